This design comes from an exercise in tuning for small area on the open sky130 flow, not from production work.
Where RTL was checked, it was by simulation tests only, not by an equivalence proof against the original.
The runs stand in the order in which they began. Some may have run side by side, so a run need not build on the results above it, and the first need not be the original design.
The series may have gaps, and a smaller design here may also do less where the tests do not look.
The RTL of run 4 was laid out without a check of its function.

==> flow/design.v <==
package calc_pkg;
    localparam int BUTTON_WIDTH = 5;
    localparam int SWITCH_WIDTH = 15;
    localparam int BTN_LEFT  = 0;
    localparam int BTN_RIGHT = 1;
    localparam int BTN_UP    = 2;
    localparam int BTN_DOWN  = 3;
    localparam int BTN_MID   = 4;
    localparam int OP_ADD = 0;
    localparam int OP_SUB = 1;
    localparam int OP_MUL = 2;
    typedef logic [BUTTON_WIDTH-1:0] button_t;
    typedef logic [SWITCH_WIDTH-1:0] switch_t;
    typedef logic [3:0]              bcd_t;
    typedef logic [7:0]              seg_t;
    typedef logic [3:0]              ctrl_t;
    typedef logic signed [20:0]      result_t;
    typedef logic [19:0]             mag_t;
    typedef logic [6:0][3:0]         bcd_word_t;
    localparam bcd_t CODE_BLANK = 4'd10;
    localparam bcd_t CODE_MINUS = 4'd11;
    typedef struct packed {
        logic sign;
        bcd_t d2;
        bcd_t d1;
        bcd_t d0;
    } operand_t;
    typedef enum logic [1:0] {
        OP_NONE,
        ADD,
        SUB,
        MUL
    } op_t;
    typedef enum logic [2:0] {
        IDLE,
        INPUT_A,
        INPUT_B,
        EXE,
        CONVERT,
        DISPLAY
    } ctrl_state_t;
    typedef enum logic [1:0] {
        CUR_DIGIT0,
        CUR_DIGIT1,
        CUR_DIGIT2,
        CUR_SIGN
    } cursor_t;
    localparam logic [127:0] SEG_TABLE = {
        8'b1111_1111, 8'b1111_1111, 8'b1111_1111, 8'b1111_1111,
        8'b1111_1101, 8'b1111_1111, 8'b0001_1001, 8'b0000_0001,
        8'b0001_1111, 8'b0100_0001, 8'b0100_1001, 8'b1001_1001,
        8'b0000_1101, 8'b0010_0101, 8'b1001_1111, 8'b0000_0011
    };
endpackage
module button_conditioner
#(
    parameter int DEBOUNCE_CYCLES = 2 ** 16
) (
    input  logic    clk,
    input  logic    arst_n,
    input  calc_pkg::button_t board_button,
    output calc_pkg::button_t press
);
    localparam int CNT_W = $clog2(DEBOUNCE_CYCLES + 1);
    logic [CNT_W-1:0] stable_cnt [calc_pkg::BUTTON_WIDTH];
    calc_pkg::button_t          level;
    calc_pkg::button_t          level_d;
    calc_pkg::button_t          rise;
    calc_pkg::button_t          press_next;
    always_ff @(posedge clk or negedge arst_n) begin
        if (!arst_n) begin
            for (int i = 0; i < calc_pkg::BUTTON_WIDTH; i++) begin
                stable_cnt[i] <= '0;
            end
            level   <= '0;
            level_d <= '0;
            press   <= '0;
        end else begin
            for (int i = 0; i < calc_pkg::BUTTON_WIDTH; i++) begin
                if (board_button[i] == level[i]) begin
                    stable_cnt[i] <= '0;
                end else if (stable_cnt[i] == CNT_W'(DEBOUNCE_CYCLES - 1)) begin
                    stable_cnt[i] <= '0;
                    level[i]      <= board_button[i];
                end else begin
                    stable_cnt[i] <= stable_cnt[i] + 1'b1;
                end
            end
            level_d <= level;
            press   <= press_next;
        end
    end
    assign rise = level & ~level_d;
    always_comb begin
        press_next = '0;
        for (int i = 0; i < calc_pkg::BUTTON_WIDTH; i++) begin
            press_next[i] = rise[i] & ~(|(level & calc_pkg::button_t'((1 << i) - 1)));
        end
    end
endmodule
module operand_entry
(
    input  logic        clk,
    input  logic        arst_n,
    input  calc_pkg::ctrl_state_t state,
    input  logic        entry_clear,
    input  calc_pkg::button_t     press,
    output calc_pkg::operand_t    entry
);
    calc_pkg::cursor_t cursor;
    logic    live;
    logic    step;
    function automatic calc_pkg::bcd_t step_digit(calc_pkg::bcd_t d, logic up);
        calc_pkg::bcd_t nxt;
        if (up) begin
            nxt = (d == calc_pkg::bcd_t'(9)) ? calc_pkg::bcd_t'(0) : d + calc_pkg::bcd_t'(1);
        end else begin
            nxt = (d == calc_pkg::bcd_t'(0)) ? calc_pkg::bcd_t'(9) : d - calc_pkg::bcd_t'(1);
        end
        step_digit = nxt;
    endfunction
    assign live = (state == calc_pkg::INPUT_A) || (state == calc_pkg::INPUT_B);
    assign step = press[calc_pkg::BTN_UP] | press[calc_pkg::BTN_DOWN];
    always_ff @(posedge clk or negedge arst_n) begin
        if (!arst_n) begin
            cursor <= calc_pkg::CUR_DIGIT0;
            entry  <= '0;
        end else if (entry_clear) begin
            cursor <= calc_pkg::CUR_DIGIT0;
            entry  <= '0;
        end else if (live) begin
            if (press[calc_pkg::BTN_LEFT] && cursor != calc_pkg::CUR_SIGN) begin
                cursor <= calc_pkg::cursor_t'(cursor + 2'd1);
            end else if (press[calc_pkg::BTN_RIGHT] && cursor != calc_pkg::CUR_DIGIT0) begin
                cursor <= calc_pkg::cursor_t'(cursor - 2'd1);
            end
            if (step) begin
                case (cursor)
                    calc_pkg::CUR_DIGIT0: entry.d0 <= step_digit(entry.d0, press[calc_pkg::BTN_UP]);
                    calc_pkg::CUR_DIGIT1: entry.d1 <= step_digit(entry.d1, press[calc_pkg::BTN_UP]);
                    calc_pkg::CUR_DIGIT2: entry.d2 <= step_digit(entry.d2, press[calc_pkg::BTN_UP]);
                    default:    entry.sign <= ~entry.sign;
                endcase
            end
        end
    end
endmodule
module calc_control
(
    input  logic        clk,
    input  logic        arst_n,
    input  calc_pkg::button_t     press,
    input  logic        result_valid,
    input  calc_pkg::mag_t        magnitude,
    input  logic        invalid,
    input  logic        conv_done,
    output calc_pkg::ctrl_state_t state,
    output logic        entry_clear,
    output logic        capture_a,
    output logic        capture_b,
    output logic        page,
    output logic        exe_done,
    output logic [2:0]  display_stage
);
    calc_pkg::ctrl_state_t state_next;
    logic        mid;
    logic        two_pages;
    logic        page_step;
    assign mid = press[calc_pkg::BTN_MID];
    assign page_step = (state == calc_pkg::DISPLAY) && mid && !page && two_pages && !invalid;
    always_comb begin
        case (state)
            calc_pkg::IDLE:    state_next = calc_pkg::INPUT_A;
            calc_pkg::INPUT_A: state_next = mid ? calc_pkg::INPUT_B : calc_pkg::INPUT_A;
            calc_pkg::INPUT_B: state_next = mid ? calc_pkg::EXE : calc_pkg::INPUT_B;
            calc_pkg::EXE:     state_next = calc_pkg::CONVERT;
            calc_pkg::CONVERT: state_next = conv_done ? calc_pkg::DISPLAY : calc_pkg::CONVERT;
            calc_pkg::DISPLAY: state_next = (mid && !page_step) ? calc_pkg::INPUT_A : calc_pkg::DISPLAY;
            default: state_next = calc_pkg::IDLE;
        endcase
    end
    assign capture_a   = (state == calc_pkg::INPUT_A) && mid;
    assign capture_b   = (state == calc_pkg::INPUT_B) && mid;
    assign entry_clear = (state_next != state) && ((state_next == calc_pkg::INPUT_A) || (state_next == calc_pkg::INPUT_B)
                                                || (state_next == calc_pkg::EXE));
    always_ff @(posedge clk or negedge arst_n) begin
        if (!arst_n) begin
            state     <= calc_pkg::IDLE;
            page      <= 1'b0;
            two_pages <= 1'b0;
        end else begin
            state <= state_next;
            if (page_step) begin
                page <= 1'b1;
            end else if (state_next != calc_pkg::DISPLAY) begin
                page <= 1'b0;
            end
            if (result_valid) begin
                two_pages <= (magnitude >= calc_pkg::mag_t'(1000));
            end
        end
    end
    assign exe_done      = (state == calc_pkg::DISPLAY);
    assign display_stage = {2'b00, page} + 3'd1;
endmodule
module calc_execute
(
    input  logic     clk,
    input  logic     arst_n,
    input  calc_pkg::switch_t  board_switch,
    input  calc_pkg::operand_t entry,
    input  logic     capture_a,
    input  logic     capture_b,
    output logic     result_valid,
    output calc_pkg::mag_t     magnitude,
    output logic     negative,
    output logic     invalid
);
    calc_pkg::operand_t a_q;
    calc_pkg::operand_t b_q;
    calc_pkg::switch_t  sw_q;
    logic     pending;
    calc_pkg::op_t      op;
    calc_pkg::result_t  a_val;
    calc_pkg::result_t  b_val;
    calc_pkg::result_t  result;
    function automatic calc_pkg::result_t to_binary(calc_pkg::operand_t opnd);
        calc_pkg::result_t value;
        value = calc_pkg::result_t'(opnd.d2) * 21'sd100 + calc_pkg::result_t'(opnd.d1) * 21'sd10
              + calc_pkg::result_t'(opnd.d0);
        to_binary = opnd.sign ? -value : value;
    endfunction
    always_ff @(posedge clk or negedge arst_n) begin
        if (!arst_n) begin
            sw_q         <= '0;
            pending      <= 1'b0;
            result_valid <= 1'b0;
        end else begin
            if (capture_b) begin
                sw_q <= board_switch;
            end
            pending      <= capture_b;
            result_valid <= pending;
        end
    end
    always_ff @(posedge clk) begin
        if (capture_a) begin
            a_q <= entry;
        end
        if (capture_b) begin
            b_q <= entry;
        end
        if (pending) begin
            negative  <= result[20];
            magnitude <= result[20] ? calc_pkg::mag_t'(-result) : calc_pkg::mag_t'(result);
        end
    end
    always_comb begin
        op = calc_pkg::OP_NONE;
        if (sw_q[calc_pkg::OP_ADD]) begin
            op = calc_pkg::ADD;
        end else if (sw_q[calc_pkg::OP_SUB]) begin
            op = calc_pkg::SUB;
        end else if (sw_q[calc_pkg::OP_MUL]) begin
            op = calc_pkg::MUL;
        end
    end
    always_comb begin
        a_val = to_binary(a_q);
        b_val = to_binary(b_q);
        case (op)
            calc_pkg::ADD:     result = a_val + b_val;
            calc_pkg::SUB:     result = a_val - b_val;
            calc_pkg::MUL:     result = a_val * b_val;
            default: result = '0;
        endcase
    end
    assign invalid = (op == calc_pkg::OP_NONE);
endmodule
module bin_to_bcd
(
    input  logic      clk,
    input  logic      arst_n,
    input  logic      start,
    input  calc_pkg::mag_t      magnitude,
    output logic [27:0]          bcd,
    output logic      conv_done
);
    localparam int STEPS = 20;   
    localparam int CNT_W = $clog2(STEPS);
    calc_pkg::mag_t             shift_q;
    logic [CNT_W-1:0] step_cnt;
    logic             busy;
    logic [27:0]      adjusted;
    always_comb begin
        for (int i = 0; i < 7; i++) begin
            adjusted[4*i +: 4] = (bcd[4*i +: 4] >= calc_pkg::bcd_t'(5)) ? bcd[4*i +: 4] + calc_pkg::bcd_t'(3)
                                                                : bcd[4*i +: 4];
        end
    end
    assign conv_done = busy && (step_cnt == CNT_W'(STEPS - 1));
    always_ff @(posedge clk or negedge arst_n) begin
        if (!arst_n) begin
            busy     <= 1'b0;
            step_cnt <= '0;
            bcd      <= '0;
        end else if (start) begin
            busy     <= 1'b1;
            step_cnt <= '0;
            bcd      <= '0;
        end else if (busy) begin
            bcd      <= {adjusted[26:0], shift_q[STEPS-1]};
            step_cnt <= step_cnt + 1'b1;
            if (conv_done) begin
                busy <= 1'b0;
            end
        end
    end
    always_ff @(posedge clk) begin
        if (start) begin
            shift_q <= magnitude;
        end else if (busy) begin
            shift_q <= shift_q << 1;
        end
    end
endmodule
module seven_seg_scan
#(
    parameter int SCAN_DIV_BITS = 10
) (
    input  logic        clk,
    input  logic        arst_n,
    input  calc_pkg::ctrl_state_t state,
    input  calc_pkg::operand_t    entry,
    input  logic [27:0]            bcd,
    input  logic        negative,
    input  logic        invalid,
    input  logic        page,
    output calc_pkg::ctrl_t       digit_ctrl,
    output calc_pkg::seg_t        digit_seg
);
    logic [SCAN_DIV_BITS-1:0] div_cnt;
    logic                     tick;
    logic [1:0]               pos;
    calc_pkg::ctrl_state_t              state_q;
    logic                     state_change;
    logic [6:0]               lead_blank;
    logic [27:0]                        shown;
    logic                     upper_used;
    logic                     in_entry;
    logic                     enable;
    calc_pkg::bcd_t                     code;
    assign tick         = &div_cnt;
    assign state_change = (state != state_q);
    always_ff @(posedge clk or negedge arst_n) begin
        if (!arst_n) begin
            div_cnt <= '0;
            pos     <= '0;
            state_q <= calc_pkg::IDLE;
        end else begin
            state_q <= state;
            if (state_change) begin
                div_cnt <= '0;
                pos     <= '0;
            end else begin
                div_cnt <= div_cnt + 1'b1;
                if (tick) begin
                    pos <= pos + 2'd1;
                end
            end
        end
    end
    always_comb begin
        lead_blank[6] = (bcd[27:24] == calc_pkg::bcd_t'(0));
        for (int i = 5; i >= 1; i--) begin
            lead_blank[i] = lead_blank[i+1] && (bcd[4*i +: 4] == calc_pkg::bcd_t'(0));
        end
        lead_blank[0] = 1'b0;
        for (int i = 0; i < 7; i++) begin
            shown[4*i +: 4] = lead_blank[i] ? calc_pkg::CODE_BLANK : bcd[4*i +: 4];
        end
    end
    assign upper_used = ~lead_blank[3];
    assign in_entry = (state == calc_pkg::INPUT_A) || (state == calc_pkg::INPUT_B);
    assign enable   = in_entry || ((state == calc_pkg::DISPLAY) && !invalid);
    always_comb begin
        code = calc_pkg::CODE_BLANK;
        if (in_entry) begin
            case (pos)
                2'd0:    code = entry.d0;
                2'd1:    code = entry.d1;
                2'd2:    code = entry.d2;
                default: code = entry.sign ? calc_pkg::CODE_MINUS : calc_pkg::CODE_BLANK;
            endcase
        end else if (state == calc_pkg::DISPLAY) begin
            if (page) begin
                code = shown[4*pos +: 4];
            end else if (pos == 2'd3) begin
                code = negative ? calc_pkg::CODE_MINUS : calc_pkg::CODE_BLANK;
            end else if (upper_used) begin
                code = shown[4*pos + 16 +: 4];
            end else begin
                code = shown[4*pos +: 4];
            end
        end
    end
    assign digit_ctrl = enable ? ~(calc_pkg::ctrl_t'(1) << pos) : '1;
    assign digit_seg  = calc_pkg::SEG_TABLE[8*code +: 8];
endmodule
module calc_top
#(
    parameter int DEBOUNCE_CYCLES = 4,
    parameter int SCAN_DIV_BITS   = 2
) (
    input  logic       clk,
    input  logic       arst_n,
    input  calc_pkg::button_t    board_button,
    input  calc_pkg::switch_t    board_switch,
    output calc_pkg::ctrl_t      digit_ctrl,
    output calc_pkg::seg_t       digit_seg,
    output logic       exe_done,
    output logic [2:0] display_stage
);
    calc_pkg::button_t     press;
    calc_pkg::ctrl_state_t state;
    logic        entry_clear;
    logic        capture_a;
    logic        capture_b;
    logic        page;
    calc_pkg::operand_t    entry;
    logic        result_valid;
    calc_pkg::mag_t        magnitude;
    logic        negative;
    logic        invalid;
    calc_pkg::bcd_word_t   bcd;
    logic        conv_done;
    button_conditioner #(
        .DEBOUNCE_CYCLES(DEBOUNCE_CYCLES)
    ) button_i (
        .clk(clk), .arst_n(arst_n), .board_button(board_button), .press(press)
    );
    calc_control control_i (
        .clk(clk), .arst_n(arst_n), .press(press), .result_valid(result_valid),
        .magnitude(magnitude), .invalid(invalid), .conv_done(conv_done), .state(state),
        .entry_clear(entry_clear), .capture_a(capture_a), .capture_b(capture_b),
        .page(page), .exe_done(exe_done), .display_stage(display_stage)
    );
    operand_entry entry_i (
        .clk(clk), .arst_n(arst_n), .state(state), .entry_clear(entry_clear),
        .press(press), .entry(entry)
    );
    calc_execute execute_i (
        .clk(clk), .arst_n(arst_n), .board_switch(board_switch), .entry(entry),
        .capture_a(capture_a), .capture_b(capture_b), .result_valid(result_valid),
        .magnitude(magnitude), .negative(negative), .invalid(invalid)
    );
    bin_to_bcd convert_i (
        .clk(clk), .arst_n(arst_n), .start(result_valid), .magnitude(magnitude),
        .bcd(bcd), .conv_done(conv_done)
    );
    seven_seg_scan #(
        .SCAN_DIV_BITS(SCAN_DIV_BITS)
    ) scan_i (
        .clk(clk), .arst_n(arst_n), .state(state), .entry(entry), .bcd(bcd),
        .negative(negative), .invalid(invalid), .page(page),
        .digit_ctrl(digit_ctrl), .digit_seg(digit_seg)
    );
endmodule
==> flow/run.sh <==
#!/bin/bash
# synth_recipe.tcl (not shown) runs the flow's synth.tcl, then flattens the netlist and writes it again
# the make line also repeats each setting of config.mk as NAME=value (left out here)
make -C /OpenROAD-flow-scripts/flow DESIGN_CONFIG=/design/flow/config.mk WORK_HOME=/design/flow/orfs CLKGATE_MAP_FILE= SYNTH_SCRIPT=/design/flow/synth_recipe.tcl finish
==> flow/config.mk <==
export PLATFORM = sky130hd
export DESIGN_NAME = calc_top
export DESIGN_NICKNAME = calc_top
export VERILOG_FILES = /design/flow/design.v
export SDC_FILE = /design/flow/constraint.sdc
export NUM_CORES = 4
export LEC_CHECK = 0
export CAP_MARGIN = 20
export CORE_MARGIN = 2
export CORE_UTILIZATION = 40
export SLEW_MARGIN = 20
==> flow/constraint.sdc <==
create_clock -name core_clock -period 12.0 [get_ports {clk}]
set_input_delay 2.4000 -clock core_clock [delete_from_list [all_inputs] [get_ports {clk}]]
set_output_delay 2.4000 -clock core_clock [all_outputs]
set_load 0.01 [all_outputs]
==> results of run 1 <==
-- layout make-up --
class | count | area share [%]
Sequential cell | 163 | 20.75
Timing Repair Buffer | 57 | 2.268
Clock buffer | 17 | 1.998
Tap cell | 664 | 3.902
Inverter | 376 | 6.628
Clock inverter | 15 | 0.7756
Multi-Input combinational cell | 1620 | 63.68
-- repair_timing --
action / in CTS / in global routing
setup buffers: 0 / 0
gates resized for setup: 0 / 4
setup endpoints to repair: 0 / 11
hold endpoints to repair: 0 / 0
-- state kept, by name (all words and copies together) (netlist names), 2 cells and up --
| register | count |
|---|---|
| execute_i.magnitude | 20 |
| button_i.press | 5 |
| execute_i.b_q | 13 |
| scan_i.div_cnt | 2 |
| convert_i.bcd | 28 |
| entry_i.entry | 13 |
| button_i.level_d | 5 |
| scan_i.pos | 2 |
| convert_i.shift_q | 20 |
| button_i.level | 5 |
| execute_i.a_q | 13 |
| button_i.stable_cnt | 15 |
| control_i.state | 3 |
| scan_i.state_q | 3 |
| convert_i.step_cnt | 5 |
| execute_i.sw_q | 3 |
| entry_i.cursor | 2 |
-- worst paths after layout --
path                            slack, ns                         to  cells after the start                 from
worst max-delay path                 0.56     execute_i.magnitude[6]                     40     execute_i.b_q[5]
worst min-delay path                 0.39          button_i.press[0]                      1  button_i.level_d[0]
worst max register to register       0.56     execute_i.magnitude[6]                     40     execute_i.b_q[5]
worst min register to register       0.39          button_i.press[0]                      1  button_i.level_d[0]
max in group asynchronous            8.83     execute_i.result_valid                      2               arst_n
min in group asynchronous            1.88  button_i.stable_cnt[4][2]                      1               arst_n
-- per-stage QoR --
stage          setup slack, ns  hold WS [ns]
4_1_cts                 0.3480        0.3965
6_report                0.5626        0.3874
5_1_grt                0.07137        0.4177
3_3_place_gp            0.5973        0.3915
2_1_floorplan            1.305        0.3519
3_5_place_dp            0.3795        0.3916
-- Yosys cell counts (14+ instances only) --
library cell	instances	area (sq um)
sky130_fd_sc_hd__fa_1	166	3323
sky130_fd_sc_hd__nor2b_1	35	219.0
sky130_fd_sc_hd__dfrtp_1	96	2402
sky130_fd_sc_hd__nor2_1	173	649.4
sky130_fd_sc_hd__or2_2	14	87.58
sky130_fd_sc_hd__o21ai_0	83	415.4
sky130_fd_sc_hd__a21oi_1	114	570.6
sky130_fd_sc_hd__nor3b_1	16	120.1
sky130_fd_sc_hd__nand2b_1	22	137.6
sky130_fd_sc_hd__inv_1	373	1400
sky130_fd_sc_hd__a21o_1	24	180.2
sky130_fd_sc_hd__nand3_1	35	175.2
sky130_fd_sc_hd__o21a_1	20	150.1
sky130_fd_sc_hd__or3_1	19	118.9
sky130_fd_sc_hd__mux2i_1	17	170.2
sky130_fd_sc_hd__nand2_1	223	837.1
sky130_fd_sc_hd__nor3_1	36	180.2
sky130_fd_sc_hd__a211oi_1	18	135.1
sky130_fd_sc_hd__edfxtp_1	67	2012
sky130_fd_sc_hd__and2_1	22	137.6
sky130_fd_sc_hd__xnor2_1	96	840.8
sky130_fd_sc_hd__ha_1	213	2665
sky130_fd_sc_hd__mux2_2	28	315.3
sky130_fd_sc_hd__clkbuf_1	55	206.5
sky130_fd_sc_hd__a31oi_1	29	181.4
sky130_fd_sc_hd__xor2_1	34	297.8
-- metal layers --
layer / routed length [um] / track usage (%) / up-vias / part of all wire [%]
met2: 23030 / 33.40 / 301 / 49
met5: 0 / 0 / - / 0
met3: 1702 / 1.639 / 58 / 3.6
li1: - / - / 7417 / -
met1: 21620 / 25.53 / 7469 / 46
met4: 1121 / 6.259 / 0 / 2.4
-- cell families after synthesis --
kind of cell / share of synthesized area (%)
adder cells (fa/ha/maj): 30.42
AO/OA/AOI/OAI: 13.72
buffers and inverters: 8.963
multiplexers: 2.466
AND/OR/NAND/NOR: 15.48
flip-flops: 22.43
XOR/XNOR: 6.490
other: 0.03815
==> run notes, run 1 <==
----------------------------------------------------
[Final layout]
  Final net count ... 2636
  Most used cells in the layout excluding fill and tap cells ... 373 x sky130_fd_sc_hd__inv_1, 223 x sky130_fd_sc_hd__nand2_1, 213 x sky130_fd_sc_hd__ha_1
  Area growth from synthesis to layout ... 8.181%
  Register area ... 0.004418 sq mm
  Fill cell count ... 4825
  Final std cell area, no fill ... 0.02129 sq mm
  Fraction of the core area covered by cells at the end of the flow ... 43.68%
  Area taken by multi-input logic gates ... 0.01356 sq mm
  # diodes ... 0
  Final standard cell count with taps included and fillers excluded ... 2912
  Most common cell after layout, fill and taps aside ... sky130_fd_sc_hd__inv_1
  Fraction of final layout cells with drive strength greater than 1 ... 6.450%

[Clock tree]
  Clock latency at the later pin of the worst-skew pair ... 0.44 ns
  Root cell of the clock tree ... sky130_fd_sc_hd__clkbuf_16
  Clock H-tree levels ... 4
  Post-CTS Hold Fix Bufs ... 0
  Clock transition at the register clock pins on the worst setup and hold paths after CTS ... 0.07 ns
  Number of buffers inserted during clock tree synthesis ... 17
  Clock sink total ... 163
  Worst-case clock buffer depth ... 2
  TritonCTS clock tree ... built

[Critical path]
  Required time worst endpoint ... 12.20 ns
  Crit path launch type ... register
  Critical path start-end classification ... register to register
  Number of buffers and inverters on the critical path ... 6
  Crit path max fanout ... 13
  Critical path capture point type ... register
  CP dominant cell by count ... sky130_fd_sc_hd__fa_1
  Slowest cell on crit path ... sky130_fd_sc_hd__or4b_2
  Kind of cell adding the most delay to the critical path ... adder cells
  Arrival time of the worst setup path ... 11.64 ns
  Largest stage delay on the critical path ... 0.59 ns

[Timing]
  Clock skew after layout ... 0.01113 ns
  Shortest period the worst path allows ... 11.44 ns
  RSZ-0062 raised after global routing ... false
  Post-Route Setup TNS ... 0 ns
  Slew headroom ... 33.26%
  Maximum achievable frequency ... 87.43 MHz
  Final slew viol count ... 0
  Final Hold Viols ... 0
  Final setup violation count ... 0
  Slew at the pin closest to its max-slew limit ... 0.9975 ns
  Tcrit/Tclk final ... 95.31%

[Placement]
  Placement Cell Area ... 0.02067 sq mm
  Count of port buffers added during placement ... 23
  Routability congestion estimate ... 0.8669
  Dpl cells ... 2880
  Dpl hpwl ... 36730 um

[Synth]
  Post-synth top flop ... sky130_fd_sc_hd__dfrtp_1
  Number of nets in the synthesized netlist ... 2637
  Count of mapped cells out of synthesis ... 2236
  Distinct cells, synth ... 96
  Synth Register Bits ... 163
  Area of the mapped netlist ... 0.01968 sq mm
  Post-synth ARST share ... 58.90%
  Sequential cell area fraction in the yosys report ... 22.43%
  Mean instance size in the synthesized netlist ... 8.803 sq um
  Warnings from Yosys ... 7
  EDFF count, synth ... 67

[Global route]
  Via count of the first global-routing pass ... 15340
  Wire length of the first global-routing pass ... 78770 um
  Number of antenna violations at the first check in global routing ... 0
  Global Route Usage Sum ... 19.32%
  Leftover overflow at the end of global routing ... 0
  Largest net degree at the start of global routing ... 70

[Routing]
  Count of antenna-violating nets left after detailed routing ... 0
  Pre-Repair DR Iteration Count ... 5
  Violation count after the first detailed-routing iteration ... 940
  Via density ... 5.235
  Number of vias in the routed layout ... 15250
  Per-cell routed wire length ... 16.30 um
  Final WL ... 47470 um
  Drt drc ... 0

[Die]
  I/O pin cnt ... 38
  Initial cell density of the core ... 40.38%
  Area of the die ... 0.05100 sq mm
  Vertical die dimension ... 225.8 um
  Placement row count ... 81
  Die Width ... 225.8 um
  Core region area ... 0.04875 sq mm

[Flow run]
  Number of violations of the max-capacitance limit ... 0

[Outcome]
  Status ... finished clean

[Min path]
  Type of the most critical hold path ... register to register

----------------------------------------------------
Power of run 1 is left out: the tool's default activity adds up to more than one toggle a clock period on the data nets, which glitch-free logic cannot reach.
==> run 2, diff against run 1 <==
==> flow/design.v (replaced) <==
package calc_pkg;
    localparam int BUTTON_WIDTH = 5;
    localparam int SWITCH_WIDTH = 15;
    localparam int BTN_LEFT  = 0;
    localparam int BTN_RIGHT = 1;
    localparam int BTN_UP    = 2;
    localparam int BTN_DOWN  = 3;
    localparam int BTN_MID   = 4;
    localparam int OP_ADD = 0;
    localparam int OP_SUB = 1;
    localparam int OP_MUL = 2;
    typedef logic [BUTTON_WIDTH-1:0] button_t;
    typedef logic [SWITCH_WIDTH-1:0] switch_t;
    typedef logic [3:0]              bcd_t;
    typedef logic [7:0]              seg_t;
    typedef logic [3:0]              ctrl_t;
    typedef logic signed [20:0]      result_t;
    typedef logic [19:0]             mag_t;
    typedef logic [6:0][3:0]         bcd_word_t;
    localparam bcd_t CODE_BLANK = 4'd10;
    localparam bcd_t CODE_MINUS = 4'd11;
    typedef struct packed {
        logic sign;
        bcd_t d2;
        bcd_t d1;
        bcd_t d0;
    } operand_t;
    typedef enum logic [1:0] {
        OP_NONE,
        ADD,
        SUB,
        MUL
    } op_t;
    typedef enum logic [2:0] {
        IDLE,
        INPUT_A,
        INPUT_B,
        EXE,
        CONVERT,
        DISPLAY
    } ctrl_state_t;
    typedef enum logic [1:0] {
        CUR_DIGIT0,
        CUR_DIGIT1,
        CUR_DIGIT2,
        CUR_SIGN
    } cursor_t;
    localparam logic [127:0] SEG_TABLE = {
        8'b1111_1111, 8'b1111_1111, 8'b1111_1111, 8'b1111_1111,
        8'b1111_1101, 8'b1111_1111, 8'b0001_1001, 8'b0000_0001,
        8'b0001_1111, 8'b0100_0001, 8'b0100_1001, 8'b1001_1001,
        8'b0000_1101, 8'b0010_0101, 8'b1001_1111, 8'b0000_0011
    };
endpackage
module button_conditioner
#(
    parameter int DEBOUNCE_CYCLES = 4
) (
    input  logic       clk,
    input  logic       arst_n,
    input  logic [4:0] board_button,
    output logic [4:0] press
);
    localparam int DW = (DEBOUNCE_CYCLES > 1) ? $clog2(DEBOUNCE_CYCLES) : 1;
    logic [DW-1:0] dcnt [5];
    logic [4:0]    lvl;
    logic [4:0]    lvl_d;
    logic [4:0]    press_next;
    always_ff @(posedge clk or negedge arst_n) begin
        if (!arst_n) begin
            for (int i = 0; i < 5; i++) begin
                dcnt[i] <= '0;
            end
            lvl <= '0;
        end else begin
            for (int i = 0; i < 5; i++) begin
                if (board_button[i] == lvl[i]) begin
                    dcnt[i] <= '0;
                end else if (dcnt[i] == DW'(DEBOUNCE_CYCLES - 1)) begin
                    dcnt[i] <= '0;
                    lvl[i]  <= board_button[i];
                end else begin
                    dcnt[i] <= dcnt[i] + 1'b1;
                end
            end
        end
    end
    always_comb begin
        for (int i = 0; i < 5; i++) begin
            press_next[i] = lvl[i] & ~lvl_d[i] & ~(|(lvl & 5'((1 << i) - 1)));
        end
    end
    always_ff @(posedge clk) begin
        lvl_d <= lvl;
        press <= press_next;
    end
endmodule
module operand_entry
(
    input  logic        clk,
    input  logic        in_entry,
    input  logic        entry_clear,
    input  logic [4:0]  press,
    output logic        sign,
    output logic [11:0] digits
);
    logic [1:0] cursor;
    logic [3:0] cur;
    logic [3:0] stepped;
    logic       up;
    logic       step;
    assign up   = press[2];
    assign step = press[2] | press[3];
    always_comb begin
        case (cursor)
            2'd0:    cur = digits[3:0];
            2'd1:    cur = digits[7:4];
            default: cur = digits[11:8];
        endcase
        if (up) begin
            stepped = (cur == 4'd9) ? 4'd0 : cur + 4'd1;
        end else begin
            stepped = (cur == 4'd0) ? 4'd9 : cur - 4'd1;
        end
    end
    always_ff @(posedge clk) begin
        if (entry_clear) begin
            cursor <= 2'd0;
            sign   <= 1'b0;
            digits <= 12'd0;
        end else if (in_entry) begin
            if (press[0] && cursor != 2'd3) begin
                cursor <= cursor + 2'd1;
            end else if (press[1] && cursor != 2'd0) begin
                cursor <= cursor - 2'd1;
            end
            if (step) begin
                case (cursor)
                    2'd0:    digits[3:0]  <= stepped;
                    2'd1:    digits[7:4]  <= stepped;
                    2'd2:    digits[11:8] <= stepped;
                    default: sign         <= ~sign;
                endcase
            end
        end
    end
endmodule
module calc_control
#(
    parameter int SCAN_DIV_BITS = 2
) (
    input  logic       clk,
    input  logic       arst_n,
    input  logic       mid,
    input  logic       valid,
    input  logic       upper_used,
    output logic [2:0] state,
    output logic [4:0] cnt,
    output logic [1:0] pos,
    output logic       page,
    output logic       capture_a,
    output logic       capture_b,
    output logic       leave_disp,
    output logic       exe_done,
    output logic [2:0] display_stage
);
    localparam logic [2:0] S_IDLE    = 3'd0;
    localparam logic [2:0] S_INPUT_A = 3'd1;
    localparam logic [2:0] S_INPUT_B = 3'd2;
    localparam logic [2:0] S_EXE     = 3'd3;
    localparam logic [2:0] S_CONVERT = 3'd4;
    localparam logic [2:0] S_DISPLAY = 3'd5;
    localparam int CW = (SCAN_DIV_BITS + 2 > 5) ? SCAN_DIV_BITS + 2 : 5;
    logic [2:0]    state_next;
    logic          changed;
    logic [3:0]    cnt_lo;
    logic [CW-5:0] cnt_hi;
    logic [CW-1:0] c;
    logic          is_disp;
    logic          page_step;
    logic          conv_done;
    assign c       = {cnt_hi, cnt_lo};
    assign cnt     = c[4:0];
    assign pos     = c[SCAN_DIV_BITS +: 2];
    assign is_disp = (state == S_DISPLAY);
    assign conv_done  = (c == CW'(19));
    assign page_step  = is_disp & mid & ~page & upper_used & valid;
    assign leave_disp = is_disp & mid & ~page_step;
    assign capture_a  = (state == S_INPUT_A) & mid;
    assign capture_b  = (state == S_INPUT_B) & mid;
    always_comb begin
        case (state)
            S_IDLE:    state_next = S_INPUT_A;
            S_INPUT_A: state_next = mid ? S_INPUT_B : S_INPUT_A;
            S_INPUT_B: state_next = mid ? S_EXE : S_INPUT_B;
            S_EXE:     state_next = S_CONVERT;
            S_CONVERT: state_next = conv_done ? S_DISPLAY : S_CONVERT;
            S_DISPLAY: state_next = leave_disp ? S_INPUT_A : S_DISPLAY;
            default:   state_next = S_IDLE;
        endcase
    end
    always_ff @(posedge clk or negedge arst_n) begin
        if (!arst_n) begin
            state   <= S_IDLE;
            page    <= 1'b0;
            changed <= 1'b0;
            cnt_lo  <= '0;
        end else begin
            state   <= state_next;
            page    <= is_disp & (page ? ~mid : page_step);
            changed <= (state_next != state);
            cnt_lo  <= changed ? 4'd0 : cnt_lo + 4'd1;
        end
    end
    always_ff @(posedge clk) begin
        cnt_hi <= changed ? '0 : cnt_hi + (&cnt_lo);
    end
    assign exe_done      = is_disp;
    assign display_stage = {1'b0, page, ~page};
endmodule
module calc_execute
(
    input  logic        clk,
    input  logic        is_idle,
    input  logic        is_conv,
    input  logic        is_disp,
    input  logic [4:0]  cnt,
    input  logic        capture_a,
    input  logic        capture_b,
    input  logic        leave_disp,
    input  logic [2:0]  op_switch,
    input  logic        e_sign,
    input  logic [11:0] e_digits,
    output logic [23:0] r,
    output logic        negative_raw,
    output logic        valid
);
    logic [10:0] a_bits;    
    logic        a_sign;
    logic [1:0]  op;        
    logic mul, addsub, is_sub, diff;
    logic horner, hold, clr, zmode, last;
    logic abit, zb;
    logic sel_e, sel_k, comp_x, bit_in;
    logic [11:0] bv;
    logic [11:0] x;
    logic ge;
    logic [23:0] r_next;
    assign mul    = ~op[1] & op[0];
    assign addsub = op[1];
    assign is_sub = op[1] & ~op[0];
    assign valid  = op[1] | op[0];
    assign diff   = addsub & (a_sign ^ e_sign ^ is_sub);
    assign horner = is_conv & ~cnt[4] & (cnt[3] | (cnt[2] & cnt[1]));    
    assign last   = horner & (cnt[3:0] == 4'd15);
    assign hold   = (is_disp & ~leave_disp) | (is_conv & cnt[4]);
    assign clr    = is_idle | leave_disp;
    assign zmode  = ~horner;
    logic [15:0] a_pad;
    assign a_pad = {5'd0, a_bits};
    assign abit  = a_pad[~cnt[3:0]];
    assign zb = r[12] | (r[11:8] > 4'd5)
              | ((r[11:8] == 4'd5) & ((r[7:4] > 4'd1) | ((r[7:4] == 4'd1) & (r[3:0] >= 4'd2))));
    function automatic logic [3:0] nines(input logic [3:0] d);
        nines = {~(d[3] | d[2] | d[1]), d[2] ^ d[1], d[1], ~d[0]};
    endfunction
    assign comp_x = diff & horner;
    assign bv     = comp_x ? {nines(e_digits[11:8]), nines(e_digits[7:4]), nines(e_digits[3:0])}
                           : e_digits;
    assign sel_e  = capture_a | (horner & ((mul & abit) | (last & addsub)));
    assign sel_k  = zmode & zb;
    assign x      = (sel_e ? bv : 12'd0) | (sel_k ? 12'h976 : 12'd0);
    assign bit_in = horner & addsub & abit;
    function automatic logic [3:0] half_adj(input logic [3:0] d);
        logic g;
        logic [2:0] m;
        g    = d[3] | (d[2] & (d[1] | d[0]));
        m[2] = (d[2] & ~d[1] & ~d[0]) | (d[3] & d[0]);
        m[1] = (~d[2] & d[1]) | (d[2] & d[1] & d[0]) | (d[3] & ~d[0]);
        m[0] = (~d[3] & ~d[2] & d[0]) | (d[2] & d[1] & ~d[0]) | (d[3] & ~d[0]);
        half_adj = {g, m};
    endfunction
    always_comb begin
        logic [3:0]  h;
        logic [23:0] nd;
        logic [4:0]  c;
        logic [3:0]  s;
        logic [3:0]  xd;
        logic        co;
        logic        dcar;
        logic        acar;
        dcar = bit_in;
        for (int k = 0; k < 6; k++) begin
            h = half_adj(r[4*k +: 4]);
            nd[4*k +: 4] = {h[2:0], dcar};
            dcar = h[3];
        end
        ge = (nd[11:0] >= e_digits);
        acar = last & diff & ge;
        for (int k = 0; k < 6; k++) begin
            if (k < 3) begin
                xd   = x[4*k +: 4];
                c[0] = acar;
                for (int b = 0; b < 4; b++) begin
                    s[b]   = nd[4*k+b] ^ xd[b] ^ c[b];
                    c[b+1] = (nd[4*k+b] & xd[b]) | (c[b] & (nd[4*k+b] ^ xd[b]));
                end
                co = c[4] | (s[3] & (s[2] | s[1]));
                r_next[4*k+0] = s[0];
                r_next[4*k+1] = s[1] ^ co;
                r_next[4*k+2] = s[2] ^ (co & ~s[1]);
                r_next[4*k+3] = s[3] ^ (co & (s[2] | s[1]));
                acar = co;
                if (k == 2) begin
                    acar = co & ~(last & diff);
                end
            end else begin
                co = acar & nd[4*k] & nd[4*k+3];
                r_next[4*k+0] = nd[4*k] ^ acar;
                r_next[4*k+1] = (nd[4*k+1] ^ (nd[4*k] & acar)) & ~co;
                r_next[4*k+2] = nd[4*k+2] ^ (nd[4*k+1] & nd[4*k] & acar);
                r_next[4*k+3] = (nd[4*k+3] ^ (nd[4*k+2] & nd[4*k+1] & nd[4*k] & acar)) & ~co;
                acar = co;
            end
        end
        if (last & diff & ~ge) begin
            r_next[11:0] = {nines(r_next[11:8]), nines(r_next[7:4]), nines(r_next[3:0])};
        end
        if (zmode) begin
            r_next[15:13] = 3'd0;
        end
    end
    always_ff @(posedge clk) begin
        if (clr) begin
            r <= '0;
        end else if (!hold) begin
            r <= r_next;
        end
    end
    always_ff @(posedge clk) begin
        if (capture_a) begin
            a_bits <= 11'd1;
            a_sign <= e_sign;
        end else if (!a_bits[10]) begin
            a_bits <= {a_bits[9:0], zb};
        end
        if (capture_b) begin
            op[1] <= op_switch[0] | op_switch[1];
            op[0] <= op_switch[0] | (~op_switch[1] & op_switch[2]);
        end
        if (last) begin
            negative_raw <= mul ? (a_sign ^ e_sign) : (a_sign ^ (diff & ~ge));
        end
    end
endmodule
module seven_seg_scan
(
    input  logic        in_entry,
    input  logic        is_disp,
    input  logic [1:0]  pos,
    input  logic        page,
    input  logic        e_sign,
    input  logic [11:0] e_digits,
    input  logic [23:0] r,
    input  logic        negative_raw,
    input  logic        valid,
    output logic        upper_used,
    output logic [3:0]  digit_ctrl,
    output logic [7:0]  digit_seg
);
    localparam logic [3:0] CODE_BLANK = 4'd10;
    localparam logic [3:0] CODE_MINUS = 4'd11;
    logic [5:0]  lead_blank;
    logic [27:0] shown;
    logic        negative;
    logic        enable;
    logic [3:0]  code;
    always_comb begin
        lead_blank[5] = (r[23:20] == 4'd0);
        for (int i = 4; i >= 1; i--) begin
            lead_blank[i] = lead_blank[i+1] && (r[4*i +: 4] == 4'd0);
        end
        lead_blank[0] = 1'b0;
        for (int i = 0; i < 6; i++) begin
            shown[4*i +: 4] = lead_blank[i] ? CODE_BLANK : r[4*i +: 4];
        end
        shown[27:24] = CODE_BLANK;
    end
    assign upper_used = ~lead_blank[3];
    assign negative   = negative_raw & ~(lead_blank[1] & (r[3:0] == 4'd0));
    assign enable     = in_entry | (is_disp & valid);
    always_comb begin
        code = CODE_BLANK;
        if (in_entry) begin
            case (pos)
                2'd0:    code = e_digits[3:0];
                2'd1:    code = e_digits[7:4];
                2'd2:    code = e_digits[11:8];
                default: code = e_sign ? CODE_MINUS : CODE_BLANK;
            endcase
        end else if (is_disp) begin
            if (page) begin
                code = shown[4*pos +: 4];
            end else if (pos == 2'd3) begin
                code = negative ? CODE_MINUS : CODE_BLANK;
            end else if (upper_used) begin
                code = shown[4*pos + 16 +: 4];
            end else begin
                code = shown[4*pos +: 4];
            end
        end
    end
    assign digit_ctrl = enable ? ~(4'd1 << pos) : 4'hF;
    assign digit_seg  = calc_pkg::SEG_TABLE[8*code +: 8];
endmodule
module calc_top
#(
    parameter int DEBOUNCE_CYCLES = 4,
    parameter int SCAN_DIV_BITS   = 2
) (
    input  logic        clk,
    input  logic        arst_n,
    input  logic [4:0]  board_button,
    input  logic [14:0] board_switch,
    output logic [3:0]  digit_ctrl,
    output logic [7:0]  digit_seg,
    output logic        exe_done,
    output logic [2:0]  display_stage
);
    localparam logic [2:0] S_IDLE    = 3'd0;
    localparam logic [2:0] S_INPUT_A = 3'd1;
    localparam logic [2:0] S_INPUT_B = 3'd2;
    localparam logic [2:0] S_CONVERT = 3'd4;
    localparam logic [2:0] S_DISPLAY = 3'd5;
    logic [4:0]  press;
    logic [2:0]  state;
    logic [4:0]  cnt;
    logic [1:0]  pos;
    logic        page;
    logic        capture_a;
    logic        capture_b;
    logic        leave_disp;
    logic        is_idle, in_entry, is_conv, is_disp;
    logic        entry_clear;
    logic        e_sign;
    logic [11:0] e_digits;
    logic [23:0] r;
    logic        negative_raw;
    logic        valid;
    logic        upper_used;
    button_conditioner #(
        .DEBOUNCE_CYCLES(DEBOUNCE_CYCLES)
    ) button_i (
        .clk(clk), .arst_n(arst_n), .board_button(board_button), .press(press)
    );
    calc_control #(
        .SCAN_DIV_BITS(SCAN_DIV_BITS)
    ) control_i (
        .clk(clk), .arst_n(arst_n), .mid(press[4]), .valid(valid), .upper_used(upper_used),
        .state(state), .cnt(cnt), .pos(pos), .page(page), .capture_a(capture_a),
        .capture_b(capture_b), .leave_disp(leave_disp), .exe_done(exe_done),
        .display_stage(display_stage)
    );
    assign is_idle  = (state == S_IDLE);
    assign in_entry = (state == S_INPUT_A) | (state == S_INPUT_B);
    assign is_conv  = (state == S_CONVERT);
    assign is_disp  = (state == S_DISPLAY);
    assign entry_clear = is_idle | capture_a | leave_disp;
    operand_entry entry_i (
        .clk(clk), .in_entry(in_entry), .entry_clear(entry_clear), .press(press),
        .sign(e_sign), .digits(e_digits)
    );
    calc_execute execute_i (
        .clk(clk), .is_idle(is_idle), .is_conv(is_conv), .is_disp(is_disp), .cnt(cnt),
        .capture_a(capture_a), .capture_b(capture_b), .leave_disp(leave_disp),
        .op_switch(board_switch[2:0]), .e_sign(e_sign), .e_digits(e_digits), .r(r),
        .negative_raw(negative_raw), .valid(valid)
    );
    seven_seg_scan scan_i (
        .in_entry(in_entry), .is_disp(is_disp), .pos(pos), .page(page), .e_sign(e_sign),
        .e_digits(e_digits), .r(r), .negative_raw(negative_raw), .valid(valid),
        .upper_used(upper_used), .digit_ctrl(digit_ctrl), .digit_seg(digit_seg)
    );
endmodule
--- a/flow/config.mk
+++ b/flow/config.mk
@@ -5,7 +5,8 @@
 export SDC_FILE = /design/flow/constraint.sdc
 export NUM_CORES = 4
 export LEC_CHECK = 0
+export ABC_AREA = 1
 export CAP_MARGIN = 20
 export CORE_MARGIN = 2
-export CORE_UTILIZATION = 40
+export CORE_UTILIZATION = 70
 export SLEW_MARGIN = 20
==> run 2 against run 1 <==
Maximum frequency increased by 16%. Register-to-register slack improved by 1.6 ns. Sequential share of layout area up 8.6 points. Critical path depth is 4 higher. Non-clock buffer count fell by 34. First-iteration DRC count fell by 52%. Still clean on timing, DRC and antenna. Global-route usage up 13 points. Utilization rose by 33 points. Synthesized cell count shrank 61%. Setup slack better by 1.6 ns. Critical path type unchanged.
==> run notes, run 2 <==
----------------------------------------------------
[Outcome]
  Status ... finished clean (unchanged)

[Synth]
  Most area-consuming cells after synthesis ... sky130_fd_sc_hd__dfxtp_1 20%, sky130_fd_sc_hd__dfrtp_1 9.8%, sky130_fd_sc_hd__nand2_1 9.6% (was sky130_fd_sc_hd__fa_1 17%, sky130_fd_sc_hd__ha_1 14%, sky130_fd_sc_hd__dfrtp_1 12%)
  Synth Register Bits ... 89 (was 163)
  Count of mapped cells out of synthesis ... 876 (was 2236)
  Mean instance size in the synthesized netlist ... 7.017 sq um (was 8.803 sq um)
  Fraction of post-synthesis cell area in the top cell type by area ... 19.87% (was 16.88%)
  Leading cell type by number of instances after synthesis ... sky130_fd_sc_hd__nand2_1 (was sky130_fd_sc_hd__inv_1)
  Cell accounting for the most synthesized area ... sky130_fd_sc_hd__dfxtp_1 (was sky130_fd_sc_hd__fa_1)
  EDFF count, synth ... 4 (was 67)
  Warnings from Yosys ... 6 (was 7)
  Area of the mapped netlist ... 0.006147 sq mm (was 0.01968 sq mm)
  Commonest cells in the netlist ... 158 x sky130_fd_sc_hd__nand2_1, 137 x sky130_fd_sc_hd__inv_1, 94 x sky130_fd_sc_hd__nor2_1 (was 373 x sky130_fd_sc_hd__inv_1, 223 x sky130_fd_sc_hd__nand2_1, 213 x sky130_fd_sc_hd__ha_1)
  Post-synth ARST share ... 26.97% (was 58.90%)
  Sequential cell area fraction in the yosys report ... 31.59% (was 22.43%)
  Number of nets in the synthesized netlist ... 944 (was 2637)
  Distinct cells, synth ... 51 (was 96)
  Post-synth top flop ... sky130_fd_sc_hd__dfxtp_1 (was sky130_fd_sc_hd__dfrtp_1)

[Clock tree]
  Number of buffers inserted during clock tree synthesis ... 9 (was 17)
  Number of resized instances in the post-cts repair step ... 0 (unchanged)
  Clock sink total ... 89 (was 163)
  Root cell of the clock tree ... sky130_fd_sc_hd__clkbuf_8 (was sky130_fd_sc_hd__clkbuf_16)
  Clock H-tree levels ... 3 (was 4)
  Worst-case clock buffer depth ... 2 (unchanged)
  Clock latency at the later pin of the worst-skew pair ... 0.38 ns (was 0.44 ns)
  Clock transition at the register clock pins on the worst setup and hold paths after CTS ... 0.09 ns (was 0.07 ns)
  Number of setup buffers added after CTS ... 0 (unchanged)
  TritonCTS clock tree ... built (unchanged)
  Post-CTS Hold Fix Bufs ... 0 (unchanged)

[Routing]
  Per-cell routed wire length ... 15.11 um (was 16.30 um)
  Number of vias in the routed layout ... 5940 (was 15250)
  Violation count after the first detailed-routing iteration ... 451 (was 940)
  Pre-Repair DR Iteration Count ... 8 (was 5)
  Drt drc ... 0 (unchanged)
  Count of antenna-violating nets left after detailed routing ... 0 (unchanged)
  Via density ... 5.905 (was 5.235)
  Final WL ... 15200 um (was 47470 um)

[Global route]
  Largest net degree at the start of global routing ... 25 (was 70)
  Global Route Usage Sum ... 32.72% (was 19.32%)
  Wire length of the first global-routing pass ... 25750 um (was 78770 um)
  Number of antenna violations at the first check in global routing ... 0 (unchanged)
  Via count of the first global-routing pass ... 5721 (was 15340)
  Leftover overflow at the end of global routing ... 0 (unchanged)

[Timing]
  Final Hold Viols ... 0 (unchanged)
  Clock skew after layout ... 0.01537 ns (was 0.01113 ns)
  Slew headroom ... 42.99% (was 33.26%)
  Tcrit/Tclk final ... 82.06% (was 95.31%)
  RSZ-0062 raised after global routing ... false (unchanged)
  Maximum achievable frequency ... 101.5 MHz (was 87.43 MHz)
  Final slew viol count ... 0 (unchanged)
  Final setup violation count ... 0 (unchanged)
  Post-Route Setup TNS ... 0 ns (unchanged)
  Slew at the pin closest to its max-slew limit ... 0.8520 ns (was 0.9975 ns)
  Worst hold slack after final layout ... 0.3982 ns (was 0.3874 ns)
  Shortest period the worst path allows ... 9.848 ns (was 11.44 ns)

[Die]
  Die Width ... 97.71 um (was 225.8 um)
  Vertical die dimension ... 97.71 um (was 225.8 um)
  I/O pin cnt ... 38 (unchanged)
  Initial cell density of the core ... 71.18% (was 40.38%)
  Area of the die ... 0.009547 sq mm (was 0.05100 sq mm)
  Placement row count ... 34 (was 81)
  Core region area ... 0.008636 sq mm (was 0.04875 sq mm)

[Min path]
  Depth of the worst hold-timing path ... 1 (unchanged)
  Min-Delay Startpoint ... button_i.lvl_d[4] (was button_i.level_d[0])
  Type of the most critical hold path ... register to register (unchanged)
  Min-Delay Endpoint ... button_i.press[4] (was button_i.press[0])

[Critical path]
  Critical path capture point type ... register (unchanged)
  Worst R2R End ... execute_i.r[21] (was execute_i.magnitude[6])
  Crit path launch type ... register (unchanged)
  Critical path start-end classification ... register to register (unchanged)
  Required time worst endpoint ... 12.30 ns (was 12.20 ns)
  Flop2flop setup slack ... 2.15 ns (was 0.56 ns)
  Largest stage delay on the critical path ... 0.72 ns (was 0.59 ns)
  Depth of the most critical reg-to-reg path ... 44 (was 40)
  Arrival time of the worst setup path ... 10.15 ns (was 11.64 ns)
  Slowest cell on crit path ... sky130_fd_sc_hd__dfrtp_1 (was sky130_fd_sc_hd__or4b_2)
  Source of the worst register-to-register timing path ... control_i.cnt_lo[2] (was execute_i.b_q[5])
  Crit path max fanout ... 9 (was 13)
  CP dominant cell by count ... sky130_fd_sc_hd__fa_1 (unchanged)

[Final layout]
  Most flops, register ... execute_i.r (was convert_i.bcd)
  Fill cell count ... 688 (was 4825)
  Biggest regs ... execute_i.r x24, entry_i.digits x12, execute_i.a_bits x11 (was convert_i.bcd x28, convert_i.shift_q x20, execute_i.magnitude x20)
  Area growth from synthesis to layout ... 7.470% (was 8.181%)
  Number of flip-flops in the largest register ... 24 (was 28)
  Fraction of final layout cells with drive strength greater than 1 ... 6.013% (was 6.450%)
  Final net count ... 961 (was 2636)
  # diodes ... 0 (unchanged)
  Most used cells in the layout excluding fill and tap cells ... 158 x sky130_fd_sc_hd__nand2_1, 137 x sky130_fd_sc_hd__inv_1, 94 x sky130_fd_sc_hd__nor2_1 (was 373 x sky130_fd_sc_hd__inv_1, 223 x sky130_fd_sc_hd__nand2_1, 213 x sky130_fd_sc_hd__ha_1)
  Most common cell after layout, fill and taps aside ... sky130_fd_sc_hd__nand2_1 (was sky130_fd_sc_hd__inv_1)

[Placement]
  Count of port buffers added during placement ... 23 (unchanged)
  Dpl hpwl ... 11460 um (was 36730 um)
  Routability congestion estimate ... 0.9974 (was 0.8669)

[Flow run]
  Number of violations of the max-capacitance limit ... 0 (unchanged)

----------------------------------------------------
run 2: cell types whose count changed in the layout (fill, tap and decap cells not counted), moves of 33 or more:
cell,change
sky130_fd_sc_hd__a21oi_1,-33
sky130_fd_sc_hd__buf_4,-35
sky130_fd_sc_hd__dfrtp_1,-71
sky130_fd_sc_hd__dfxtp_1,+61
sky130_fd_sc_hd__edfxtp_1,-63
sky130_fd_sc_hd__fa_1,-154
sky130_fd_sc_hd__ha_1,-179
sky130_fd_sc_hd__inv_1,-236
sky130_fd_sc_hd__nand2_1,-65
sky130_fd_sc_hd__nor2_1,-79
sky130_fd_sc_hd__nor2b_1,-35
sky130_fd_sc_hd__xnor2_1,-87
run 2: metal layers:
| metal | global-route usage, % | wire length [um] |
|---|---|---|
| met1 | 39.86 | 6314 |
| met5 | 0 | 0 |
| met4 | 15.06 | 470 |
| met3 | 4.317 | 899 |
| met2 | 57.67 | 7517 |
run 2: kinds of logic (layout without fill, tap and decap cells):
logic type	Yosys count	in the layout	synth area share, %
xor+xnor	20	20	2.850
compound gates	211	211	18.93
other cells	2	2	0.1222
fa+ha+maj	46	46	10.83
flops	89	89	31.59
mux	2	2	0.3257
buf+inv	164	186	10.97
simple gates	342	342	24.38
run 2: how the worst max path moves through the flow:
stage | startpoint | to
after floorplan | control_i.cnt_lo[0] | execute_i.r[23]
after global placement | control_i.cnt_lo[2] | execute_i.r[23]
after detailed placement | control_i.cnt_lo[2] | execute_i.r[21]
after CTS | control_i.cnt_lo[2] | execute_i.r[21]
after global routing | execute_i.a_bits[10] | execute_i.r[21]
final | control_i.cnt_lo[2] | execute_i.r[21]
run 2: cell type report:
type                    instances  area (sq um)  area share (%)
clock buffers                  11         152.6           2.311
clock inverters                 5         67.56           1.023
inverters                     147         553.0           8.371
multi-input cells             623          3531           53.45
flip-flops and latches         89          1942           29.39
well taps                     108         135.1           2.045
repair buffers                 23         225.2           3.409
run 2: per-stage QoR:
stage	setup slack, ns	instances	cell area [sq um]	util [%]
2_1_floorplan	3.541	876	6147	-
3_3_place_gp	2.558	990	6391	74.01
3_5_place_dp	2.305	990	6391	74.01
4_1_cts	2.250	1006	6611	76.56
5_1_grt	1.375	1006	6606	76.50
6_report	2.152	1006	6606	76.50
run 2: critical path, delay by kind of cell (launching register included):
kind,cells,cell delay (ns)
AO/OA/AOI/OAI,6,1.05
adder cells (fa/ha/maj),16,5.31
flip-flops,1,0.72
AND/OR/NAND/NOR,14,1.97
buffers and inverters,7,0.58
multiplexers,1,0.15
Power of run 2 is left out for the same reason.
==> run 3, diff against run 2 <==
--- a/flow/config.mk
+++ b/flow/config.mk
@@ -8,5 +8,5 @@
 export ABC_AREA = 1
 export CAP_MARGIN = 20
 export CORE_MARGIN = 2
-export CORE_UTILIZATION = 70
+export CORE_UTILIZATION = 40
 export SLEW_MARGIN = 20
==> run 3 against run 2 <==
Still clean on timing, DRC and antenna. Critical path depth is the same. Clock skew down 0.0091 ns. Area after synthesis is the same. Critical path type unchanged. Critical endpoint unchanged.
==> run notes, run 3 <==
----------------------------------------------------
[Placement]
  Placement Cell Area ... 0.006499 sq mm (was 0.006391 sq mm)
  Count of port buffers added during placement ... 23 (unchanged)
  Dpl hpwl ... 11450 um (was 11460 um)
  Routability congestion estimate ... 0.8721 (was 0.9974)

[Critical path]
  Critical path capture point type ... register (unchanged)
  Arrival time of the worst setup path ... 10.22 ns (was 10.15 ns)
  Depth of the most critical reg-to-reg path ... 44 (unchanged)
  Worst R2R End ... execute_i.r[21] (unchanged)
  Crit path max fanout ... 9 (unchanged)
  Required time worst endpoint ... 12.29 ns (was 12.30 ns)
  Critical path start-end classification ... register to register (unchanged)
  Slowest cell on crit path ... sky130_fd_sc_hd__dfrtp_1 (unchanged)
  Flop2flop setup slack ... 2.07 ns (was 2.15 ns)
  Worst Setup SP ... control_i.cnt_lo[2] (unchanged)
  CP dominant cell by count ... sky130_fd_sc_hd__fa_1 (unchanged)
  Largest stage delay on the critical path ... 0.73 ns (was 0.72 ns)
  Source of the worst register-to-register timing path ... control_i.cnt_lo[2] (unchanged)
  Crit path launch type ... register (unchanged)

[Routing]
  Number of vias in the routed layout ... 5478 (was 5940)
  Pre-Repair DR Iteration Count ... 5 (was 8)
  Violation count after the first detailed-routing iteration ... 371 (was 451)
  Drt drc ... 0 (unchanged)
  Final WL ... 14910 um (was 15200 um)
  Via density ... 5.040 (was 5.905)
  Count of antenna-violating nets left after detailed routing ... 0 (unchanged)
  Per-cell routed wire length ... 13.72 um (was 15.11 um)

[Global route]
  Wire length of the first global-routing pass ... 25250 um (was 25750 um)
  Via count of the first global-routing pass ... 5260 (was 5721)
  Number of antenna violations at the first check in global routing ... 0 (unchanged)
  Global Route Usage Sum ... 19.20% (was 32.72%)
  Leftover overflow at the end of global routing ... 0 (unchanged)
  Largest net degree at the start of global routing ... 25 (unchanged)

[Clock tree]
  Worst-case clock buffer depth ... 2 (unchanged)
  Post-CTS Hold Fix Bufs ... 0 (unchanged)
  Clock transition at the register clock pins on the worst setup and hold paths after CTS ... 0.07 ns (was 0.09 ns)
  Number of resized instances in the post-cts repair step ... 0 (unchanged)
  TritonCTS clock tree ... built (unchanged)
  Number of setup buffers added after CTS ... 0 (unchanged)
  Clock latency at the later pin of the worst-skew pair ... 0.36 ns (was 0.38 ns)
  Root cell of the clock tree ... sky130_fd_sc_hd__clkbuf_16 (was sky130_fd_sc_hd__clkbuf_8)
  Clock H-tree levels ... 3 (unchanged)
  Clock sink total ... 89 (unchanged)
  Number of buffers inserted during clock tree synthesis ... 9 (unchanged)

[Synth]
  Mean instance size in the synthesized netlist ... 7.017 sq um (unchanged)
  Fraction of post-synthesis cell area in the top cell type by area ... 19.87% (unchanged)
  Post-synth ARST share ... 26.97% (unchanged)
  EDFF count, synth ... 4 (unchanged)
  Cell accounting for the most synthesized area ... sky130_fd_sc_hd__dfxtp_1 (unchanged)
  Commonest cells in the netlist ... 158 x sky130_fd_sc_hd__nand2_1, 137 x sky130_fd_sc_hd__inv_1, 94 x sky130_fd_sc_hd__nor2_1 (unchanged)
  Most area-consuming cells after synthesis ... sky130_fd_sc_hd__dfxtp_1 20%, sky130_fd_sc_hd__dfrtp_1 9.8%, sky130_fd_sc_hd__nand2_1 9.6% (unchanged)
  Synth Register Bits ... 89 (unchanged)
  Count of mapped cells out of synthesis ... 876 (unchanged)
  Distinct cells, synth ... 51 (unchanged)
  Number of nets in the synthesized netlist ... 944 (unchanged)
  Sequential cell area fraction in the yosys report ... 31.59% (unchanged)
  Post-synth top flop ... sky130_fd_sc_hd__dfxtp_1 (unchanged)
  Area of the mapped netlist ... 0.006147 sq mm (unchanged)
  Warnings from Yosys ... 6 (unchanged)
  Leading cell type by number of instances after synthesis ... sky130_fd_sc_hd__nand2_1 (unchanged)

[Final layout]
  Most common cell after layout, fill and taps aside ... sky130_fd_sc_hd__nand2_1 (unchanged)
  Final net count ... 962 (was 961)
  Final std cell area, no fill ... 0.006795 sq mm (was 0.006606 sq mm)
  Area growth from synthesis to layout ... 10.54% (was 7.470%)
  # diodes ... 0 (unchanged)
  Number of flip-flops in the largest register ... 24 (unchanged)
  Most used cells in the layout excluding fill and tap cells ... 158 x sky130_fd_sc_hd__nand2_1, 137 x sky130_fd_sc_hd__inv_1, 94 x sky130_fd_sc_hd__nor2_1 (unchanged)
  Most flops, register ... execute_i.r (unchanged)
  Biggest regs ... execute_i.r x24, entry_i.digits x12, execute_i.a_bits x11 (unchanged)
  Fraction of final layout cells with drive strength greater than 1 ... 6.007% (was 6.013%)

[Die]
  Placement row count ... 45 (was 34)
  Die Width ... 128.0 um (was 97.71 um)
  Initial cell density of the core ... 40.74% (was 71.18%)
  Vertical die dimension ... 128.0 um (was 97.71 um)
  I/O pin cnt ... 38 (unchanged)
  Core region area ... 0.01509 sq mm (was 0.008636 sq mm)
  Area of the die ... 0.01638 sq mm (was 0.009547 sq mm)

[Timing]
  Tcrit/Tclk final ... 82.79% (was 82.06%)
  Shortest period the worst path allows ... 9.934 ns (was 9.848 ns)
  Final Hold Viols ... 0 (unchanged)
  Maximum achievable frequency ... 100.7 MHz (was 101.5 MHz)
  Slew at the pin closest to its max-slew limit ... 0.9010 ns (was 0.8520 ns)
  Post-Route Setup TNS ... 0 ns (unchanged)
  RSZ-0062 raised after global routing ... false (unchanged)
  Final setup violation count ... 0 (unchanged)
  Slew headroom ... 39.71% (was 42.99%)
  Final slew viol count ... 0 (unchanged)
  Clock skew after layout ... 0.006225 ns (was 0.01537 ns)

[Min path]
  Min-Delay Endpoint ... button_i.press[0] (was button_i.press[4])
  Min-Delay Startpoint ... button_i.lvl_d[0] (was button_i.lvl_d[4])
  Depth of the worst hold-timing path ... 1 (unchanged)
  Type of the most critical hold path ... register to register (unchanged)

[Outcome]
  Status ... finished clean (unchanged)

[Flow run]
  Number of violations of the max-capacitance limit ... 0 (unchanged)

----------------------------------------------------
[run 3: cell counts after synthesis]
No cell type changed its count.
[run 3: worst max-delay path by stage]
stage / endpoint / slack, ns / cells after the start
after floorplan: execute_i.r[23] / 3.54 / 46
after global placement: execute_i.r[21] / 2.25 / 44
after detailed placement: execute_i.r[21] / 2.15 / 44
after CTS: execute_i.r[21] / 2.09 / 44
after global routing: execute_i.r[23] / 1.18 / 43
final: execute_i.r[21] / 2.07 / 44
[run 3: worst max-delay path: cells and delay by family, from the launching register on]
family / cells / cell delay, ns
adders and majority gates: 16 / 5.28
buffers and inverters: 7 / 0.55
AOI/OAI and AO/OA: 6 / 1.16
muxes: 1 / 0.16
DFF: 1 / 0.73
and+or+nand+nor: 14 / 1.94
[run 3: through the flow]
| stage | hold WS, ns | std cells | utilization, % | setup slack (ns) |
|---|---|---|---|---|
| 5_1_grt | 0.4027 | 1087 | 45.03 | 1.175 |
| 3_3_place_gp | 0.3738 | 1071 | 43.07 | 2.249 |
| 6_report | 0.3829 | 1087 | 45.03 | 2.066 |
| 4_1_cts | 0.3873 | 1087 | 45.03 | 2.087 |
| 2_1_floorplan | 0.3682 | 876 | - | 3.541 |
| 3_5_place_dp | 0.3774 | 1071 | 43.07 | 2.155 |
[run 3: area by class of cell]
type / count / area (sq um)
Fill cell: 1554 / 8294
Clock buffer: 11 / 254.0
Inverter: 147 / 553.0
Tap cell: 188 / 235.2
Timing Repair Buffer: 24 / 237.7
Clock inverter: 5 / 42.54
Multi-Input combinational cell: 623 / 3531
Sequential cell: 89 / 1942
[run 3: layer usage]
metal,track usage (%),part of all wire [%],vias to the layer above
met5,0,0,-
met3,4.007,3.4,19
li1,-,-,2881
met1,25.35,50,2492
met4,4.977,1.3,0
met2,32.12,46,86
[run 3: logic make-up after synthesis]
logic type | count (synthesis) | synth area share (%)
AO/OA/AOI/OAI | 211 | 18.93
XOR/XNOR | 20 | 2.850
adder cells (fa/ha/maj) | 46 | 10.83
buffers and inverters | 164 | 10.97
flip-flops | 89 | 31.59
multiplexers | 2 | 0.3257
other | 2 | 0.1222
AND/OR/NAND/NOR | 342 | 24.38
Power of run 3 is not shown: the default activity estimate is doubtful for this run.
==> run 4, diff against run 3 <==
--- a/flow/design.v
+++ b/flow/design.v
@@ -239,9 +239,9 @@
     logic        a_sign;
     logic [1:0]  op;        
     logic mul, addsub, is_sub, diff;
-    logic horner, hold, clr, zmode, last;
+    logic horner, last, zmode;
     logic abit, zb;
-    logic sel_e, sel_k, comp_x, bit_in;
+    logic sel_e, sel_k, bit_in;
     logic [11:0] bv;
     logic [11:0] x;
     logic ge;
@@ -251,22 +251,26 @@
     assign is_sub = op[1] & ~op[0];
     assign valid  = op[1] | op[0];
     assign diff   = addsub & (a_sign ^ e_sign ^ is_sub);
-    assign horner = is_conv & ~cnt[4] & (cnt[3] | (cnt[2] & cnt[1]));    
-    assign last   = horner & (cnt[3:0] == 4'd15);
-    assign hold   = (is_disp & ~leave_disp) | (is_conv & cnt[4]);
-    assign clr    = is_idle | leave_disp;
+    assign horner = is_conv & (cnt[4] | (cnt[3] & (cnt[2] | cnt[1])));
+    assign last   = is_conv & (cnt == 5'd19);
     assign zmode  = ~horner;
-    logic [15:0] a_pad;
-    assign a_pad = {5'd0, a_bits};
-    assign abit  = a_pad[~cnt[3:0]];
-    assign zb = r[12] | (r[11:8] > 4'd5)
-              | ((r[11:8] == 4'd5) & ((r[7:4] > 4'd1) | ((r[7:4] == 4'd1) & (r[3:0] >= 4'd2))));
+    assign abit   = a_bits[9];
+    function automatic logic gt5(input logic [3:0] d);
+        gt5 = d[3] | (d[2] & d[1]);
+    endfunction
+    function automatic logic is5(input logic [3:0] d);
+        is5 = d[2] & ~d[1] & d[0];
+    endfunction
+    function automatic logic gt1(input logic [3:0] d);
+        gt1 = d[3] | d[2] | d[1];
+    endfunction
+    assign zb = r[12] | gt5(r[11:8])
+              | (is5(r[11:8]) & (gt1(r[7:4]) | (~gt1(r[7:4]) & r[4] & gt1(r[3:0]))));
     function automatic logic [3:0] nines(input logic [3:0] d);
         nines = {~(d[3] | d[2] | d[1]), d[2] ^ d[1], d[1], ~d[0]};
     endfunction
-    assign comp_x = diff & horner;
-    assign bv     = comp_x ? {nines(e_digits[11:8]), nines(e_digits[7:4]), nines(e_digits[3:0])}
-                           : e_digits;
+    assign bv     = (diff & horner) ? {nines(e_digits[11:8]), nines(e_digits[7:4]), nines(e_digits[3:0])}
+                         : e_digits;
     assign sel_e  = capture_a | (horner & ((mul & abit) | (last & addsub)));
     assign sel_k  = zmode & zb;
     assign x      = (sel_e ? bv : 12'd0) | (sel_k ? 12'h976 : 12'd0);
@@ -276,7 +280,7 @@
         logic [2:0] m;
         g    = d[3] | (d[2] & (d[1] | d[0]));
         m[2] = (d[2] & ~d[1] & ~d[0]) | (d[3] & d[0]);
-        m[1] = (~d[2] & d[1]) | (d[2] & d[1] & d[0]) | (d[3] & ~d[0]);
+        m[1] = (d[1] & (~d[2] | d[0])) | (d[3] & ~d[0]);
         m[0] = (~d[3] & ~d[2] & d[0]) | (d[2] & d[1] & ~d[0]) | (d[3] & ~d[0]);
         half_adj = {g, m};
     endfunction
@@ -286,6 +290,7 @@
         logic [4:0]  c;
         logic [3:0]  s;
         logic [3:0]  xd;
+        logic [12:0] gc;
         logic        co;
         logic        dcar;
         logic        acar;
@@ -295,7 +300,11 @@
             nd[4*k +: 4] = {h[2:0], dcar};
             dcar = h[3];
         end
-        ge = (nd[11:0] >= e_digits);
+        gc[0] = 1'b1;
+        for (int b = 0; b < 12; b++) begin
+            gc[b+1] = (nd[b] & ~e_digits[b]) | (gc[b] & (nd[b] | ~e_digits[b]));
+        end
+        ge = gc[12];
         acar = last & diff & ge;
         for (int k = 0; k < 6; k++) begin
             if (k < 3) begin
@@ -331,9 +340,9 @@
         end
     end
     always_ff @(posedge clk) begin
-        if (clr) begin
+        if (is_idle || leave_disp) begin
             r <= '0;
-        end else if (!hold) begin
+        end else if (!is_disp) begin
             r <= r_next;
         end
     end
@@ -341,7 +350,7 @@
         if (capture_a) begin
             a_bits <= 11'd1;
             a_sign <= e_sign;
-        end else if (!a_bits[10]) begin
+        end else if (!a_bits[10] || horner) begin
             a_bits <= {a_bits[9:0], zb};
         end
         if (capture_b) begin
--- a/flow/config.mk
+++ b/flow/config.mk
@@ -8,5 +8,6 @@
 export ABC_AREA = 1
 export CAP_MARGIN = 20
 export CORE_MARGIN = 2
-export CORE_UTILIZATION = 40
+export CORE_UTILIZATION = 70
+export CTS_BUF_LIST = sky130_fd_sc_hd__clkbuf_8
 export SLEW_MARGIN = 20
==> run 4 against run 3 <==
Clock skew increased by 0.0085 ns. Final area decreased by 5.0%. Largest cell class unchanged. Utilization increased by 34 points. Non-clock buffer count increased by 1.
==> run notes, run 4 <==
----------------------------------------------------
[Outcome]
  Status ... finished clean (unchanged)

[Final layout]
  Number of flip-flops in the largest register ... 24 (unchanged)
  Final standard cell count with taps included and fillers excluded ... 973 (was 1087)
  Most common cell after layout, fill and taps aside ... sky130_fd_sc_hd__nand2_1 (unchanged)
  Final net count ... 920 (was 962)
  Fraction of final layout cells with drive strength greater than 1 ... 7.488% (was 6.007%)
  # diodes ... 0 (unchanged)
  Final std cell area, no fill ... 0.006455 sq mm (was 0.006795 sq mm)
  Most used cells in the layout excluding fill and tap cells ... 153 x sky130_fd_sc_hd__nand2_1, 143 x sky130_fd_sc_hd__inv_1, 86 x sky130_fd_sc_hd__nor2_1 (was 158 x sky130_fd_sc_hd__nand2_1, 137 x sky130_fd_sc_hd__inv_1, 94 x sky130_fd_sc_hd__nor2_1)
  Most flops, register ... execute_i.r (unchanged)
  Biggest regs ... execute_i.r x24, entry_i.digits x12, execute_i.a_bits x11 (unchanged)
  Area growth from synthesis to layout ... 8.269% (was 10.54%)
  Fill cell count ... 607 (was 1554)

[Synth]
  Cell accounting for the most synthesized area ... sky130_fd_sc_hd__dfxtp_1 (unchanged)
  XOR/XNOR Fraction of Synth Area ... 3.820% (was 2.850%)
  Synthesized-area fraction occupied by adder cells ... 8.856% (was 10.83%)
  Synth Register Bits ... 89 (unchanged)
  Mux cell area share after synthesis ... 0% (was 0.3257%)
  Commonest cells in the netlist ... 153 x sky130_fd_sc_hd__nand2_1, 143 x sky130_fd_sc_hd__inv_1, 86 x sky130_fd_sc_hd__nor2_1 (was 158 x sky130_fd_sc_hd__nand2_1, 137 x sky130_fd_sc_hd__inv_1, 94 x sky130_fd_sc_hd__nor2_1)
  Sequential cell area fraction in the yosys report ... 32.57% (was 31.59%)
  Leading cell type by number of instances after synthesis ... sky130_fd_sc_hd__nand2_1 (unchanged)
  Count of mapped cells out of synthesis ... 844 (was 876)
  Area of the mapped netlist ... 0.005962 sq mm (was 0.006147 sq mm)
  Mean instance size in the synthesized netlist ... 7.064 sq um (was 7.017 sq um)
  Fraction of post-synthesis cell area in the top cell type by area ... 20.48% (was 19.87%)
  Warnings from Yosys ... 6 (unchanged)
  EDFF count, synth ... 4 (unchanged)
  Most area-consuming cells after synthesis ... sky130_fd_sc_hd__dfxtp_1 20%, sky130_fd_sc_hd__dfrtp_1 10%, sky130_fd_sc_hd__nand2_1 9.6% (was sky130_fd_sc_hd__dfxtp_1 20%, sky130_fd_sc_hd__dfrtp_1 9.8%, sky130_fd_sc_hd__nand2_1 9.6%)
  Distinct cells, synth ... 55 (was 51)
  Simple-Gate Fraction of Synth Area ... 25.23% (was 24.38%)
  Synthesized-area fraction occupied by ao, oa, aoi and oai cells ... 17.61% (was 18.93%)
  Main combinational cell family by area after synthesis ... simple AND/OR/NAND/NOR gates (unchanged)
  Post-synth ARST share ... 26.97% (unchanged)
  Number of nets in the synthesized netlist ... 901 (was 944)
  Post-synth top flop ... sky130_fd_sc_hd__dfxtp_1 (unchanged)

[Clock tree]
  Root cell of the clock tree ... sky130_fd_sc_hd__clkbuf_8 (was sky130_fd_sc_hd__clkbuf_16)
  Clock transition at the register clock pins on the worst setup and hold paths after CTS ... 0.10 ns (was 0.07 ns)
  Clock H-tree levels ... 3 (unchanged)
  Number of setup buffers added after CTS ... 0 (unchanged)
  Worst-case clock buffer depth ... 2 (unchanged)
  Number of resized instances in the post-cts repair step ... 0 (unchanged)
  Number of buffers inserted during clock tree synthesis ... 9 (unchanged)
  Clock sink total ... 89 (unchanged)
  TritonCTS clock tree ... built (unchanged)
  Clock latency at the later pin of the worst-skew pair ... 0.38 ns (was 0.36 ns)
  Post-CTS Hold Fix Bufs ... 0 (unchanged)

[Timing]
  RSZ-0062 raised after global routing ... false (unchanged)
  Slew headroom ... 54.20% (was 39.71%)
  Final Hold Viols ... 0 (unchanged)
  Worst hold slack after final layout ... 0.4002 ns (was 0.3829 ns)
  Final setup violation count ... 0 (unchanged)
  Final slew viol count ... 0 (unchanged)
  Clock skew after layout ... 0.01470 ns (was 0.006225 ns)
  Tcrit/Tclk final ... 75.11% (was 82.79%)
  Shortest period the worst path allows ... 9.014 ns (was 9.934 ns)
  Maximum achievable frequency ... 110.9 MHz (was 100.7 MHz)
  Post-Route Setup TNS ... 0 ns (unchanged)
  Slew at the pin closest to its max-slew limit ... 0.6845 ns (was 0.9010 ns)

[Global route]
  Global Route Usage Sum ... 33.94% (was 19.20%)
  Leftover overflow at the end of global routing ... 0 (unchanged)
  Largest net degree at the start of global routing ... 29 (was 25)
  Number of antenna violations at the first check in global routing ... 0 (unchanged)
  Wire length of the first global-routing pass ... 24490 um (was 25250 um)
  Via count of the first global-routing pass ... 5421 (was 5260)

[Critical path]
  Slowest cell on crit path ... sky130_fd_sc_hd__fa_1 (was sky130_fd_sc_hd__dfrtp_1)
  Largest stage delay on the critical path ... 0.50 ns (was 0.73 ns)
  Crit path launch type ... register (unchanged)
  Worst R2R End ... execute_i.r[21] (unchanged)
  Critical path start-end classification ... register to register (unchanged)
  Depth of the most critical reg-to-reg path ... 47 (was 44)
  Required time worst endpoint ... 12.25 ns (was 12.29 ns)
  Crit path max fanout ... 9 (unchanged)
  Critical path capture point type ... register (unchanged)
  CP dominant cell by count ... sky130_fd_sc_hd__fa_1 (unchanged)
  Arrival time of the worst setup path ... 9.26 ns (was 10.22 ns)
  Flop2flop setup slack ... 2.99 ns (was 2.07 ns)
  Source of the worst register-to-register timing path ... control_i.cnt_lo[2] (unchanged)

[Min path]
  Min-Delay Endpoint ... button_i.press[0] (unchanged)
  Min-Delay Startpoint ... button_i.lvl_d[0] (unchanged)
  Type of the most critical hold path ... register to register (unchanged)
  Depth of the worst hold-timing path ... 1 (unchanged)

[Placement]
  Routability congestion estimate ... 0.9486 (was 0.8721)
  Dpl cells ... 957 (was 1071)
  Dpl hpwl ... 10920 um (was 11450 um)
  Placement Cell Area ... 0.006243 sq mm (was 0.006499 sq mm)
  Count of port buffers added during placement ... 23 (unchanged)

[Die]
  Area of the die ... 0.009272 sq mm (was 0.01638 sq mm)
  Initial cell density of the core ... 72.56% (was 40.74%)
  Core region area ... 0.008217 sq mm (was 0.01509 sq mm)
  Vertical die dimension ... 96.29 um (was 128.0 um)
  I/O pin cnt ... 38 (unchanged)
  Die Width ... 96.29 um (was 128.0 um)
  Placement row count ... 33 (was 45)

[Routing]
  Count of antenna-violating nets left after detailed routing ... 0 (unchanged)
  Via density ... 5.905 (was 5.040)
  Final WL ... 14770 um (was 14910 um)
  Per-cell routed wire length ... 15.18 um (was 13.72 um)
  Drt drc ... 0 (unchanged)
  Violation count after the first detailed-routing iteration ... 620 (was 371)
  Number of vias in the routed layout ... 5746 (was 5478)
  Pre-Repair DR Iteration Count ... 5 (unchanged)

[Flow run]
  Number of violations of the max-capacitance limit ... 0 (unchanged)

----------------------------------------------------
run 4: cell types whose count changed in the layout (fill, tap and decap cells not counted), sizes merged, moves of 4 or more:
cell	before	now
o21ai	90	70
a21oi	80	62
inv	149	163
nand2	171	157
ha	34	23
nor2	103	93
nand4	6	13
nand3	38	42
run 4: layout make-up:
class / count / area, sq um / share of cell area [%]
multi-input cells: 577 / 3317 / 51.39
flip-flops and latches: 89 / 1942 / 30.08
inverters: 161 / 608.1 / 9.420
repair buffers: 25 / 240.2 / 3.722
well taps: 105 / 131.4 / 2.035
clock buffers: 9 / 123.9 / 1.919
clock inverters: 7 / 92.59 / 1.434
run 4: stage by stage:
stage               utilization [%]  worst slack [ns]
detailed placement            75.99             3.210
global placement              75.99             3.378
floorplan                         -             4.109
finish                        78.56             2.986
global route                  78.56             2.376
CTS                           78.62             3.125
run 4: layer usage:
layer / GRT usage [%] / part of all wire, % / vias up
met1: 40.98 / 41 / 2623
met5: 0 / 0 / -
met3: 4.777 / 7.6 / 68
met2: 57.64 / 47 / 283
li1: - / - / 2772
met4: 19.72 / 4.7 / 0
run 4: critical path, delay by kind of cell (launching register included):
kind	cells	cell delay [ns]
AO/OA/AOI/OAI	5	0.92
adder cells (fa/ha/maj)	15	4.90
buffers and inverters	13	1.09
flip-flops	1	0.47
AND/OR/NAND/NOR	14	1.49
run 4: worst max-delay path by stage:
stage,startpoint,to,slack [ns],cells past startpoint
6_report,control_i.cnt_lo[2],execute_i.r[21],2.99,47
3_3_place_gp,control_i.cnt_lo[2],execute_i.r[21],3.38,47
5_1_grt,control_i.cnt_lo[2],execute_i.r[21],2.38,47
3_5_place_dp,control_i.cnt_lo[2],execute_i.r[21],3.21,47
4_1_cts,control_i.cnt_lo[2],execute_i.r[21],3.12,47
2_1_floorplan,control_i.state[1],execute_i.r[21],4.11,56
run 4: cells by family after synthesis:
| family | Yosys count |
|---|---|
| buffers and inverters | 178 |
| flip-flops | 89 |
| other | 2 |
| adder cells (fa/ha/maj) | 35 |
| XOR/XNOR | 26 |
| AO/OA/AOI/OAI | 182 |
| AND/OR/NAND/NOR | 332 |
Power of run 4 is left out: the tool's default activity adds up to more than one toggle a clock period on the data nets, which glitch-free logic cannot reach.

-- separate check: timing with driven ports --
How much do the figures lean on ideal ports? The routed layouts below were timed once more, with nothing changed but the port constraints.
Step 1, drivers: a clkbuf_16 drives clk and a buf_2 each remaining input, both assumed.
Step 2 also shifts input and output timing later by t, the mid clock arrival at the registers, as if the neighbouring blocks saw the same clock.
a / b / c = no drivers / after step 1 / after step 2; a / b = the first two.
| run | t (ns) | setup WS [ns] | hold WS [ns] | latest minus earliest clock arrival (ns) | worst slew at a driven data input, ns |
|---|---|---|---|---|---|
| run 1 | 0.476 | 0.563 / 0.563 / 0.563 | 0.387 / 0.387 / 0.387 | 0.014 / 0.014 | 0.06 |
| run 2 | 0.407 | 2.152 / 2.152 / 2.152 | 0.398 / 0.398 / 0.398 | 0.015 / 0.015 | 0.03 |
| run 3 | 0.393 | 2.066 / 2.066 / 2.066 | 0.383 / 0.383 / 0.383 | 0.007 / 0.006 | 0.03 |
| run 4 | 0.403 | 2.986 / 2.986 / 2.986 | 0.400 / 0.400 / 0.400 | 0.015 / 0.015 | 0.03 |
After both steps every run listed still meets setup and hold.
